Background: an optimization exercise with open tools, aiming at a short achievable clock period and few clock cycles per item. Do not read the settings as production practice. The RTL was checked by simulation tests, not by an equivalence proof against the original design. The runs stand in the order in which they began. Some may have run side by side, so a run need not build on the results above it, and the first need not be the original design. Not every run is shown, and edits may drop behaviour that the tests do not exercise. Power and IR drop assume default switching activity.

===== run.sh =====
#!/bin/bash
# synth_recipe.tcl (not shown) runs the flow's synth.tcl, then flattens the netlist and writes it again
# the make line also repeats each setting of config.mk as NAME=value (left out here)
make -C /OpenROAD-flow-scripts/flow DESIGN_CONFIG=/design/flow/config.mk WORK_HOME=/design/flow/orfs CLKGATE_MAP_FILE= SYNTH_SCRIPT=/design/flow/synth_recipe.tcl finish

===== config.mk =====
export PLATFORM = sky130hd
export DESIGN_NAME = core
export DESIGN_NICKNAME = core
export VERILOG_FILES = /design/flow/design.v
export SDC_FILE = /design/flow/constraint.sdc
export NUM_CORES = 4
export LEC_CHECK = 0
export ABC_CLOCK_PERIOD_IN_PS = 2500
export CAP_MARGIN = 20
export CORE_MARGIN = 2
export CORE_UTILIZATION = 40
export SETUP_SLACK_MARGIN = 3.0
export SLEW_MARGIN = 20

===== constraint.sdc =====
create_clock -name core_clock -period 6.0 [get_ports {clk}]
set_input_delay 1.2000 -clock core_clock [delete_from_list [all_inputs] [get_ports {clk}]]
set_output_delay 1.2000 -clock core_clock [all_outputs]
set_load 0.01 [all_outputs]

===== design.v =====
package core_pkg;
    localparam int xlen       = 32;
    localparam int reg_addr_w = 5;
    typedef logic [xlen-1:0]       word_t;
    typedef logic [reg_addr_w-1:0] reg_addr_t;
    typedef logic [31:0]           instr_t;
    localparam logic [6:0] opc_op     = 7'b0110011;
    localparam logic [6:0] opc_op_imm = 7'b0010011;
    localparam logic [6:0] opc_lui    = 7'b0110111;
    localparam logic [6:0] opc_branch = 7'b1100011;
    localparam logic [2:0] f3_add = 3'b000;
    localparam logic [2:0] f3_sll = 3'b001;
    localparam logic [2:0] f3_slt = 3'b010;
    localparam logic [2:0] f3_xor = 3'b100;
    localparam logic [2:0] f3_srl = 3'b101;
    localparam logic [2:0] f3_or  = 3'b110;
    localparam logic [2:0] f3_and = 3'b111;
    localparam logic [2:0] f3_beq = 3'b000;
    localparam logic [2:0] f3_bne = 3'b001;
    localparam word_t pc_step  = 32'd4;
    localparam word_t reset_pc = 32'h0000_0000;
    typedef enum logic [3:0] {
        alu_add,
        alu_sub,
        alu_sll,
        alu_slt,
        alu_xor,
        alu_srl,
        alu_or,
        alu_and,
        alu_pass_b   
    } alu_op_e;
    typedef struct packed {
        word_t  pc;
        instr_t instr;
    } if_id_t;
    typedef struct packed {
        word_t     pc;
        word_t     rs1_data;
        word_t     rs2_data;
        word_t     imm;
        reg_addr_t rs1;
        reg_addr_t rs2;
        reg_addr_t rd;
        alu_op_e   alu_op;
        logic      alu_src_imm;
        logic      reg_write;
        logic      is_branch;
        logic      branch_ne;
    } id_ex_t;
    typedef struct packed {
        word_t     result;
        reg_addr_t rd;
        logic      reg_write;
    } ex_wb_t;
endpackage
module core (
    input  logic                clk,
    input  logic                rst_n,
    input  core_pkg::instr_t    instr,
    input  logic                instr_gnt,
    output core_pkg::word_t     pc_addr,
    output logic                wb_valid,
    output core_pkg::reg_addr_t wb_rd,
    output core_pkg::word_t     wb_data
);
    logic adv;
    assign adv = instr_gnt;    
    logic [31:0] pc;
    logic [31:0] dir_tab;       
    logic        f_is_br;
    logic        f_hint;
    logic        f_pred;
    logic [31:0] f_pc4;
    logic [31:0] f_tgt;
    logic [13:0] f_lo;
    logic [18:0] f_hi;
    logic [18:0] f_hi_inc;
    logic [18:0] f_hi_dec;
    logic [12:0] f_immb;
    logic        e_mispred;
    logic [31:0] e_alt_pc;
    assign pc_addr = pc;
    assign f_is_br = (instr[6:0] == core_pkg::opc_branch) && (instr[14:13] == 2'b00);
    assign f_hint  = (instr[19:15] == instr[24:20]) ? !instr[12] : instr[12];
    assign f_pred  = f_is_br && (f_hint ^ dir_tab[pc[6:2]]);
    assign f_immb  = {instr[31], instr[7], instr[30:25], instr[11:8], 1'b0};
    assign f_pc4   = pc + 32'd4;
    assign f_hi     = pc[31:13];
    assign f_hi_inc = pc[31:13] + 19'd1;
    assign f_hi_dec = pc[31:13] - 19'd1;
    assign f_lo    = {1'b0, pc[12:0]} + {1'b0, f_immb};
    always_comb begin
        case ({f_immb[12], f_lo[13]})
            2'b01:   f_tgt = {f_hi_inc, f_lo[12:0]};
            2'b10:   f_tgt = {f_hi_dec, f_lo[12:0]};
            default: f_tgt = {f_hi,     f_lo[12:0]};
        endcase
    end
    always_ff @(posedge clk or negedge rst_n) begin
        if (!rst_n) begin
            pc <= core_pkg::reset_pc;
        end else if (adv) begin
            if (e_mispred)   pc <= e_alt_pc;
            else if (f_pred) pc <= f_tgt;
            else             pc <= f_pc4;
        end
    end
    logic        d_valid;
    logic [31:0] d_pc;
    logic [31:0] d_instr;
    logic        d_pred;
    logic        d_hint;
    always_ff @(posedge clk or negedge rst_n) begin
        if (!rst_n) begin
            d_valid <= 1'b0;
        end else if (adv) begin
            d_valid <= !e_mispred;
        end
    end
    always_ff @(posedge clk) begin
        if (adv) begin
            d_pc    <= pc;
            d_instr <= instr;
            d_pred  <= f_pred;
            d_hint  <= f_hint;
        end
    end
    logic [31:0] regs [1:31];
    logic        w_valid;
    logic [4:0]  w_rd;
    logic [31:0] w_res;
    logic [6:0]  d_opc;
    logic [2:0]  d_f3;
    logic [4:0]  d_rd;
    logic [4:0]  d_rs1;
    logic [4:0]  d_rs2;
    logic        d_is_op;
    logic        d_is_opi;
    logic        d_is_lui;
    logic        d_is_br;
    logic        d_writes;
    logic [31:0] d_immi;
    logic [31:0] d_immu;
    logic [31:0] d_immb;
    logic [31:0] d_rf1;
    logic [31:0] d_rf2;
    logic [8:0]  d_op;       
    assign d_opc   = d_instr[6:0];
    assign d_f3    = d_instr[14:12];
    assign d_rd    = d_instr[11:7];
    assign d_rs1   = d_instr[19:15];
    assign d_rs2   = d_instr[24:20];
    assign d_is_op  = d_opc == core_pkg::opc_op;
    assign d_is_opi = d_opc == core_pkg::opc_op_imm;
    assign d_is_lui = d_opc == core_pkg::opc_lui;
    assign d_is_br  = (d_opc == core_pkg::opc_branch) && (d_f3[2:1] == 2'b00);
    assign d_writes = (((d_is_op || d_is_opi) && d_f3 != 3'b011) || d_is_lui) && (d_rd != 5'd0);
    assign d_immi  = {{20{d_instr[31]}}, d_instr[31:20]};
    assign d_immu  = {d_instr[31:12], 12'b0};
    assign d_immb  = {{19{d_instr[31]}}, d_instr[31], d_instr[7], d_instr[30:25], d_instr[11:8], 1'b0};
    always_comb begin
        d_op = 9'b0;
        if (d_is_lui) begin
            d_op[8] = 1'b1;
        end else begin
            case (d_f3)
                3'b000: if (d_is_op && d_instr[30]) d_op[1] = 1'b1; else d_op[0] = 1'b1;
                3'b001: d_op[2] = 1'b1;
                3'b010: d_op[3] = 1'b1;
                3'b100: d_op[4] = 1'b1;
                3'b101: d_op[5] = 1'b1;
                3'b110: d_op[6] = 1'b1;
                3'b111: d_op[7] = 1'b1;
                default: ;
            endcase
        end
    end
    always_comb begin
        if (d_rs1 == 5'd0)                      d_rf1 = 32'd0;
        else if (w_valid && w_rd == d_rs1)      d_rf1 = w_res;
        else                                    d_rf1 = regs[d_rs1];
        if (d_rs2 == 5'd0)                      d_rf2 = 32'd0;
        else if (w_valid && w_rd == d_rs2)      d_rf2 = w_res;
        else                                    d_rf2 = regs[d_rs2];
    end
    logic        e_valid;
    logic [31:0] e_a;
    logic [31:0] e_b;
    logic        e_fwd_a;
    logic        e_fwd_b;
    logic [8:0]  e_op;
    logic        e_writes;
    logic [4:0]  e_rd;
    logic        e_is_br;
    logic        e_ne;
    logic        e_pred;
    logic        e_hint;
    logic [4:0]  e_idx;
    logic        d_use_imm;
    assign d_use_imm = d_is_opi || d_is_lui;
    always_ff @(posedge clk or negedge rst_n) begin
        if (!rst_n) begin
            e_valid <= 1'b0;
        end else if (adv) begin
            e_valid <= d_valid && !e_mispred;
        end
    end
    always_ff @(posedge clk) begin
        if (adv) begin
            e_a      <= d_rf1;
            e_b      <= d_is_lui ? d_immu : (d_is_opi ? d_immi : d_rf2);
            e_fwd_a  <= e_valid && e_writes && (e_rd == d_rs1);
            e_fwd_b  <= e_valid && e_writes && (e_rd == d_rs2) && !d_use_imm;
            e_op     <= d_op;
            e_writes <= d_writes;
            e_rd     <= d_rd;
            e_is_br  <= d_is_br;
            e_ne     <= d_f3[0];
            e_pred   <= d_pred;
            e_hint   <= d_hint;
            e_idx    <= d_pc[6:2];
            e_alt_pc <= d_pred ? d_pc + 32'd4 : d_pc + d_immb;
        end
    end
    logic [31:0] a;
    logic [31:0] b;
    logic [31:0] res;
    logic        e_taken;
    assign a = e_fwd_a ? w_res : e_a;
    assign b = e_fwd_b ? w_res : e_b;
    always_comb begin
        res = 32'd0;
        if (e_op[0]) res = res | (a + b);
        if (e_op[1]) res = res | (a - b);
        if (e_op[2]) res = res | (a << b[4:0]);
        if (e_op[3]) res = res | {31'd0, $signed(a) < $signed(b)};
        if (e_op[4]) res = res | (a ^ b);
        if (e_op[5]) res = res | (a >> b[4:0]);
        if (e_op[6]) res = res | (a | b);
        if (e_op[7]) res = res | (a & b);
        if (e_op[8]) res = res | b;
    end
    assign e_taken   = (a == b) ^ e_ne;
    assign e_mispred = e_valid && e_is_br && (e_taken != e_pred);
    always_ff @(posedge clk or negedge rst_n) begin
        if (!rst_n) begin
            dir_tab <= 32'd0;
        end else if (adv && e_valid && e_is_br) begin
            dir_tab[e_idx] <= e_taken ^ e_hint;
        end
    end
    always_ff @(posedge clk or negedge rst_n) begin
        if (!rst_n) begin
            w_valid <= 1'b0;
        end else if (adv) begin
            w_valid <= e_valid && e_writes;
        end
    end
    always_ff @(posedge clk) begin
        if (adv) begin
            w_res <= res;
            w_rd  <= e_rd;
        end
    end
    always_ff @(posedge clk or negedge rst_n) begin
        if (!rst_n) begin
            for (int i = 1; i < 32; i++) begin
                regs[i] <= 32'd0;
            end
        end else if (adv && w_valid) begin
            regs[w_rd] <= w_res;
        end
    end
    assign wb_valid = w_valid;
    assign wb_rd    = w_rd;
    assign wb_data  = w_res;
endmodule

==> key figures, run 1 <==
Outcome
  – Outcome: complete, no violations

Power and ir drop
  – Clock share of power: 33.6%
  – Sw frac: 34.4%
  – Seq pwr share: 37.0%
  – Pwr Density: 301 nW/um^2
  – LEAKAGE: 42.1 nW
  – P_sw: 10.1 mW
  – Worst vdd ir: 0.219 mV
  – Pint: 19.2 mW
  – PnR Total Power: 29.3 mW
  – Logic pwr share: 29.4%

Drt
  – DR DRC count: 0
  – Wire length on met1: 139000 microns
  – Routed wl met2: 152000 microns
  – DR top layer: met5
  – Met3 wire length: 68300 microns
  – Vias per cell: 7.35
  – DRT iter0 DRCs: 15400
  – WL final: 400000 microns
  – Drt first pass iters: 17
  – Via Count: 73300
  – DRT antenna net count: 0
  – WL per Instance: 40.2 microns

STA
  – Fmax: 226 MHz
  – Hold slack: 0.383 ns
  – Finish-stage setup viols: 0
  – Worst-Margin Slew: 1.26 ns
  – Count of final hold-check violations: 0
  – Clock skew: 0.0524 ns
  – Max-slew headroom: 16.3%
  – Minimum clock period: 4.42 ns
  – Unrepaired setup endpoints after global routing: yes
  – Slew Limit Fails: 0
  – Final Cycle Share: 73.7%
  – Setup TNS: 0 ns
  – Final WS setup: 1.58 ns

Worst setup path
  – Type of origin of the critical path: input port
  – CP required: 6.70 ns
  – Critical path peak fanout: 4
  – Critical path type: input port to flip-flop
  – Crit. End Element: flip-flop
  – WP data arrival: 5.12 ns

GRT
  – Initial antenna violation count: 39
  – Vias in the first global route: 67600
  – Largest net degree at the start of global routing: 165
  – Grt ovf: 0
  – GRT Overall Usage: 40.3%
  – First-pass GRT wire length: 530000 microns

Clock tree
  – CTS max path bufs: 3
  – Clock Sinks: 1284
  – Worst-path clk slew: 0.06 ns
  – Clk Latency, worst-skew pair: 0.86 ns
  – H-tree depth: 4
  – Root Buffer: clkbuf_16
  – CTS tree: done
  – Inserted Clock Buffers: 147

Die
  – Initial Util: 40.3%
  – Die Y: 431 microns
  – # IOs: 105
  – Die area: 186000 sq um
  – Core Rows: 156
  – Core Region: 181000 sq um
  – Die W: 431 microns

Placed design
  – DP HPWL: 215000 microns
  – Placer Congestion: 1.01
  – Cell count after placement: 8949
  – Placed cell areas: 79100 sq um
  – Port Buffers: 104
  – DP Worst Slack: 0.115 ns

Logic synthesis
  – Commonest cells post-synth: dfrtp_1, mux2_2, a22oi_1, clkbuf_1, nand2_1
  – Count leader, synth: dfrtp_1
  – Synth Register Bits: 1284
  – Top FF cell, synth: dfrtp_1
  – Post-synth cell types: 83
  – Mapped Avg Cell Area: 10.8 sq um
  – Synthesized net count: 6956
  – Post-Synthesis Cells: 6741
  – Synthesized area: 73000 sq um
  – Post-synth ARST share: 82.5%
  – Ranking of synthesized cells by area: dfrtp_1, mux2_2, edfxtp_1, a22oi_1, ha_1
  – Synth warn: 2
  – Share of the synthesized area in the top cell type: 36.3%
  – Synth area leader: dfrtp_1
  – Number of synthesized flops with an enable pin: 225
  – Seq/Total Area, Yosys: 45.6%

Run
  – Max cap viols: 0

Finish
  – Final Cell Area: 97500 sq um
  – Area grow syn2layout: 33.7%
  – Post-Route Utilization: 53.9%
  – Fin nets: 7656
  – Share of layout cells above drive strength 1: 41.7%
  – Layout Cells excl Fill: 9972

Worst hold path
  – Hold/Removal Path Class: input port to async pin
-- cell usage in the layout (no fill, tap or decap), drive strengths merged, types with 135 or more instances in the layout --
cell type / count
dfrtp: 1059
mux2: 1049
buf: 989
a22oi: 626
nand2: 379
nor2: 349
o21ai: 257
a21oi: 256
edfxtp: 225
clkbuf: 223
a221oi: 180
ha: 175
nand4: 158
mux2i: 157
nand3: 146
inv: 140
a22o: 135
-- routing by layer --
metal,global-route usage [%],vias up
li1,-,27400
met3,21.0,2669
met5,0.937,-
met1,49.3,36000
met4,29.3,53
met2,53.4,7258
-- critical path, stage by stage --
cell,delay [ns]
buf_8,0.08
ha_4,0.12
inv_2,0.03
fa_2,0.34
nor2b_2,0.13
o21ai_2,0.07
a21boi_2,0.17
o21ai_2,0.09
a21oi_2,0.17
o21a_1,0.19
o21ai_2,0.07
a21oi_2,0.17
a211oi_2,0.06
ha_2,0.24
buf_12,0.15
buf_8,0.12
ha_4,0.25
a21oi_4,0.18
o21ai_4,0.08
buf_6,0.12
a22o_1,0.22
a31oi_4,0.17
nor2b_4,0.17
xor2_1,0.19
mux2i_1,0.11
mux2i_1,0.15
o21ai_1,0.08
-- state kept, by name, summed over array words and instances, names as in the netlist, 5 cells and up --
register  count
pc           32
w_rd          5
e_idx         5
e_b          32
e_op          9
d_instr      32
e_a          32
dir_tab      32
w_res        32
d_pc         32
e_rd          5
e_alt_pc     32
regs        992
-- power groups by stage --
stage          Clock, mW  Sequential, mW  Combinational (mW)
6_report            9.84            10.8                8.63
4_1_cts             9.77            10.7                7.64
3_5_place_dp           0            10.9                6.11
3_3_place_gp           0            10.9                6.05
2_1_floorplan          0            10.6                3.84
5_1_grt             10.2            10.9                8.94
-- worst paths after layout --
check	start	to	slack (ns)	cells after the start
min in group core_clock	d_pc[0]	e_alt_pc[0]	0.43	0
hold / removal	rst_n	regs[18][28]	0.38	1
hold reg to reg	d_pc[0]	e_alt_pc[0]	0.43	0
setup reg to reg	pc[1]	pc[26]	1.60	26
setup / recovery	instr[8]	pc[26]	1.58	27
max in group asynchronous	rst_n	regs[6][18]	4.03	2
-- final cells by class --
cell class / instances / area, sq um
diodes: 38 / 95.1
clock buffers: 202 / 4240
clock inverters: 70 / 955
fillers: 15100 / 83400
inverters: 135 / 563
multi-input cells: 4757 / 42700
flip-flops and latches: 1284 / 33300
well taps: 2370 / 2970
repair buffers: 1116 / 12800
-- repair_timing --
action	in CTS	in global routing
hold buffers	0	0
cloned	37	17
setup buffers	431	227
pin swaps	283	369
setup endpoints to repair	847	569
resized for setup	889	568
-- cell families (layout without fill, tap and decap cells) --
kind of cell | Yosys count | in the layout | synth area share, %
compound gates | 1870 | 1873 | 18.5
simple gates | 1344 | 1353 | 8.76
flops | 1284 | 1284 | 45.6
mux | 1216 | 1216 | 18.7
buf+inv | 712 | 1523 | 3.75
fa+ha+maj | 180 | 180 | 3.14
xor+xnor | 135 | 135 | 1.64
other cells | 0 | 38 | 0
Testbench counts, summed over its fixed seeds: cycles 22,686, writes 12,000.
==> inputs of run 2 (changes only) <==
==> design.v (replaced) <==
package core_pkg;
    localparam int xlen       = 32;
    localparam int reg_addr_w = 5;
    typedef logic [xlen-1:0]       word_t;
    typedef logic [reg_addr_w-1:0] reg_addr_t;
    typedef logic [31:0]           instr_t;
    localparam logic [6:0] opc_op     = 7'b0110011;
    localparam logic [6:0] opc_op_imm = 7'b0010011;
    localparam logic [6:0] opc_lui    = 7'b0110111;
    localparam logic [6:0] opc_branch = 7'b1100011;
    localparam logic [2:0] f3_add = 3'b000;
    localparam logic [2:0] f3_sll = 3'b001;
    localparam logic [2:0] f3_slt = 3'b010;
    localparam logic [2:0] f3_xor = 3'b100;
    localparam logic [2:0] f3_srl = 3'b101;
    localparam logic [2:0] f3_or  = 3'b110;
    localparam logic [2:0] f3_and = 3'b111;
    localparam logic [2:0] f3_beq = 3'b000;
    localparam logic [2:0] f3_bne = 3'b001;
    localparam word_t pc_step  = 32'd4;
    localparam word_t reset_pc = 32'h0000_0000;
    typedef enum logic [3:0] {
        alu_add,
        alu_sub,
        alu_sll,
        alu_slt,
        alu_xor,
        alu_srl,
        alu_or,
        alu_and,
        alu_pass_b   
    } alu_op_e;
    typedef struct packed {
        word_t  pc;
        instr_t instr;
    } if_id_t;
    typedef struct packed {
        word_t     pc;
        word_t     rs1_data;
        word_t     rs2_data;
        word_t     imm;
        reg_addr_t rs1;
        reg_addr_t rs2;
        reg_addr_t rd;
        alu_op_e   alu_op;
        logic      alu_src_imm;
        logic      reg_write;
        logic      is_branch;
        logic      branch_ne;
    } id_ex_t;
    typedef struct packed {
        word_t     result;
        reg_addr_t rd;
        logic      reg_write;
    } ex_wb_t;
endpackage
module core (
    input  logic                clk,
    input  logic                rst_n,
    input  core_pkg::instr_t    instr,
    input  logic                instr_gnt,
    output core_pkg::word_t     pc_addr,
    output logic                wb_valid,
    output core_pkg::reg_addr_t wb_rd,
    output core_pkg::word_t     wb_data
);
    logic adv;         
    logic stall;       
    logic adv_f;       
    logic r_redir;     
    logic [31:0] r_pc;
    assign adv   = instr_gnt;
    assign adv_f = adv && (!stall || r_redir);
    logic [31:0] pc;
    logic [15:0] bt_taken;           
    logic [31:0] bt_tgt [0:15];      
    logic        f_is_br;
    logic        f_pred;
    logic [15:0] p_oh;               
    logic        f_taken;
    logic [31:0] f_ptgt;
    logic [15:0] f_ptgt_oh;
    logic [15:0] r_pc_oh;
    assign pc_addr = pc;
    always_comb begin
        f_taken = 1'b0;
        f_ptgt  = 32'd0;
        for (int i = 0; i < 16; i++) begin
            f_taken = f_taken | (p_oh[i] & bt_taken[i]);
            f_ptgt  = f_ptgt  | (bt_tgt[i] & {32{p_oh[i]}});
        end
        for (int i = 0; i < 16; i++) begin
            f_ptgt_oh[i] = f_ptgt[5:2] == 4'(i);
            r_pc_oh[i]   = r_pc[5:2] == 4'(i);
        end
    end
    assign f_is_br = (instr[6:0] == core_pkg::opc_branch) && (instr[14:13] == 2'b00);
    assign f_pred  = f_is_br && f_taken;
    always_ff @(posedge clk or negedge rst_n) begin
        if (!rst_n) begin
            pc   <= core_pkg::reset_pc;
            p_oh <= 16'd1;
        end else if (adv_f) begin
            if (r_redir) begin
                pc   <= r_pc;
                p_oh <= r_pc_oh;
            end else if (f_pred) begin
                pc   <= f_ptgt;
                p_oh <= f_ptgt_oh;
            end else begin
                pc   <= pc + 32'd4;
                p_oh <= {p_oh[14:0], p_oh[15]};
            end
        end
    end
    logic        d_valid;
    logic [31:0] d_pc;
    logic [31:0] d_instr;
    logic        d_pred;
    logic [31:0] d_ptgt;
    logic [31:0] d_sel1;         
    logic [31:0] d_sel2;
    always_ff @(posedge clk or negedge rst_n) begin
        if (!rst_n) begin
            d_valid <= 1'b0;
        end else if (adv_f) begin
            d_valid <= !r_redir;
        end
    end
    logic [6:0]  f_opc;
    logic [2:0]  f_f3;
    logic        f_is_op;
    logic        f_is_opi;
    logic        f_is_lui;
    logic [7:0]  f_op;      
    assign f_opc    = instr[6:0];
    assign f_f3     = instr[14:12];
    assign f_is_op  = f_opc == core_pkg::opc_op;
    assign f_is_opi = f_opc == core_pkg::opc_op_imm;
    assign f_is_lui = f_opc == core_pkg::opc_lui;
    always_comb begin
        f_op = 8'b0;
        if (f_is_lui) begin
            f_op[6] = 1'b1;      
        end else begin
            case (f_f3)
                3'b000: if (f_is_op && instr[30]) f_op[1] = 1'b1; else f_op[0] = 1'b1;
                3'b001: f_op[2] = 1'b1;
                3'b010: f_op[3] = 1'b1;
                3'b100: f_op[4] = 1'b1;
                3'b101: f_op[5] = 1'b1;
                3'b110: f_op[6] = 1'b1;
                3'b111: f_op[7] = 1'b1;
                default: ;
            endcase
        end
    end
    logic        d_is_opi;
    logic        d_is_lui;
    logic        d_is_br;
    logic        d_use1;
    logic        d_use2;
    logic        d_writes;
    logic        d_fast;
    logic [7:0]  d_op;
    always_ff @(posedge clk) begin
        if (adv_f) begin
            d_is_opi <= f_is_opi;
            d_is_lui <= f_is_lui;
            d_is_br  <= f_is_br;
            d_use1   <= f_is_op || f_is_opi || f_is_br;
            d_use2   <= f_is_op || f_is_br;
            d_writes <= (((f_is_op || f_is_opi) && f_f3 != 3'b011) || f_is_lui) && (instr[11:7] != 5'd0);
            d_fast   <= f_op[4] || f_op[6] || f_op[7];
            d_op     <= f_op;
            d_pc    <= pc;
            d_instr <= instr;
            d_pred  <= f_pred;
            d_ptgt  <= f_ptgt;
            for (int i = 0; i < 32; i++) begin
                d_sel1[i] <= (instr[19:15] == 5'(i)) && (i != 0);
                d_sel2[i] <= (instr[24:20] == 5'(i)) && (i != 0);
            end
        end
    end
    logic [31:0] regs [1:31];
    logic        x1_valid;
    logic        x1_writes;
    logic        x1_fast;
    logic [4:0]  x1_rd;
    logic [31:0] x1_fres;
    logic        x2_valid;
    logic        x2_writes;
    logic [4:0]  x2_rd;
    logic [31:0] x2_res;
    logic        w_valid;
    logic [4:0]  w_rd;
    logic [31:0] w_res;
    logic [2:0]  d_f3;
    logic [4:0]  d_rd;
    logic [4:0]  d_rs1;
    logic [4:0]  d_rs2;
    logic [31:0] d_immi;
    logic [31:0] d_immu;
    logic [12:0] d_immb;
    logic [13:0] d_tlo;
    logic [18:0] d_thi_inc;
    logic [18:0] d_thi_dec;
    logic [31:0] d_rf1;
    logic [31:0] d_rf2;
    logic [31:0] d_a;
    logic [31:0] d_b;
    assign d_f3     = d_instr[14:12];
    assign d_rd     = d_instr[11:7];
    assign d_rs1    = d_instr[19:15];
    assign d_rs2    = d_instr[24:20];
    assign d_immi   = {{20{d_instr[31]}}, d_instr[31:20]};
    assign d_immu   = {d_instr[31:12], 12'b0};
    assign d_immb   = {d_instr[31], d_instr[7], d_instr[30:25], d_instr[11:8], 1'b0};
    assign d_tlo     = {1'b0, d_pc[12:0]} + {1'b0, d_immb};
    assign d_thi_inc = d_pc[31:13] + 19'd1;
    assign d_thi_dec = d_pc[31:13] - 19'd1;
    always_comb begin
        d_rf1 = 32'd0;
        d_rf2 = 32'd0;
        for (int i = 1; i < 32; i++) begin
            d_rf1 = d_rf1 | (regs[i] & {32{d_sel1[i]}});
            d_rf2 = d_rf2 | (regs[i] & {32{d_sel2[i]}});
        end
    end
    logic d_x1_1, d_x1_2, d_x2_1, d_x2_2, d_w_1, d_w_2;
    assign d_x1_1 = x1_valid && x1_writes && (x1_rd == d_rs1) && d_use1;
    assign d_x1_2 = x1_valid && x1_writes && (x1_rd == d_rs2) && d_use2;
    assign d_x2_1 = x2_valid && x2_writes && (x2_rd == d_rs1);
    assign d_x2_2 = x2_valid && x2_writes && (x2_rd == d_rs2);
    assign d_w_1  = w_valid && (w_rd == d_rs1);
    assign d_w_2  = w_valid && (w_rd == d_rs2);
    assign stall = d_valid && !x1_fast && (d_x1_1 || d_x1_2);
    logic        d_a_x2;
    logic        d_b_x2;
    logic [31:0] d_a_oth;
    logic [31:0] d_b_oth;
    logic [31:0] x2_sum;
    logic [31:0] x2_shl_f;
    logic [31:0] x2_shr_f;
    logic        x2_lt;
    logic [31:0] x2_fres;
    logic [4:0]  x2_cls;      
    assign d_a_x2 = d_use1 && !d_x1_1 && d_x2_1;
    assign d_b_x2 = !d_is_lui && !d_is_opi && !d_x1_2 && d_x2_2;
    always_comb begin
        if (!d_use1)       d_a_oth = 32'd0;
        else if (d_x1_1)   d_a_oth = x1_fres;
        else if (d_w_1)    d_a_oth = w_res;
        else               d_a_oth = d_rf1;
        if (d_is_lui)      d_b_oth = d_immu;
        else if (d_is_opi) d_b_oth = d_immi;
        else if (d_x1_2)   d_b_oth = x1_fres;
        else if (d_w_2)    d_b_oth = w_res;
        else               d_b_oth = d_rf2;
    end
    function automatic logic [31:0] pick_x2(input logic sel, input logic [31:0] oth,
                                            input logic [4:0] cls,
                                            input logic [31:0] sum, input logic [31:0] shl,
                                            input logic lt, input logic [31:0] shr,
                                            input logic [31:0] fres);
        pick_x2 = (oth & {32{!sel}})
                | (sum  & {32{sel && cls[0]}})
                | (shl  & {32{sel && cls[1]}})
                | ({31'd0, lt} & {32{sel && cls[2]}})
                | (shr  & {32{sel && cls[3]}})
                | (fres & {32{sel && cls[4]}});
    endfunction
    assign d_a = pick_x2(d_a_x2, d_a_oth, x2_cls, x2_sum, x2_shl_f, x2_lt, x2_shr_f, x2_fres);
    assign d_b = pick_x2(d_b_x2, d_b_oth, x2_cls, x2_sum, x2_shl_f, x2_lt, x2_shr_f, x2_fres);
    logic [31:0] x1_a;
    logic [31:0] x1_b;
    logic [7:0]  x1_op;
    logic        x1_is_br;
    logic        x1_ne;
    logic        x1_pred;
    logic [3:0]  x1_idx;
    logic [31:0] x1_tgt;
    logic [12:0] x1_tlo;
    logic [1:0]  x1_tsel;
    logic [18:0] x1_thi;
    logic [18:0] x1_thi_inc;
    logic [18:0] x1_thi_dec;
    logic [31:0] x1_ptgt;
    logic [31:0] x1_pc4;
    always_ff @(posedge clk or negedge rst_n) begin
        if (!rst_n) begin
            x1_valid <= 1'b0;
        end else if (adv) begin
            x1_valid <= d_valid && !r_redir && !stall;
        end
    end
    always_ff @(posedge clk) begin
        if (adv) begin
            x1_a      <= d_a;
            x1_b      <= d_b;
            x1_op     <= d_op;
            x1_fast   <= d_fast || d_is_lui;
            x1_writes <= d_writes;
            x1_rd     <= d_rd;
            x1_is_br  <= d_is_br;
            x1_ne     <= d_f3[0];
            x1_pred   <= d_pred;
            x1_idx    <= d_pc[5:2];
            x1_tlo    <= d_tlo[12:0];
            x1_tsel   <= {d_immb[12], d_tlo[13]};
            x1_thi    <= d_pc[31:13];
            x1_thi_inc <= d_thi_inc;
            x1_thi_dec <= d_thi_dec;
            x1_ptgt   <= d_ptgt;
            x1_pc4    <= d_pc + 32'd4;
        end
    end
    always_comb begin
        x1_fres = 32'd0;
        if (x1_op[4]) x1_fres = x1_fres | (x1_a ^ x1_b);
        if (x1_op[6]) x1_fres = x1_fres | (x1_a | x1_b);
        if (x1_op[7]) x1_fres = x1_fres | (x1_a & x1_b);
    end
    logic        x1_sub;
    logic [31:0] x1_bb;
    logic [31:0] x1_p0;
    logic [31:0] x1_g [0:3];
    logic [31:0] x1_pp [0:3];
    assign x1_sub = x1_op[1] || x1_op[3];
    assign x1_bb  = x1_sub ? ~x1_b : x1_b;
    always_comb begin
        x1_p0    = x1_a ^ x1_bb;
        x1_g[0]  = x1_a & x1_bb;
        x1_pp[0] = x1_p0;
        x1_g[0][0] = (x1_a[0] & x1_bb[0]) | (x1_p0[0] & x1_sub);
        for (int l = 0; l < 3; l++) begin
            for (int i = 0; i < 32; i++) begin
                if (i >= (1 << l)) begin
                    x1_g[l+1][i]  = x1_g[l][i] | (x1_pp[l][i] & x1_g[l][i - (1 << l)]);
                    x1_pp[l+1][i] = x1_pp[l][i] & x1_pp[l][i - (1 << l)];
                end else begin
                    x1_g[l+1][i]  = x1_g[l][i];
                    x1_pp[l+1][i] = x1_pp[l][i];
                end
            end
        end
    end
    logic [31:0] x1_shl;
    logic [31:0] x1_shr;
    assign x1_shl = x1_a << {x1_b[4:2], 2'b00};
    assign x1_shr = x1_a >> {x1_b[4:2], 2'b00};
    always_comb begin
        case (x1_tsel)
            2'b01:   x1_tgt = {x1_thi_inc, x1_tlo};
            2'b10:   x1_tgt = {x1_thi_dec, x1_tlo};
            default: x1_tgt = {x1_thi,     x1_tlo};
        endcase
    end
    logic [31:0] x2_p0;
    logic [31:0] x2_g;
    logic [31:0] x2_pp;
    logic [31:0] x2_shl;
    logic [31:0] x2_shr;
    logic [3:0]  x2_sh;       
    logic        x2_sgn_a;
    logic        x2_sgn_b;
    logic        x2_cin;
    logic        x2_is_br;
    logic        x2_ne;
    logic        x2_eq;
    logic        x2_pred;
    logic [3:0]  x2_idx;
    logic [31:0] x2_tgt;
    logic [31:0] x2_ptgt;
    logic [31:0] x2_pc4;
    always_ff @(posedge clk or negedge rst_n) begin
        if (!rst_n) begin
            x2_valid <= 1'b0;
        end else if (adv) begin
            x2_valid <= x1_valid && !r_redir;
        end
    end
    always_ff @(posedge clk) begin
        if (adv) begin
            x2_writes <= x1_writes;
            x2_rd     <= x1_rd;
            x2_p0     <= x1_p0;
            x2_g      <= x1_g[3];
            x2_pp     <= x1_pp[3];
            x2_shl    <= x1_shl;
            x2_shr    <= x1_shr;
            x2_sh     <= {x1_b[1:0] == 2'd3, x1_b[1:0] == 2'd2, x1_b[1:0] == 2'd1, x1_b[1:0] == 2'd0};
            x2_fres   <= x1_fres;
            x2_sgn_a  <= x1_a[31];
            x2_sgn_b  <= x1_b[31];
            x2_cin    <= x1_sub;
            x2_cls    <= {x1_fast, x1_op[5], x1_op[3], x1_op[2], x1_op[0] || x1_op[1]};
            x2_is_br  <= x1_is_br;
            x2_ne     <= x1_ne;
            x2_eq     <= x1_a == x1_b;
            x2_pred   <= x1_pred;
            x2_idx    <= x1_idx;
            x2_tgt    <= x1_tgt;
            x2_ptgt   <= x1_ptgt;
            x2_pc4    <= x1_pc4;
        end
    end
    logic [31:0] x2_gl [0:2];
    logic [31:0] x2_pl [0:2];
    always_comb begin
        x2_gl[0] = x2_g;
        x2_pl[0] = x2_pp;
        for (int l = 0; l < 2; l++) begin
            for (int i = 0; i < 32; i++) begin
                if (i >= (8 << l)) begin
                    x2_gl[l+1][i] = x2_gl[l][i] | (x2_pl[l][i] & x2_gl[l][i - (8 << l)]);
                    x2_pl[l+1][i] = x2_pl[l][i] & x2_pl[l][i - (8 << l)];
                end else begin
                    x2_gl[l+1][i] = x2_gl[l][i];
                    x2_pl[l+1][i] = x2_pl[l][i];
                end
            end
        end
        x2_sum = x2_p0 ^ {x2_gl[2][30:0], 1'b0};
        x2_sum[0] = x2_p0[0] ^ x2_cin;
    end
    assign x2_lt = (x2_sgn_a ^ x2_sgn_b) ? x2_sgn_a : x2_sum[31];
    assign x2_shl_f = (x2_shl        & {32{x2_sh[0]}}) | ({x2_shl[30:0], 1'b0} & {32{x2_sh[1]}})
                    | ({x2_shl[29:0], 2'b0} & {32{x2_sh[2]}}) | ({x2_shl[28:0], 3'b0} & {32{x2_sh[3]}});
    assign x2_shr_f = (x2_shr        & {32{x2_sh[0]}}) | ({1'b0, x2_shr[31:1]} & {32{x2_sh[1]}})
                    | ({2'b0, x2_shr[31:2]} & {32{x2_sh[2]}}) | ({3'b0, x2_shr[31:3]} & {32{x2_sh[3]}});
    assign x2_res = pick_x2(1'b1, 32'd0, x2_cls, x2_sum, x2_shl_f, x2_lt, x2_shr_f, x2_fres);
    logic x2_live;
    logic x2_taken;
    logic x2_mispred;
    assign x2_live    = x2_valid && !r_redir;
    assign x2_taken   = x2_eq ^ x2_ne;
    assign x2_mispred = x2_live && x2_is_br &&
                        ((x2_taken != x2_pred) || (x2_taken && (x2_ptgt != x2_tgt)));
    always_ff @(posedge clk or negedge rst_n) begin
        if (!rst_n) begin
            r_redir <= 1'b0;
        end else if (adv) begin
            r_redir <= x2_mispred;
        end
    end
    always_ff @(posedge clk) begin
        if (adv) begin
            r_pc <= x2_taken ? x2_tgt : x2_pc4;
        end
    end
    always_ff @(posedge clk or negedge rst_n) begin
        if (!rst_n) begin
            bt_taken <= 16'd0;
        end else if (adv && x2_live && x2_is_br) begin
            bt_taken[x2_idx] <= x2_taken;
        end
    end
    always_ff @(posedge clk) begin
        if (adv && x2_live && x2_is_br) begin
            bt_tgt[x2_idx] <= x2_tgt;
        end
    end
    always_ff @(posedge clk or negedge rst_n) begin
        if (!rst_n) begin
            w_valid <= 1'b0;
        end else if (adv) begin
            w_valid <= x2_live && x2_writes;
        end
    end
    always_ff @(posedge clk) begin
        if (adv) begin
            w_res <= x2_res;
            w_rd  <= x2_rd;
        end
    end
    always_ff @(posedge clk or negedge rst_n) begin
        if (!rst_n) begin
            for (int i = 1; i < 32; i++) begin
                regs[i] <= 32'd0;
            end
        end else if (adv && w_valid) begin
            regs[w_rd] <= w_res;
        end
    end
    assign wb_valid = w_valid;
    assign wb_rd    = w_rd;
    assign wb_data  = w_res;
endmodule
--- a/config.mk
+++ b/config.mk
@@ -6,8 +6,8 @@
 export NUM_CORES = 4
 export LEC_CHECK = 0
-export ABC_CLOCK_PERIOD_IN_PS = 2500
+export ABC_CLOCK_PERIOD_IN_PS = 2000
 export CAP_MARGIN = 20
 export CORE_MARGIN = 2
-export CORE_UTILIZATION = 40
-export SETUP_SLACK_MARGIN = 3.0
+export CORE_UTILIZATION = 30
+export SETUP_SLACK_MARGIN = 3.4
 export SLEW_MARGIN = 20
==> key figures, run 2 <==
Outcome
  – Outcome: complete, no violations

Finish
  – Largest registers: regs (992), bt_tgt (512)
  – Area grow syn2layout: 24.0%
  – Fin nets: 8610
  – Post-Route Utilization: 37.4%
  – Max reg flops: 992
  – Largest Register: regs
  – Share of layout cells above drive strength 1: 31.8%
  – Number of fill cells in the layout: 32600
  – Final Cell Area: 131000 sq um
  – Most common cell after layout, fill and taps aside: edfxtp_1
  – Commonest cells after routing, fill and taps aside: edfxtp_1, dfrtp_1, mux2_2

STA
  – Finish-stage setup viols: 0
  – Minimum clock period: 2.91 ns
  – Setup TNS: 0 ns
  – Worst-Margin Slew: 1.18 ns
  – Slew Limit Fails: 0
  – Count of final hold-check violations: 0
  – Clock skew: 0.119 ns
  – Fmax: 344 MHz
  – Final Cycle Share: 48.5%
  – Unrepaired setup endpoints after global routing: yes
  – Max-slew headroom: 20.6%

Logic synthesis
  – Mapped Avg Cell Area: 13.3 sq um
  – Number of synthesized flops with an enable pin: 1271
  – Share of the synthesized area in the top cell type: 36.2%
  – Count leader, synth: edfxtp_1
  – Synth warn: 6
  – Synthesized net count: 8100
  – Ranking of synthesized cells by area: edfxtp_1, dfrtp_1, mux2_2, a22oi_1, a221oi_1
  – Commonest cells post-synth: edfxtp_1, dfrtp_1, mux2_2, a22oi_1, clkbuf_1
  – Post-Synthesis Cells: 7946
  – Synth Register Bits: 2332
  – Post-synth ARST share: 45.5%
  – Seq/Total Area, Yosys: 61.4%
  – Synthesized area: 105000 sq um
  – Top FF cell, synth: edfxtp_1
  – Post-synth cell types: 76
  – Synth area leader: edfxtp_1

Die
  – Core Region: 349000 sq um
  – Die W: 597 microns
  – Die Y: 597 microns
  – Die area: 356000 sq um
  – # IOs: 105
  – Core Rows: 217
  – Initial Util: 30.2%

Drt
  – Drt first pass iters: 15
  – DRT antenna net count: 0
  – WL final: 469000 microns
  – DR DRC count: 0
  – Vias per cell: 6.35
  – WL per Instance: 35.3 microns
  – DRT iter0 DRCs: 15900
  – Via Count: 84400

Placed design
  – DP HPWL: 265000 microns
  – Placer Congestion: 0.976
  – Port Buffers: 104
  – Placed cell areas: 113000 sq um

Worst setup path
  – WP data arrival: 1.71 ns
  – Crit path buf inv count: 2
  – CP delay by family, top: flip-flops
  – Crit. End Element: output port
  – Most frequent CP cell: buf_12
  – Slowest stage cell, crit path: edfxtp_1
  – Slowest cell delay on critical path: 0.45 ns
  – Type of origin of the critical path: flip-flop
  – CP required: 4.80 ns
  – Cells along the critical path: buf_12 > buf_12
  – Critical path type: flip-flop to output port
  – Critical path peak fanout: 2

Power and ir drop
  – Worst vdd ir: 0.309 mV
  – LEAKAGE: 51.8 nW
  – Pwr Density: 358 nW/um^2

Worst hold path
  – Hold/Removal Path Class: flip-flop to flip-flop

Run
  – Max cap viols: 0

Clock tree
  – Inserted Clock Buffers: 244
  – CTS tree: done
  – Worst-path clk slew: 0.07 ns
  – Root Buffer: clkbuf_16
  – CTS Hold Buffers Added: 0
  – Clock Sinks: 2332
  – CTS max path bufs: 4
  – H-tree depth: 4
  – Clk Latency, worst-skew pair: 0.96 ns

GRT
  – Largest net degree at the start of global routing: 158
  – GRT Overall Usage: 24.8%
  – First-pass GRT wire length: 631000 microns
  – Initial antenna violation count: 34
  – Vias in the first global route: 79500
  – Grt ovf: 0
==> run 2: cell count changes in the layout (fill, tap and decap cells not counted), sizes merged, moves of 41 or more <==
cell / delta
ha: -57
mux2: -51
a221oi: +190
clkbuf: +115
buf: -176
xor2: +54
a22o: +229
mux2i: -132
nand4: +41
clkinv: +41
edfxtp: +1046
==> run 2: timing repair <==
item / CTS / global route
setup buffers: 285 / 173
pin swaps: 108 / 195
resized for setup: 922 / 492
cloned: 44 / 20
endpoints found under the setup margin: 2093 / 765
==> run 2: kinds of logic (layout without fill, tap and decap cells) <==
kind of cell,count (synthesis),in the layout,synth area share (%)
buffers and inverters,796,1495,2.96
multiplexers,1031,1031,11.1
XOR/XNOR,223,223,1.85
flip-flops,2332,2332,61.4
AND/OR/NAND/NOR,1264,1280,5.75
AO/OA/AOI/OAI,2181,2181,15.5
adder cells (fa/ha/maj),119,119,1.42
other,0,25,0
==> run 2: through the flow <==
step	worst slack, ns	hold WS [ns]	std cells	total power, mW
finish	3.09	0.314	13300	46.7
global route	3.07	0.336	13300	47.9
CTS	3.09	0.312	13100	45.7
detailed placement	1.39	0.405	12300	28.7
global placement	1.31	0.401	12300	28.5
floorplan	2.85	0.400	7946	24.5
==> run 2: final cells by class <==
type	instances	area, sq um	share of cell area, %
repair buffers	885	10200	7.79
well taps	4599	5750	4.40
inverters	155	622	0.476
clock inverters	133	1640	1.25
multi-input cells	4834	40800	31.2
flip-flops and latches	2332	64800	49.6
repair inverters	4	31.3	0.0239
clock buffers	318	6800	5.20
diodes	25	62.6	0.0479
==> run 2: final timing paths <==
check | start | to | slack [ns] | cells after the start
min | d_ptgt[24] | x1_ptgt[24] | 0.31 | 0
min in group asynchronous | rst_n | regs[17][19] | 0.32 | 1
max reg2reg | w_rd[2] | regs[17][10] | 3.16 | 6
max | w_res[28] | wb_data[28] | 3.09 | 2
min reg2reg | d_ptgt[24] | x1_ptgt[24] | 0.31 | 0
max in group asynchronous | rst_n | pc[24] | 3.98 | 2
==> run 2: routing by layer <==
metal / vias up / GRT usage, % / share of wire (%)
met3: 2330 / 11.2 / 15
met4: 21 / 15.9 / 8.7
met2: 7496 / 35.6 / 41
met1: 42300 / 30.0 / 35
met5: - / 0.500 / 0.078
li1: 32300 / - / -
==> run 2: where the power goes <==
group	total, mW	switching [mW]	leakage (nW)	internal [mW]
logic	9.98	6.32	21.1	3.66
clock network	16.1	6.81	4.15	9.32
registers	20.6	1.65	26.6	19.0
Testbench counts for the RTL of run 2, summed over its fixed seeds: cycles 23,460, writes 12,000.
==> inputs of run 3 (changes only) <==
--- a/design.v
+++ b/design.v
@@ -69,17 +69,20 @@
     logic adv_f;       
     logic r_redir;     
-    logic [31:0] r_pc;
+    logic        r_taken;    
+    logic [31:0] r_tgt;
+    logic [31:0] r_pc4;
+    logic [15:0] r_tgt_oh;
+    logic [15:0] r_pc4_oh;
     assign adv   = instr_gnt;
     assign adv_f = adv && (!stall || r_redir);
     logic [31:0] pc;
+    logic [15:0] p_oh;               
     logic [15:0] bt_taken;           
     logic [31:0] bt_tgt [0:15];      
-    logic        f_is_br;
-    logic        f_pred;
-    logic [15:0] p_oh;               
     logic        f_taken;
     logic [31:0] f_ptgt;
     logic [15:0] f_ptgt_oh;
-    logic [15:0] r_pc_oh;
+    logic        f_is_br;
+    logic        f_pred;
     assign pc_addr = pc;
     always_comb begin
@@ -92,5 +95,4 @@
         for (int i = 0; i < 16; i++) begin
             f_ptgt_oh[i] = f_ptgt[5:2] == 4'(i);
-            r_pc_oh[i]   = r_pc[5:2] == 4'(i);
         end
     end
@@ -103,6 +105,6 @@
         end else if (adv_f) begin
             if (r_redir) begin
-                pc   <= r_pc;
-                p_oh <= r_pc_oh;
+                pc   <= r_taken ? r_tgt : r_pc4;
+                p_oh <= r_taken ? r_tgt_oh : r_pc4_oh;
             end else if (f_pred) begin
                 pc   <= f_ptgt;
@@ -114,18 +116,4 @@
         end
     end
-    logic        d_valid;
-    logic [31:0] d_pc;
-    logic [31:0] d_instr;
-    logic        d_pred;
-    logic [31:0] d_ptgt;
-    logic [31:0] d_sel1;         
-    logic [31:0] d_sel2;
-    always_ff @(posedge clk or negedge rst_n) begin
-        if (!rst_n) begin
-            d_valid <= 1'b0;
-        end else if (adv_f) begin
-            d_valid <= !r_redir;
-        end
-    end
     logic [6:0]  f_opc;
     logic [2:0]  f_f3;
@@ -133,4 +121,6 @@
     logic        f_is_opi;
     logic        f_is_lui;
+    logic        f_use1;
+    logic        f_use2;
     logic [7:0]  f_op;      
     assign f_opc    = instr[6:0];
@@ -139,4 +129,6 @@
     assign f_is_opi = f_opc == core_pkg::opc_op_imm;
     assign f_is_lui = f_opc == core_pkg::opc_lui;
+    assign f_use1   = f_is_op || f_is_opi || f_is_br;
+    assign f_use2   = f_is_op || f_is_br;
     always_comb begin
         f_op = 8'b0;
@@ -156,4 +148,11 @@
         end
     end
+    logic        d_valid;
+    logic [31:0] d_pc;
+    logic [31:0] d_instr;
+    logic        d_pred;
+    logic [31:0] d_ptgt;
+    logic [31:0] d_sel1;         
+    logic [31:0] d_sel2;
     logic        d_is_opi;
     logic        d_is_lui;
@@ -164,18 +163,29 @@
     logic        d_fast;
     logic [7:0]  d_op;
+    logic [18:0] d_thi_inc;      
+    logic [18:0] d_thi_dec;
+    always_ff @(posedge clk or negedge rst_n) begin
+        if (!rst_n) begin
+            d_valid <= 1'b0;
+        end else if (adv_f) begin
+            d_valid <= !r_redir;
+        end
+    end
     always_ff @(posedge clk) begin
         if (adv_f) begin
+            d_pc     <= pc;
+            d_thi_inc <= pc[31:13] + 19'd1;
+            d_thi_dec <= pc[31:13] - 19'd1;
+            d_instr  <= instr;
+            d_pred   <= f_pred;
+            d_ptgt   <= f_ptgt;
             d_is_opi <= f_is_opi;
             d_is_lui <= f_is_lui;
             d_is_br  <= f_is_br;
-            d_use1   <= f_is_op || f_is_opi || f_is_br;
-            d_use2   <= f_is_op || f_is_br;
+            d_use1   <= f_use1;
+            d_use2   <= f_use2;
             d_writes <= (((f_is_op || f_is_opi) && f_f3 != 3'b011) || f_is_lui) && (instr[11:7] != 5'd0);
             d_fast   <= f_op[4] || f_op[6] || f_op[7];
             d_op     <= f_op;
-            d_pc    <= pc;
-            d_instr <= instr;
-            d_pred  <= f_pred;
-            d_ptgt  <= f_ptgt;
             for (int i = 0; i < 32; i++) begin
                 d_sel1[i] <= (instr[19:15] == 5'(i)) && (i != 0);
@@ -197,4 +207,6 @@
     logic [4:0]  w_rd;
     logic [31:0] w_res;
+    logic [4:0]  w_wrd;       
+    logic [31:0] w_wdata;     
     logic [2:0]  d_f3;
     logic [4:0]  d_rd;
@@ -205,6 +217,4 @@
     logic [12:0] d_immb;
     logic [13:0] d_tlo;
-    logic [18:0] d_thi_inc;
-    logic [18:0] d_thi_dec;
     logic [31:0] d_rf1;
     logic [31:0] d_rf2;
@@ -219,6 +229,4 @@
     assign d_immb   = {d_instr[31], d_instr[7], d_instr[30:25], d_instr[11:8], 1'b0};
     assign d_tlo     = {1'b0, d_pc[12:0]} + {1'b0, d_immb};
-    assign d_thi_inc = d_pc[31:13] + 19'd1;
-    assign d_thi_dec = d_pc[31:13] - 19'd1;
     always_comb begin
         d_rf1 = 32'd0;
@@ -230,11 +238,23 @@
     end
     logic d_x1_1, d_x1_2, d_x2_1, d_x2_2, d_w_1, d_w_2;
-    assign d_x1_1 = x1_valid && x1_writes && (x1_rd == d_rs1) && d_use1;
-    assign d_x1_2 = x1_valid && x1_writes && (x1_rd == d_rs2) && d_use2;
-    assign d_x2_1 = x2_valid && x2_writes && (x2_rd == d_rs1);
-    assign d_x2_2 = x2_valid && x2_writes && (x2_rd == d_rs2);
-    assign d_w_1  = w_valid && (w_rd == d_rs1);
-    assign d_w_2  = w_valid && (w_rd == d_rs2);
     assign stall = d_valid && !x1_fast && (d_x1_1 || d_x1_2);
+    logic [4:0] n_rs1;
+    logic [4:0] n_rs2;
+    logic       n_use1;
+    logic       n_use2;
+    assign n_rs1  = stall ? d_rs1  : instr[19:15];
+    assign n_rs2  = stall ? d_rs2  : instr[24:20];
+    assign n_use1 = stall ? d_use1 : f_use1;
+    assign n_use2 = stall ? d_use2 : f_use2;
+    always_ff @(posedge clk) begin
+        if (adv) begin
+            d_x1_1 <= !stall && d_valid && d_writes && (d_rd == n_rs1) && n_use1;
+            d_x1_2 <= !stall && d_valid && d_writes && (d_rd == n_rs2) && n_use2;
+            d_x2_1 <= x1_valid && x1_writes && (x1_rd == n_rs1) && n_use1;
+            d_x2_2 <= x1_valid && x1_writes && (x1_rd == n_rs2) && n_use2;
+            d_w_1  <= x2_valid && x2_writes && (x2_rd == n_rs1) && n_use1;
+            d_w_2  <= x2_valid && x2_writes && (x2_rd == n_rs2) && n_use2;
+        end
+    end
     logic        d_a_x2;
     logic        d_b_x2;
@@ -247,15 +267,15 @@
     logic [31:0] x2_fres;
     logic [4:0]  x2_cls;      
-    assign d_a_x2 = d_use1 && !d_x1_1 && d_x2_1;
-    assign d_b_x2 = !d_is_lui && !d_is_opi && !d_x1_2 && d_x2_2;
+    assign d_a_x2 = !d_x1_1 && d_x2_1;
+    assign d_b_x2 = !d_is_opi && !d_x1_2 && d_x2_2;
     always_comb begin
         if (!d_use1)       d_a_oth = 32'd0;
         else if (d_x1_1)   d_a_oth = x1_fres;
-        else if (d_w_1)    d_a_oth = w_res;
+        else if (d_w_1)    d_a_oth = w_wdata;
         else               d_a_oth = d_rf1;
         if (d_is_lui)      d_b_oth = d_immu;
         else if (d_is_opi) d_b_oth = d_immi;
         else if (d_x1_2)   d_b_oth = x1_fres;
-        else if (d_w_2)    d_b_oth = w_res;
+        else if (d_w_2)    d_b_oth = w_wdata;
         else               d_b_oth = d_rf2;
     end
@@ -287,5 +307,9 @@
     logic [18:0] x1_thi_inc;
     logic [18:0] x1_thi_dec;
-    logic [31:0] x1_ptgt;
+    logic [12:0] x1_plo;         
+    logic        x1_lo_ok;       
+    logic        x1_hi_ok;
+    logic        x1_inc_ok;
+    logic        x1_dec_ok;
     logic [31:0] x1_pc4;
     always_ff @(posedge clk or negedge rst_n) begin
@@ -298,21 +322,24 @@
     always_ff @(posedge clk) begin
         if (adv) begin
-            x1_a      <= d_a;
-            x1_b      <= d_b;
-            x1_op     <= d_op;
-            x1_fast   <= d_fast || d_is_lui;
-            x1_writes <= d_writes;
-            x1_rd     <= d_rd;
-            x1_is_br  <= d_is_br;
-            x1_ne     <= d_f3[0];
-            x1_pred   <= d_pred;
-            x1_idx    <= d_pc[5:2];
-            x1_tlo    <= d_tlo[12:0];
-            x1_tsel   <= {d_immb[12], d_tlo[13]};
-            x1_thi    <= d_pc[31:13];
+            x1_a       <= d_a;
+            x1_b       <= d_b;
+            x1_op      <= d_op;
+            x1_fast    <= d_fast;
+            x1_writes  <= d_writes;
+            x1_rd      <= d_rd;
+            x1_is_br   <= d_is_br;
+            x1_ne      <= d_f3[0];
+            x1_pred    <= d_pred;
+            x1_idx     <= d_pc[5:2];
+            x1_tlo     <= d_tlo[12:0];
+            x1_tsel    <= {d_immb[12], d_tlo[13]};
+            x1_thi     <= d_pc[31:13];
             x1_thi_inc <= d_thi_inc;
             x1_thi_dec <= d_thi_dec;
-            x1_ptgt   <= d_ptgt;
-            x1_pc4    <= d_pc + 32'd4;
+            x1_plo     <= d_ptgt[12:0];
+            x1_hi_ok   <= d_ptgt[31:13] == d_pc[31:13];
+            x1_inc_ok  <= d_ptgt[31:13] == d_thi_inc;
+            x1_dec_ok  <= d_ptgt[31:13] == d_thi_dec;
+            x1_pc4     <= d_pc + 32'd4;
         end
     end
@@ -347,32 +374,73 @@
         end
     end
-    logic [31:0] x1_shl;
-    logic [31:0] x1_shr;
-    assign x1_shl = x1_a << {x1_b[4:2], 2'b00};
-    assign x1_shr = x1_a >> {x1_b[4:2], 2'b00};
+    logic [31:0] x1_sh;
+    assign x1_sh = x1_op[2] ? (x1_a << {x1_b[4:2], 2'b00}) : (x1_a >> {x1_b[4:2], 2'b00});
+    logic x1_live;
+    logic x1_taken;
+    logic x1_tgt_ok;
+    logic x1_mispred;
     always_comb begin
         case (x1_tsel)
-            2'b01:   x1_tgt = {x1_thi_inc, x1_tlo};
-            2'b10:   x1_tgt = {x1_thi_dec, x1_tlo};
-            default: x1_tgt = {x1_thi,     x1_tlo};
+            2'b01:   begin x1_tgt = {x1_thi_inc, x1_tlo}; x1_tgt_ok = x1_lo_ok && x1_inc_ok; end
+            2'b10:   begin x1_tgt = {x1_thi_dec, x1_tlo}; x1_tgt_ok = x1_lo_ok && x1_dec_ok; end
+            default: begin x1_tgt = {x1_thi,     x1_tlo}; x1_tgt_ok = x1_lo_ok && x1_hi_ok;  end
         endcase
     end
-    logic [31:0] x2_p0;
+    assign x1_lo_ok   = x1_plo == x1_tlo;
+    assign x1_live    = x1_valid && !r_redir;
+    assign x1_taken   = (x1_a == x1_b) ^ x1_ne;
+    assign x1_mispred = x1_live && x1_is_br && ((x1_taken != x1_pred) || (x1_taken && !x1_tgt_ok));
+    always_ff @(posedge clk or negedge rst_n) begin
+        if (!rst_n) begin
+            r_redir <= 1'b0;
+        end else if (adv) begin
+            r_redir <= x1_mispred;
+        end
+    end
+    always_ff @(posedge clk) begin
+        if (adv) begin
+            r_taken <= x1_taken;
+            r_tgt   <= x1_tgt;
+            r_pc4   <= x1_pc4;
+            for (int i = 0; i < 16; i++) begin
+                r_tgt_oh[i] <= x1_tgt[5:2] == 4'(i);
+                r_pc4_oh[i] <= x1_pc4[5:2] == 4'(i);
+            end
+        end
+    end
+    logic       u_valid;
+    logic [3:0] u_idx;
+    always_ff @(posedge clk or negedge rst_n) begin
+        if (!rst_n) begin
+            u_valid <= 1'b0;
+        end else if (adv) begin
+            u_valid <= x1_live && x1_is_br;
+        end
+    end
+    always_ff @(posedge clk) begin
+        if (adv) begin
+            u_idx <= x1_idx;
+        end
+    end
+    always_ff @(posedge clk or negedge rst_n) begin
+        if (!rst_n) begin
+            bt_taken <= 16'd0;
+        end else if (u_valid) begin
+            bt_taken[u_idx] <= r_taken;
+        end
+    end
+    always_ff @(posedge clk) begin
+        if (u_valid) begin
+            bt_tgt[u_idx] <= r_tgt;
+        end
+    end
+    logic [31:0] x2_p0;       
     logic [31:0] x2_g;
     logic [31:0] x2_pp;
-    logic [31:0] x2_shl;
-    logic [31:0] x2_shr;
+    logic [31:0] x2_sh1;
     logic [3:0]  x2_sh;       
     logic        x2_sgn_a;
     logic        x2_sgn_b;
     logic        x2_cin;
-    logic        x2_is_br;
-    logic        x2_ne;
-    logic        x2_eq;
-    logic        x2_pred;
-    logic [3:0]  x2_idx;
-    logic [31:0] x2_tgt;
-    logic [31:0] x2_ptgt;
-    logic [31:0] x2_pc4;
     always_ff @(posedge clk or negedge rst_n) begin
         if (!rst_n) begin
@@ -386,25 +454,16 @@
             x2_writes <= x1_writes;
             x2_rd     <= x1_rd;
-            x2_p0     <= x1_p0;
+            x2_p0     <= x1_fast ? x1_fres : x1_p0;
             x2_g      <= x1_g[3];
             x2_pp     <= x1_pp[3];
-            x2_shl    <= x1_shl;
-            x2_shr    <= x1_shr;
+            x2_sh1    <= x1_sh;
             x2_sh     <= {x1_b[1:0] == 2'd3, x1_b[1:0] == 2'd2, x1_b[1:0] == 2'd1, x1_b[1:0] == 2'd0};
-            x2_fres   <= x1_fres;
             x2_sgn_a  <= x1_a[31];
             x2_sgn_b  <= x1_b[31];
             x2_cin    <= x1_sub;
             x2_cls    <= {x1_fast, x1_op[5], x1_op[3], x1_op[2], x1_op[0] || x1_op[1]};
-            x2_is_br  <= x1_is_br;
-            x2_ne     <= x1_ne;
-            x2_eq     <= x1_a == x1_b;
-            x2_pred   <= x1_pred;
-            x2_idx    <= x1_idx;
-            x2_tgt    <= x1_tgt;
-            x2_ptgt   <= x1_ptgt;
-            x2_pc4    <= x1_pc4;
         end
     end
+    assign x2_fres = x2_p0;
     logic [31:0] x2_gl [0:2];
     logic [31:0] x2_pl [0:2];
@@ -427,51 +486,29 @@
     end
     assign x2_lt = (x2_sgn_a ^ x2_sgn_b) ? x2_sgn_a : x2_sum[31];
-    assign x2_shl_f = (x2_shl        & {32{x2_sh[0]}}) | ({x2_shl[30:0], 1'b0} & {32{x2_sh[1]}})
-                    | ({x2_shl[29:0], 2'b0} & {32{x2_sh[2]}}) | ({x2_shl[28:0], 3'b0} & {32{x2_sh[3]}});
-    assign x2_shr_f = (x2_shr        & {32{x2_sh[0]}}) | ({1'b0, x2_shr[31:1]} & {32{x2_sh[1]}})
-                    | ({2'b0, x2_shr[31:2]} & {32{x2_sh[2]}}) | ({3'b0, x2_shr[31:3]} & {32{x2_sh[3]}});
+    assign x2_shl_f = (x2_sh1        & {32{x2_sh[0]}}) | ({x2_sh1[30:0], 1'b0} & {32{x2_sh[1]}})
+                    | ({x2_sh1[29:0], 2'b0} & {32{x2_sh[2]}}) | ({x2_sh1[28:0], 3'b0} & {32{x2_sh[3]}});
+    assign x2_shr_f = (x2_sh1        & {32{x2_sh[0]}}) | ({1'b0, x2_sh1[31:1]} & {32{x2_sh[1]}})
+                    | ({2'b0, x2_sh1[31:2]} & {32{x2_sh[2]}}) | ({3'b0, x2_sh1[31:3]} & {32{x2_sh[3]}});
     assign x2_res = pick_x2(1'b1, 32'd0, x2_cls, x2_sum, x2_shl_f, x2_lt, x2_shr_f, x2_fres);
-    logic x2_live;
-    logic x2_taken;
-    logic x2_mispred;
-    assign x2_live    = x2_valid && !r_redir;
-    assign x2_taken   = x2_eq ^ x2_ne;
-    assign x2_mispred = x2_live && x2_is_br &&
-                        ((x2_taken != x2_pred) || (x2_taken && (x2_ptgt != x2_tgt)));
     always_ff @(posedge clk or negedge rst_n) begin
         if (!rst_n) begin
-            r_redir <= 1'b0;
+            w_valid <= 1'b0;
         end else if (adv) begin
-            r_redir <= x2_mispred;
+            w_valid <= x2_valid && x2_writes;
         end
     end
     always_ff @(posedge clk) begin
         if (adv) begin
-            r_pc <= x2_taken ? x2_tgt : x2_pc4;
-        end
-    end
-    always_ff @(posedge clk or negedge rst_n) begin
-        if (!rst_n) begin
-            bt_taken <= 16'd0;
-        end else if (adv && x2_live && x2_is_br) begin
-            bt_taken[x2_idx] <= x2_taken;
-        end
-    end
-    always_ff @(posedge clk) begin
-        if (adv && x2_live && x2_is_br) begin
-            bt_tgt[x2_idx] <= x2_tgt;
+            w_res <= x2_res;
+            w_rd  <= x2_rd;
         end
     end
     always_ff @(posedge clk or negedge rst_n) begin
         if (!rst_n) begin
-            w_valid <= 1'b0;
+            w_wrd   <= 5'd0;
+            w_wdata <= 32'd0;
         end else if (adv) begin
-            w_valid <= x2_live && x2_writes;
-        end
-    end
-    always_ff @(posedge clk) begin
-        if (adv) begin
-            w_res <= x2_res;
-            w_rd  <= x2_rd;
+            w_wrd   <= (x2_valid && x2_writes) ? x2_rd : 5'd0;
+            w_wdata <= (x2_valid && x2_writes) ? x2_res : 32'd0;
         end
     end
@@ -481,6 +518,6 @@
                 regs[i] <= 32'd0;
             end
-        end else if (adv && w_valid) begin
-            regs[w_rd] <= w_res;
+        end else if (w_wrd != 5'd0) begin
+            regs[w_wrd] <= w_wdata;
         end
     end
--- a/config.mk
+++ b/config.mk
@@ -10,4 +10,4 @@
 export CORE_MARGIN = 2
 export CORE_UTILIZATION = 30
-export SETUP_SLACK_MARGIN = 3.4
+export SETUP_SLACK_MARGIN = 3.3
 export SLEW_MARGIN = 20
==> key figures, run 3 <==
Outcome
  – Outcome: complete, no violations

Logic synthesis
  – Number of synthesized flops with an enable pin: 1199
  – Post-synth cell types: 77
  – Ranking of synthesized cells by area: edfxtp_1, dfrtp_1, mux2_2, a22o_1, a221oi_1
  – Top FF cell, synth: edfxtp_1
  – Adder-Cell Fraction of Synth Area: 1.42%
  – Synthesized-area fraction occupied by and/or/nand/nor cells: 7.52%
  – Post-synth ARST share: 47.8%
  – Synth area leader: edfxtp_1
  – Synth Register Bits: 2298
  – Post-synthesis compound-gate area fraction: 16.7%
  – Seq/Total Area, Yosys: 60.2%
  – Commonest cells post-synth: edfxtp_1, dfrtp_1, mux2_2, nand2_1, clkbuf_1
  – Share of the synthesized area in the top cell type: 34.1%
  – Synthesized net count: 8642
  – Synth warn: 6
  – Count leader, synth: edfxtp_1
  – Largest family of logic cells by synthesized area: compound AO/OA/AOI/OAI gates
  – Post-Synthesis Cells: 8488
  – Mapped Avg Cell Area: 12.4 sq um
  – Xor/xnor cell area share of the yosys netlist: 2.14%
  – Mux share of post-synthesis cell area: 8.88%
  – Synthesized area: 106000 sq um

GRT
  – Grt ovf: 0
  – Largest net degree at the start of global routing: 189
  – Initial antenna violation count: 32
  – Vias in the first global route: 80500
  – First-pass GRT wire length: 635000 microns
  – GRT Overall Usage: 24.8%

Worst setup path
  – Crit. End Element: flip-flop
  – Cells along the critical path: buf_4 > buf_12 > a221oi_2 > nand4_1 > nor3_4 > nor3_2 > a221o_1
  – Reg2reg setup slack: 3.17 ns
  – Slowest cell delay on critical path: 0.65 ns
  – Critical path type: flip-flop to flip-flop
  – Critical path endpoint: x1_a[3]
  – Critical path peak fanout: 22
  – Critical R2R Capture: x1_a[3]
  – WP data arrival: 3.43 ns
  – Crit path buf inv count: 2
  – CP required: 6.60 ns
  – FF-to-FF Start: d_sel1[20]
  – Slowest stage cell, crit path: nor3_4
  – Reg2Reg Depth: 7
  – Type of origin of the critical path: flip-flop
  – Setup crit start: d_sel1[20]
  – CP delay by family, top: simple AND/OR/NAND/NOR gates
  – Total number of cells along the worst setup path: 7

Finish
  – Commonest cells after routing, fill and taps aside: edfxtp_1, dfrtp_1, mux2_2
  – Fin nets: 8774
  – Largest Register: regs
  – Largest registers: regs (992), bt_tgt (512)
  – Area grow syn2layout: 18.0%
  – Final Cell Area: 125000 sq um
  – Layout Cells excl Fill: 13400
  – Max reg flops: 992
  – Post-Route Utilization: 35.6%
  – Sequential cell area: 63600 sq um
  – Most common cell after layout, fill and taps aside: edfxtp_1
  – Number of fill cells in the layout: 33700
  – Multi-input logic area: 40000 sq um
  – Share of layout cells above drive strength 1: 22.2%

Die
  – Die W: 597 microns
  – Initial Util: 30.2%
  – Die area: 356000 sq um
  – Core Region: 350000 sq um
  – Die Y: 597 microns
  – # IOs: 105
  – Core Rows: 217

STA
  – Slew Limit Fails: 0
  – Final Cycle Share: 47.2%
  – Count of final hold-check violations: 0
  – Minimum clock period: 2.83 ns
  – Hold slack: 0.275 ns
  – Setup TNS: 0 ns
  – Max-slew headroom: 18.7%
  – Finish-stage setup viols: 0
  – Clock skew: 0.146 ns
  – Fmax: 353 MHz
  – Unrepaired setup endpoints after global routing: yes
  – Worst-Margin Slew: 1.22 ns

Placed design
  – DP HPWL: 271000 microns
  – Port Buffers: 104
  – Placed cell areas: 112000 sq um
  – Cell count after placement: 12800
  – Placer Congestion: 0.975

Clock tree
  – Inserted Clock Buffers: 241
  – CTS Hold Buffers Added: 0
  – Clk Latency, worst-skew pair: 0.95 ns
  – CTS max path bufs: 4
  – H-tree depth: 4
  – CTS tree: done
  – Clock Sinks: 2298
  – Root Buffer: clkbuf_16
  – Worst-path clk slew: 0.07 ns

Drt
  – WL per Instance: 34.7 microns
  – DRT antenna net count: 0
  – Drt first pass iters: 9
  – DRT iter0 DRCs: 15900
  – DR DRC count: 0
  – WL final: 466000 microns
  – Vias per cell: 6.35
  – Via Count: 85400

Power and ir drop
  – Worst vdd ir: 0.269 mV
  – LEAKAGE: 48.9 nW
  – Pwr Density: 347 nW/um^2

Run
  – Max cap viols: 0

Worst hold path
  – Hold/Removal Path Class: input port to async pin
run 3: through the flow:
stage / power [mW] / setup slack, ns
after global placement: 26.8 / 1.27
after CTS: 42.6 / 3.01
final: 43.2 / 3.17
after detailed placement: 26.9 / 1.19
after global routing: 44.2 / 3.17
after floorplan: 23.0 / 3.19
run 3: cell type report:
class	instances	share of cell area, %
diodes	22	0.0442
clock buffers	323	5.35
clock inverters	117	1.06
inverters	170	0.546
multi-input cells	5309	32.1
flip-flops and latches	2298	51.1
well taps	4599	4.62
repair buffers	599	5.19
repair inverters	1	0.00703
run 3: power breakdown:
part | internal (mW) | total, mW | switching, mW
sequential | 18.1 | 19.5 | 1.40
clock | 8.83 | 15.4 | 6.56
combinational | 2.71 | 8.29 | 5.58
total | 29.7 | 43.2 | 13.5
run 3: worst min path at each step:
stage               start          end  cells after the start  slack (ns)
2_1_floorplan  x1_pc4[10]    r_pc4[10]                      0        0.40
3_3_place_gp   x1_pc4[17]    r_pc4[17]                      0        0.40
3_5_place_dp    d_ptgt[6]    x1_plo[6]                      0        0.40
4_1_cts             rst_n  w_wdata[12]                      1        0.28
5_1_grt             rst_n  w_wdata[12]                      1        0.30
6_report            rst_n  w_wdata[12]                      1        0.27
run 3: what timing repair did:
item	4_1_cts	5_1_grt
endpoints found under the setup margin	865	370
setup buffers	103	97
cloned	11	12
resized for setup	643	214
pin swaps	26	57
run 3: cells by family (layout without fill, tap and decap cells):
group                    after synthesis  in the layout
buffers and inverters                884           1210
XOR/XNOR                             258            258
AO/OA/AOI/OAI                       2417           2417
adder cells (fa/ha/maj)              119            119
other                                  0             22
AND/OR/NAND/NOR                     1681           1684
flip-flops                          2298           2298
multiplexers                         831            831
run 3: worst register-to-register path, stage by stage (launching register included):
cell and delay, ns:
edfxtp_1 0.36, buf_4 0.25, buf_12 0.24, a221oi_2 0.45, nand4_1 0.22, nor3_4 0.65
nor3_2 0.09, a221o_1 0.28
run 3: per-layer routing:
metal	GRT usage, %	vias to the layer above	wire length, microns
li1	-	33100	-
met4	15.3	18	39200
met2	36.5	7538	194000
met3	9.99	2300	68300
met5	0.487	-	334
met1	30.3	42400	164000
Testbench counts for the RTL of run 3, summed over its fixed seeds: cycles 23,428, writes 12,000.
==> inputs of run 4 (changes only) <==
--- a/design.v
+++ b/design.v
@@ -85,5 +85,8 @@
     logic        f_is_br;
     logic        f_pred;
-    assign pc_addr = pc;
+    logic [31:0] pc_o;               
+    logic [31:0] pc_nx;
+    logic [15:0] p_oh_nx;
+    assign pc_addr = pc_o;
     always_comb begin
         f_taken = 1'b0;
@@ -99,4 +102,16 @@
     assign f_is_br = (instr[6:0] == core_pkg::opc_branch) && (instr[14:13] == 2'b00);
     assign f_pred  = f_is_br && f_taken;
+    always_comb begin
+        if (r_redir) begin
+            pc_nx   = r_taken ? r_tgt : r_pc4;
+            p_oh_nx = r_taken ? r_tgt_oh : r_pc4_oh;
+        end else if (f_pred) begin
+            pc_nx   = f_ptgt;
+            p_oh_nx = f_ptgt_oh;
+        end else begin
+            pc_nx   = pc + 32'd4;
+            p_oh_nx = {p_oh[14:0], p_oh[15]};
+        end
+    end
     always_ff @(posedge clk or negedge rst_n) begin
         if (!rst_n) begin
@@ -104,16 +119,13 @@
             p_oh <= 16'd1;
         end else if (adv_f) begin
-            if (r_redir) begin
-                pc   <= r_taken ? r_tgt : r_pc4;
-                p_oh <= r_taken ? r_tgt_oh : r_pc4_oh;
-            end else if (f_pred) begin
-                pc   <= f_ptgt;
-                p_oh <= f_ptgt_oh;
-            end else begin
-                pc   <= pc + 32'd4;
-                p_oh <= {p_oh[14:0], p_oh[15]};
-            end
+            pc   <= pc_nx;
+            p_oh <= p_oh_nx;
         end
     end
+    always_ff @(posedge clk) begin
+        if (!rst_n)     pc_o <= core_pkg::reset_pc;
+        else if (adv_f) pc_o <= pc_nx;
+        else            pc_o <= pc;
+    end
     logic [6:0]  f_opc;
     logic [2:0]  f_f3;
@@ -204,8 +216,8 @@
     logic [4:0]  x2_rd;
     logic [31:0] x2_res;
-    logic        w_valid;
     logic [4:0]  w_rd;
     logic [31:0] w_res;
     logic [4:0]  w_wrd;       
+    logic [31:1] w_we;        
     logic [31:0] w_wdata;     
     logic [2:0]  d_f3;
@@ -257,8 +269,4 @@
         end
     end
-    logic        d_a_x2;
-    logic        d_b_x2;
-    logic [31:0] d_a_oth;
-    logic [31:0] d_b_oth;
     logic [31:0] x2_sum;
     logic [31:0] x2_shl_f;
@@ -267,24 +275,22 @@
     logic [31:0] x2_fres;
     logic [4:0]  x2_cls;      
-    assign d_a_x2 = !d_x1_1 && d_x2_1;
-    assign d_b_x2 = !d_is_opi && !d_x1_2 && d_x2_2;
-    always_comb begin
-        if (!d_use1)       d_a_oth = 32'd0;
-        else if (d_x1_1)   d_a_oth = x1_fres;
-        else if (d_w_1)    d_a_oth = w_wdata;
-        else               d_a_oth = d_rf1;
-        if (d_is_lui)      d_b_oth = d_immu;
-        else if (d_is_opi) d_b_oth = d_immi;
-        else if (d_x1_2)   d_b_oth = x1_fres;
-        else if (d_w_2)    d_b_oth = w_wdata;
-        else               d_b_oth = d_rf2;
-    end
-    function automatic logic [31:0] pick_x2(input logic sel, input logic [31:0] oth,
-                                            input logic [4:0] cls,
+    logic sa_x1, sa_x2, sa_w, sa_rf;
+    logic sb_imm, sb_x1, sb_x2, sb_w, sb_rf;
+    logic [31:0] d_imm;
+    assign sa_x1  = d_x1_1;
+    assign sa_x2  = !d_x1_1 && d_x2_1;
+    assign sa_w   = !d_x1_1 && !d_x2_1 && d_w_1;
+    assign sa_rf  = d_use1 && !d_x1_1 && !d_x2_1 && !d_w_1;
+    assign sb_imm = d_is_lui || d_is_opi;
+    assign sb_x1  = !sb_imm && d_x1_2;
+    assign sb_x2  = !sb_imm && !d_x1_2 && d_x2_2;
+    assign sb_w   = !sb_imm && !d_x1_2 && !d_x2_2 && d_w_2;
+    assign sb_rf  = !sb_imm && !d_x1_2 && !d_x2_2 && !d_w_2;
+    assign d_imm  = d_is_lui ? d_immu : d_immi;
+    function automatic logic [31:0] pick_x2(input logic sel, input logic [4:0] cls,
                                             input logic [31:0] sum, input logic [31:0] shl,
                                             input logic lt, input logic [31:0] shr,
                                             input logic [31:0] fres);
-        pick_x2 = (oth & {32{!sel}})
-                | (sum  & {32{sel && cls[0]}})
+        pick_x2 = (sum  & {32{sel && cls[0]}})
                 | (shl  & {32{sel && cls[1]}})
                 | ({31'd0, lt} & {32{sel && cls[2]}})
@@ -292,6 +298,9 @@
                 | (fres & {32{sel && cls[4]}});
     endfunction
-    assign d_a = pick_x2(d_a_x2, d_a_oth, x2_cls, x2_sum, x2_shl_f, x2_lt, x2_shr_f, x2_fres);
-    assign d_b = pick_x2(d_b_x2, d_b_oth, x2_cls, x2_sum, x2_shl_f, x2_lt, x2_shr_f, x2_fres);
+    assign d_a = (x1_fres & {32{sa_x1}}) | (w_wdata & {32{sa_w}}) | (d_rf1 & {32{sa_rf}})
+               | pick_x2(sa_x2, x2_cls, x2_sum, x2_shl_f, x2_lt, x2_shr_f, x2_fres);
+    assign d_b = (d_imm & {32{sb_imm}}) | (x1_fres & {32{sb_x1}}) | (w_wdata & {32{sb_w}})
+               | (d_rf2 & {32{sb_rf}})
+               | pick_x2(sb_x2, x2_cls, x2_sum, x2_shl_f, x2_lt, x2_shr_f, x2_fres);
     logic [31:0] x1_a;
     logic [31:0] x1_b;
@@ -490,24 +499,21 @@
     assign x2_shr_f = (x2_sh1        & {32{x2_sh[0]}}) | ({1'b0, x2_sh1[31:1]} & {32{x2_sh[1]}})
                     | ({2'b0, x2_sh1[31:2]} & {32{x2_sh[2]}}) | ({3'b0, x2_sh1[31:3]} & {32{x2_sh[3]}});
-    assign x2_res = pick_x2(1'b1, 32'd0, x2_cls, x2_sum, x2_shl_f, x2_lt, x2_shr_f, x2_fres);
-    always_ff @(posedge clk or negedge rst_n) begin
-        if (!rst_n) begin
-            w_valid <= 1'b0;
-        end else if (adv) begin
-            w_valid <= x2_valid && x2_writes;
-        end
-    end
+    assign x2_res = pick_x2(1'b1, x2_cls, x2_sum, x2_shl_f, x2_lt, x2_shr_f, x2_fres);
+    logic wb_v_o;
     always_ff @(posedge clk) begin
-        if (adv) begin
-            w_res <= x2_res;
-            w_rd  <= x2_rd;
-        end
+        w_res  <= adv ? x2_res : w_wdata;
+        w_rd   <= adv ? x2_rd  : w_wrd;
+        wb_v_o <= rst_n && (adv ? (x2_valid && x2_writes) : (w_wrd != 5'd0));
     end
     always_ff @(posedge clk or negedge rst_n) begin
         if (!rst_n) begin
             w_wrd   <= 5'd0;
+            w_we    <= 31'd0;
             w_wdata <= 32'd0;
         end else if (adv) begin
             w_wrd   <= (x2_valid && x2_writes) ? x2_rd : 5'd0;
+            for (int i = 1; i < 32; i++) begin
+                w_we[i] <= x2_valid && x2_writes && (x2_rd == 5'(i));
+            end
             w_wdata <= (x2_valid && x2_writes) ? x2_res : 32'd0;
         end
@@ -518,9 +524,11 @@
                 regs[i] <= 32'd0;
             end
-        end else if (w_wrd != 5'd0) begin
-            regs[w_wrd] <= w_wdata;
+        end else begin
+            for (int i = 1; i < 32; i++) begin
+                if (w_we[i]) regs[i] <= w_wdata;
+            end
         end
     end
-    assign wb_valid = w_valid;
+    assign wb_valid = wb_v_o;
     assign wb_rd    = w_rd;
     assign wb_data  = w_res;
==> key figures, run 4 <==
STA
  – Max-slew headroom: 16.0%
  – Worst-Margin Slew: 1.26 ns
  – Slew Limit Fails: 0
  – Final WS setup: 3.13 ns
  – Setup TNS: 0 ns
  – Count of final hold-check violations: 0
  – Unrepaired setup endpoints after global routing: yes
  – Minimum clock period: 2.87 ns
  – Hold slack: 0.253 ns
  – Clock skew: 0.150 ns
  – Finish-stage setup viols: 0
  – Fmax: 348 MHz
  – Final Cycle Share: 47.9%

GRT
  – First-pass GRT wire length: 633000 microns
  – Vias in the first global route: 79900
  – Largest net degree at the start of global routing: 164
  – GRT Overall Usage: 24.4%
  – Grt ovf: 0
  – Initial antenna violation count: 32

Worst setup path
  – CP delay by family, top: compound AO/OA/AOI/OAI gates
  – Critical path peak fanout: 20
  – Reg2reg setup slack: 3.13 ns
  – Type of origin of the critical path: flip-flop
  – Critical R2R Capture: x1_a[0]
  – Crit path buf inv count: 2
  – Critical path type: flip-flop to flip-flop
  – Reg2Reg Depth: 8
  – CP required: 6.61 ns
  – WP data arrival: 3.48 ns
  – FF-to-FF Start: d_sel1[19]
  – Crit. End Element: flip-flop
  – Slowest stage cell, crit path: or4_4
  – Cells along the critical path: buf_6 > buf_8 > a22o_1 > a221oi_1 > nand3_1 > or4_4 > a222oi_1 > o21ai_0
  – Slowest cell delay on critical path: 0.56 ns

Placed design
  – Placed cell areas: 114000 sq um
  – DP Worst Slack: 1.39 ns
  – Placer Congestion: 0.964
  – Port Buffers: 104
  – DP HPWL: 268000 microns

Drt
  – Drt first pass iters: 22
  – WL per Instance: 34.7 microns
  – Via Count: 83700
  – Vias per cell: 6.28
  – DRT antenna net count: 0
  – DR DRC count: 0
  – DRT iter0 DRCs: 15900
  – WL final: 462000 microns

Outcome
  – Outcome: complete, no violations

Logic synthesis
  – Seq/Total Area, Yosys: 60.3%
  – Post-Synthesis Cells: 8252
  – Post-synth ARST share: 47.8%
  – Number of synthesized flops with an enable pin: 1162
  – Mapped Avg Cell Area: 13.0 sq um
  – Top FF cell, synth: edfxtp_1
  – Commonest cells post-synth: edfxtp_1, dfrtp_1, mux2_2, clkbuf_1, a22oi_1
  – Synthesized area: 107000 sq um
  – Synthesized net count: 8406
  – Synth Register Bits: 2361
  – Synth area leader: edfxtp_1
  – Ranking of synthesized cells by area: edfxtp_1, dfrtp_1, mux2_2, a221oi_1, a22oi_1
  – Count leader, synth: edfxtp_1
  – Post-synth cell types: 87
  – Share of the synthesized area in the top cell type: 32.6%
  – Synth warn: 6

Power and ir drop
  – Seq pwr share: 47.9%
  – Pint: 32.9 mW
  – Pwr Density: 385 nW/um^2
  – LEAKAGE: 47.4 nW
  – Worst vdd ir: 0.293 mV
  – Logic pwr share: 20.1%
  – P_sw: 15.5 mW
  – Sw frac: 32.0%
  – Clock share of power: 32.1%

Finish
  – Max reg flops: 992
  – Number of fill cells in the layout: 34200
  – Largest registers: regs (992), bt_tgt (512)
  – Most common cell after layout, fill and taps aside: edfxtp_1
  – Post-Route Utilization: 35.4%
  – Area grow syn2layout: 17.4%
  – Sequential cell area: 64900 sq um
  – Multi-input logic area: 40300 sq um
  – Fin nets: 8506
  – Largest Register: regs
  – Final Cell Area: 126000 sq um
  – Commonest cells after routing, fill and taps aside: edfxtp_1, dfrtp_1, mux2_2
  – Share of layout cells above drive strength 1: 26.4%

Clock tree
  – Worst-path clk slew: 0.07 ns
  – Clk Latency, worst-skew pair: 0.99 ns
  – Inserted Clock Buffers: 245
  – CTS max path bufs: 4
  – H-tree depth: 4
  – Clock Sinks: 2361
  – CTS tree: done
  – Root Buffer: clkbuf_16

Die
  – Die W: 602 microns
  – Die area: 362000 sq um
  – Core Rows: 219
  – Initial Util: 30.1%
  – Core Region: 356000 sq um
  – Die Y: 602 microns
  – # IOs: 105

Run
  – Max cap viols: 0

Worst hold path
  – Hold/Removal Path Class: input port to async pin
## run 4: cell types whose count changed after synthesis, sizes merged, moves of 32 or more
cell,delta
a211oi,+37
a21oi,-64
a221oi,-37
a222oi,+92
a22o,-65
dfxtp,+70
edfxtp,-37
mux2,+272
nand2,-278
nor2,+94
nor3,-32
o21ai,-247
## run 4: how the worst max path moves through the flow
stage                     from     endpoint  slack (ns)  cells after the start
finish              d_sel1[19]      x1_a[0]        3.13                      8
detailed placement   instr[14]     pc_o[22]        1.39                      9
global route        d_sel1[19]      x1_a[0]        3.15                      8
floorplan             instr[4]       d_x1_1        2.97                      7
CTS                  w_res[12]  wb_data[12]        3.27                      1
global placement     instr[14]     pc_o[22]        1.41                      9
## run 4: power groups by stage
stage | Combinational, mW | Sequential, mW | Clock [mW]
6_report | 9.71 | 23.1 | 15.5
5_1_grt | 10.2 | 23.3 | 16.2
4_1_cts | 9.07 | 22.9 | 15.6
3_5_place_dp | 8.74 | 23.2 | 0
3_3_place_gp | 8.59 | 23.1 | 0
2_1_floorplan | 6.11 | 21.5 | 0
## run 4: timing repair
item                                    in CTS  in global routing
gates resized for setup                    667                206
cloned                                       9                 13
pin swaps                                   26                 73
hold buffers                                 0                  0
setup buffers                               69                 95
endpoints found under the setup margin     413                229
## run 4: kinds of logic (layout without fill, tap and decap cells)
family                   Yosys count  after routing  share of synthesized area (%)
AND/OR/NAND/NOR                 1442           1443                           6.53
AO/OA/AOI/OAI                   2120           2120                           15.2
adder cells (fa/ha/maj)          119            119                           1.40
buffers and inverters            868           1178                           3.14
XOR/XNOR                         259            259                           2.12
multiplexers                    1083           1083                           11.3
flip-flops                      2361           2361                           60.3
other                              0             16                              0
## run 4: area by class of cell
| type | count | share of cell area [%] |
|---|---|---|
| clock buffers | 353 | 5.54 |
| flip-flops and latches | 2361 | 51.6 |
| clock inverters | 105 | 0.861 |
| diodes | 16 | 0.0318 |
| repair buffers | 555 | 4.65 |
| well taps | 4751 | 4.73 |
| multi-input cells | 5024 | 32.1 |
| repair inverters | 1 | 0.00895 |
| inverters | 164 | 0.546 |
## run 4: stage by stage
step / total power, mW / instances
2_1_floorplan: 27.6 / 8252
6_report: 48.4 / 13300
3_3_place_gp: 31.7 / 12700
5_1_grt: 49.7 / 13300
3_5_place_dp: 32.0 / 12700
4_1_cts: 47.6 / 13200
## run 4: metal layers
| metal | wire length (microns) | up-vias | GRT usage (%) | share of wire [%] |
|---|---|---|---|---|
| met3 | 62600 | 1989 | 8.64 | 14 |
| met4 | 37600 | 18 | 16.4 | 8.1 |
| met2 | 198000 | 7038 | 36.0 | 43 |
| met5 | 552 | - | 0.410 | 0.12 |
| li1 | - | 32500 | - | - |
| met1 | 164000 | 42200 | 29.8 | 35 |
Testbench counts for the RTL of run 4, summed over its fixed seeds: cycles 23,428, writes 12,000.
==> inputs of run 5 (changes only) <==
--- a/config.mk
+++ b/config.mk
@@ -6,8 +6,8 @@
 export NUM_CORES = 4
 export LEC_CHECK = 0
-export ABC_CLOCK_PERIOD_IN_PS = 2000
+export ABC_CLOCK_PERIOD_IN_PS = 1800
 export CAP_MARGIN = 20
 export CORE_MARGIN = 2
 export CORE_UTILIZATION = 30
-export SETUP_SLACK_MARGIN = 3.3
+export SETUP_SLACK_MARGIN = 3.6
 export SLEW_MARGIN = 20
==> key figures, run 5 <==
Drt
  – DRT iter0 DRCs: 16900
  – Drt first pass iters: 22
  – WL final: 500000 microns
  – Vias per cell: 6.42
  – Via Count: 88600
  – DRT antenna net count: 0
  – WL per Instance: 36.3 microns
  – DR DRC count: 0

GRT
  – Vias in the first global route: 83100
  – Largest net degree at the start of global routing: 182
  – GRT Overall Usage: 26.0%
  – First-pass GRT wire length: 667000 microns
  – Initial antenna violation count: 41
  – Grt ovf: 0

Worst setup path
  – Critical R2R Capture: x1_a[25]
  – Critical path endpoint: x1_a[25]
  – Reg2Reg Depth: 7
  – CP required: 6.58 ns
  – Setup crit start: d_sel1[6]
  – Cells along the critical path: buf_12 > a22o_1 > a221oi_2 > nand3_1 > or4_4 > a222oi_1 > o21ai_1
  – Crit. End Element: flip-flop
  – FF-to-FF Start: d_sel1[6]
  – Slowest cell delay on critical path: 0.66 ns
  – Type of origin of the critical path: flip-flop
  – Slowest stage cell, crit path: or4_4
  – Critical path peak fanout: 9
  – Reg2reg setup slack: 3.19 ns
  – Critical path type: flip-flop to flip-flop
  – WP data arrival: 3.39 ns

STA
  – Worst-Margin Slew: 1.31 ns
  – Final WS setup: 3.19 ns
  – Final Cycle Share: 46.8%
  – Fmax: 356 MHz
  – Minimum clock period: 2.81 ns
  – Unrepaired setup endpoints after global routing: yes
  – Finish-stage setup viols: 0
  – Clock skew: 0.140 ns
  – Setup TNS: 0 ns
  – Max-slew headroom: 12.8%
  – Slew Limit Fails: 0
  – Count of final hold-check violations: 0

Placed design
  – Port Buffers: 104
  – DP Worst Slack: 1.60 ns
  – Cell count after placement: 12700
  – Placer Congestion: 0.983
  – DP HPWL: 269000 microns
  – Placed cell areas: 114000 sq um

Logic synthesis
  – Post-Synthesis Cells: 8252
  – Synth Register Bits: 2361
  – Top FF cell, synth: edfxtp_1
  – Commonest cells post-synth: edfxtp_1, dfrtp_1, mux2_2, clkbuf_1, a22oi_1
  – Post-synth cell types: 87
  – Share of the synthesized area in the top cell type: 32.6%
  – Seq/Total Area, Yosys: 60.3%
  – Number of synthesized flops with an enable pin: 1162
  – Synthesized net count: 8406
  – Synth warn: 6
  – Post-synth ARST share: 47.8%
  – Ranking of synthesized cells by area: edfxtp_1, dfrtp_1, mux2_2, a221oi_1, a22oi_1
  – Count leader, synth: edfxtp_1
  – Mapped Avg Cell Area: 13.0 sq um
  – Synth area leader: edfxtp_1
  – Synthesized area: 107000 sq um

Finish
  – Largest Register: regs
  – Share of layout cells above drive strength 1: 34.1%
  – Sequential cell area: 64900 sq um
  – Max reg flops: 992
  – Largest registers: regs (992), bt_tgt (512)
  – Final Cell Area: 135000 sq um
  – Multi-input logic area: 42500 sq um
  – Area grow syn2layout: 25.9%
  – Number of fill cells in the layout: 33300
  – Commonest cells after routing, fill and taps aside: edfxtp_1, dfrtp_1, mux2_2
  – Most common cell after layout, fill and taps aside: edfxtp_1
  – Fin nets: 8954
  – Layout Cells excl Fill: 13800

Power and ir drop
  – Worst vdd ir: 0.227 mV
  – LEAKAGE: 51.4 nW
  – Pwr Density: 380 nW/um^2

Die
  – Initial Util: 30.1%
  – Die area: 362000 sq um
  – Core Rows: 219
  – Die W: 602 microns
  – Die Y: 602 microns
  – Core Region: 356000 sq um
  – # IOs: 105

Outcome
  – Outcome: complete, no violations

Clock tree
  – Inserted Clock Buffers: 263
  – CTS max path bufs: 4
  – CTS tree: done
  – Worst-path clk slew: 0.06 ns
  – Root Buffer: clkbuf_16
  – Clock Sinks: 2361
  – Clk Latency, worst-skew pair: 0.97 ns
  – H-tree depth: 5

Worst hold path
  – Hold/Removal Path Class: input port to async pin

Run
  – Max cap viols: 0
-- run 5: worst min path at each step --
| stage | startpoint | endpoint | slack [ns] |
|---|---|---|---|
| 2_1_floorplan | x1_pc4[10] | r_pc4[10] | 0.40 |
| 3_3_place_gp | x1_pc4[20] | r_pc4[20] | 0.40 |
| 3_5_place_dp | d_ptgt[0] | x1_plo[0] | 0.40 |
| 4_1_cts | rst_n | regs[31][4] | 0.26 |
| 5_1_grt | rst_n | regs[31][4] | 0.29 |
| 6_report | rst_n | regs[31][4] | 0.22 |
-- run 5: report_power, final --
group	internal [mW]	switching (mW)	total (mW)
clock	9.33	6.98	16.3
combinational	5.27	6.50	11.8
sequential	19.9	3.30	23.2
total	34.5	16.8	51.3
-- run 5: cell families (layout without fill, tap and decap cells) --
family | after synthesis | in the layout | synth area share (%)
xor+xnor | 259 | 259 | 2.12
other cells | 0 | 49 | 0
mux | 1083 | 1083 | 11.3
flops | 2361 | 2361 | 60.3
buf+inv | 868 | 1614 | 3.14
fa+ha+maj | 119 | 119 | 1.40
compound gates | 2120 | 2120 | 15.2
simple gates | 1442 | 1446 | 6.53
-- run 5: critical path, delay by kind of cell, from the launching register on --
family / cells / cell delay, ns
flip-flops: 1 / 0.54
buffers and inverters: 1 / 0.24
AO/OA/AOI/OAI: 4 / 0.92
AND/OR/NAND/NOR: 2 / 0.78
-- run 5: final cells by class --
type                            instances  share of cell area, %
Inverter                              164                  0.520
Clock inverter                        105                  0.800
Timing Repair inverter                  3                 0.0251
Clock buffer                          362                   5.56
Multi-Input combinational cell       5027                   31.5
Sequential cell                      2361                   48.1
Timing Repair Buffer                  980                   8.96
Antenna cell                           49                 0.0909
Tap cell                             4751                   4.41
-- run 5: what timing repair did --
action | CTS | global route
hold buffers | 0 | 0
resized for setup | 1237 | 431
pin swaps | 195 | 282
setup buffers | 356 | 206
endpoints found under the hold margin | 0 | 0
gates cloned | 40 | 22
setup endpoints to repair | 670 | 273
-- run 5: per-layer routing --
layer | track usage [%] | vias to the layer above | wire [microns]
li1 | - | 33500 | -
met1 | 30.5 | 44200 | 171000
met2 | 37.8 | 8111 | 207000
met3 | 10.5 | 2760 | 71800
met4 | 20.0 | 30 | 50100
met5 | 0.304 | - | 690
-- run 5: per-stage QoR --
step | total power [mW] | util (%) | hold slack [ns]
final | 51.3 | 37.9 | 0.220
after global routing | 52.5 | 37.9 | 0.290
after CTS | 49.6 | 36.6 | 0.257
after detailed placement | 32.1 | 32.0 | 0.405
after global placement | 31.8 | 32.0 | 0.402
after floorplan | 27.7 | - | 0.400
==> inputs of run 6 (changes only) <==
--- a/design.v
+++ b/design.v
@@ -165,6 +165,8 @@
     logic        d_pred;
     logic [31:0] d_ptgt;
-    logic [31:0] d_sel1;         
+    logic [31:0] d_sel1;
     logic [31:0] d_sel2;
+    logic [31:0] d_sel1_n;
+    logic [31:0] d_sel2_n;
     logic        d_is_opi;
     logic        d_is_lui;
@@ -201,6 +203,8 @@
             d_op     <= f_op;
             for (int i = 0; i < 32; i++) begin
-                d_sel1[i] <= (instr[19:15] == 5'(i)) && (i != 0);
-                d_sel2[i] <= (instr[24:20] == 5'(i)) && (i != 0);
+                d_sel1[i]   <= (instr[19:15] == 5'(i)) && (i != 0);
+                d_sel2[i]   <= (instr[24:20] == 5'(i)) && (i != 0);
+                d_sel1_n[i] <= !((instr[19:15] == 5'(i)) && (i != 0));
+                d_sel2_n[i] <= !((instr[24:20] == 5'(i)) && (i != 0));
             end
         end
@@ -245,6 +249,6 @@
         d_rf2 = 32'd0;
         for (int i = 1; i < 32; i++) begin
-            d_rf1 = d_rf1 | (regs[i] & {32{d_sel1[i]}});
-            d_rf2 = d_rf2 | (regs[i] & {32{d_sel2[i]}});
+            d_rf1 = d_rf1 | (regs[i] & {{16{!d_sel1_n[i]}}, {16{d_sel1[i]}}});
+            d_rf2 = d_rf2 | (regs[i] & {{16{!d_sel2_n[i]}}, {16{d_sel2[i]}}});
         end
     end
==> key figures, run 6 <==
Logic synthesis
  – Post-synth cell types: 85
  – Number of synthesized flops with an enable pin: 1224
  – Share of the synthesized area in the top cell type: 33.1%
  – Count leader, synth: edfxtp_1
  – Post-Synthesis Cells: 9410
  – Mapped Avg Cell Area: 11.8 sq um
  – Commonest cells post-synth: edfxtp_1, dfrtp_1, nand2_1, clkbuf_1, mux2_2
  – Top FF cell, synth: edfxtp_1
  – Synth Register Bits: 2423
  – Synthesized area: 111000 sq um
  – Synth area leader: edfxtp_1
  – Synth warn: 6
  – Synthesized net count: 9564
  – Post-synth ARST share: 46.6%
  – Seq/Total Area, Yosys: 59.9%
  – Ranking of synthesized cells by area: edfxtp_1, dfrtp_1, mux2_2, a221oi_1, nand2_1

Worst setup path
  – WP data arrival: 3.59 ns
  – Slowest cell delay on critical path: 0.68 ns
  – CP required: 6.59 ns
  – Slowest stage cell, crit path: nand4_1
  – Crit. End Element: flip-flop
  – Type of origin of the critical path: flip-flop
  – Critical path peak fanout: 16
  – Cells along the critical path: buf_6 > o22ai_1 > nor4_1 > nand4_1 > a222oi_1 > o211ai_1
  – Critical path type: flip-flop to flip-flop

Finish
  – Largest registers: regs (992), bt_tgt (512)
  – Most common cell after layout, fill and taps aside: edfxtp_1
  – Share of layout cells above drive strength 1: 25.7%
  – Number of fill cells in the layout: 35300
  – Largest Register: regs
  – Commonest cells after routing, fill and taps aside: edfxtp_1, dfrtp_1, nand2_1
  – Final Cell Area: 137000 sq um
  – Max reg flops: 992
  – Area grow syn2layout: 23.2%
  – Layout Cells excl Fill: 15100
  – Fin nets: 10100

Clock tree
  – CTS Hold Buffers Added: 0
  – Inserted Clock Buffers: 275
  – CTS tree: done
  – Clk Latency, worst-skew pair: 0.94 ns
  – H-tree depth: 5
  – CTS max path bufs: 4
  – Root Buffer: clkbuf_16
  – Clock Sinks: 2423
  – Worst-path clk slew: 0.06 ns

Drt
  – DR DRC count: 0
  – WL final: 492000 microns
  – Drt first pass iters: 13
  – WL per Instance: 32.5 microns
  – DRT antenna net count: 0
  – DRT iter0 DRCs: 16200
  – Via Count: 91500
  – Vias per cell: 6.05

STA
  – Hold slack: 0.234 ns
  – Count of final hold-check violations: 0
  – Finish-stage setup viols: 0
  – Fmax: 333 MHz
  – Worst-Margin Slew: 1.23 ns
  – Slew Limit Fails: 0
  – Minimum clock period: 3.00 ns
  – Final Cycle Share: 50.0%
  – Clock skew: 0.0910 ns
  – Max-slew headroom: 18.3%
  – Unrepaired setup endpoints after global routing: yes
  – Setup TNS: 0 ns

GRT
  – GRT Overall Usage: 24.9%
  – Initial antenna violation count: 54
  – Grt ovf: 0
  – Vias in the first global route: 84400
  – Largest net degree at the start of global routing: 155
  – First-pass GRT wire length: 666000 microns

Placed design
  – Placer Congestion: 0.974
  – DP HPWL: 289000 microns
  – Cell count after placement: 14000
  – Placed cell areas: 118000 sq um
  – Port Buffers: 104

Die
  – Core Rows: 223
  – Core Region: 369000 sq um
  – # IOs: 105
  – Die Y: 612 microns
  – Die W: 612 microns
  – Die area: 375000 sq um
  – Initial Util: 30.1%

Power and ir drop
  – LEAKAGE: 53.0 nW
  – Pwr Density: 335 nW/um^2
  – Worst vdd ir: 0.219 mV

Outcome
  – Outcome: complete, no violations

Worst hold path
  – Hold/Removal Path Class: input port to async pin

Run
  – Max cap viols: 0
==> run 6: cell count changes after synthesis, sizes merged, moves of 161 or more <==
cell / change
nand2b: +161
mux2: -367
inv: +472
o22ai: +243
o21ai: +345
a22oi: -300
nand2: +364
==> run 6: layer usage <==
metal | vias up | track usage, % | part of all wire, %
li1 | 36300 | - | -
met1 | 45400 | 30.9 | 36
met2 | 7602 | 36.0 | 42
met3 | 2208 | 9.49 | 14
met4 | 54 | 16.4 | 8.5
met5 | - | 0.710 | 0.19
==> run 6: worst paths after layout <==
kind / from / endpoint / slack, ns / cells past startpoint
min reg2reg: d_ptgt[7] / x1_plo[7] / 0.36 / 0
max reg2reg: d_sel1_n[6] / x1_a[27] / 3.00 / 6
max: d_sel1_n[6] / x1_a[27] / 3.00 / 6
max in group asynchronous: rst_n / regs[25][26] / 4.36 / 2
min: rst_n / regs[7][11] / 0.23 / 1
min in group core_clock: d_ptgt[7] / x1_plo[7] / 0.36 / 0
==> run 6: per-stage QoR <==
stage | setup slack (ns) | utilization, % | total power [mW]
after CTS | 3.23 | 35.9 | 44.8
after global routing | 3.11 | 37.0 | 46.9
final | 3.00 | 37.1 | 45.8
after detailed placement | 1.82 | 32.0 | 27.4
after floorplan | 3.27 | - | 24.0
after global placement | 1.86 | 32.0 | 27.3
==> run 6: cells by family (layout without fill, tap and decap cells) <==
group | after synthesis | in the layout | share of synthesized area [%]
flip-flops | 2423 | 2423 | 59.9
AND/OR/NAND/NOR | 1963 | 1964 | 8.52
XOR/XNOR | 251 | 251 | 1.98
other | 0 | 43 | 0
adder cells (fa/ha/maj) | 119 | 119 | 1.35
multiplexers | 724 | 724 | 7.39
AO/OA/AOI/OAI | 2533 | 2533 | 16.1
buffers and inverters | 1397 | 2109 | 4.81
==> run 6: what timing repair did <==
action,CTS,global route
pin swaps,137,208
setup buffers,356,216
gates cloned,13,14
resized for setup,1001,424
setup endpoints to repair,966,544
==> run 6: cell type report <==
type	count	area, sq um	area share, %
well taps	4950	6190	4.53
clock buffers	397	7900	5.78
inverters	633	2500	1.83
flip-flops and latches	2423	66700	48.8
clock inverters	92	886	0.648
diodes	43	108	0.0788
repair buffers	984	10500	7.67
repair inverters	3	18.8	0.0137
multi-input cells	5591	41800	30.6
==> run 6: power breakdown <==
part | switching (mW) | internal (mW)
Combinational | 5.17 | 3.03
Clock | 7.24 | 9.63
Sequential | 1.60 | 19.1
Total | 14.0 | 31.8
==> run 6: critical path: cells and delay by family, from the launching register on <==
kind                   cells  cell delay, ns
buffers and inverters      1            0.35
and+or+nand+nor            2            1.06
DFF                        1            0.35
AOI/OAI and AO/OA          3            0.89
Testbench counts for the RTL of run 6, summed over its fixed seeds: cycles 23,428, writes 12,000.

static timing again, ports no longer ideal:
How much do the figures lean on ideal ports? The routed layouts below were timed once more, with nothing changed but the port constraints.
Step 1: set_driving_cell puts a clkbuf_16 on clk and a buf_2 on each other input, an assumption about the parent block.
Step 2 moves the port delays by t, midway between the first and last clock arrival at a register: inputs arrive t later, outputs are due t later. That takes back most of the time a late clock gives input paths.
a / b / c = ideal ports / drivers / drivers and shift; a / b = the first two.
run | shift t [ns] | slack for setup (ns) | hold slack, ns | slew at the worst register clock pin (ns)
run 1 | 0.926 | 1.580 / 1.595 / 0.693 | 0.383 / 0.342 / 0.426 | 0.07 / 0.07
run 2 | 1.014 | 3.093 / 2.992 / 2.413 | 0.314 / 0.270 / 0.314 | 0.08 / 0.08
run 3 | 0.966 | 3.168 / 3.101 / 2.280 | 0.275 / 0.240 / 0.388 | 0.07 / 0.07
run 4 | 1.020 | 3.129 / 3.129 / 2.383 | 0.253 / 0.210 / 0.331 | 0.07 / 0.07
run 5 | 0.987 | 3.194 / 3.185 / 2.535 | 0.220 / 0.179 / 0.367 | 0.07 / 0.07
run 6 | 0.986 | 3.001 / 3.001 / 2.508 | 0.234 / 0.196 / 0.364 | 0.07 / 0.07
After both steps every run listed still meets setup and hold. The setup slack of run 3, which loses most, moves by -0.067 ns with the drivers and by -0.888 ns with both steps.
